This design comes from an exercise in tuning for small area on the open sky130 flow, not from production work. Where RTL was checked, it was by simulation tests only, not by an equivalence proof against the original. The runs stand in the order in which they began. Some may have run side by side, so a run need not build on the results above it, and the first need not be the original design. Some runs may be left out. An edit can pass the tests and still lose a function that they never use. No functional check of the RTL was part of runs 2 and 5. Power figures rest on the tool's default switching activity, not on a simulated workload.

--- flow/config.mk ---
export PLATFORM = sky130hd
export DESIGN_NAME = execUnit
export DESIGN_NICKNAME = execUnit
export VERILOG_FILES = /design/flow/design.v
export SDC_FILE = /design/flow/constraint.sdc
export NUM_CORES = 4
export LEC_CHECK = 0
export CAP_MARGIN = 20
export CORE_MARGIN = 2
export CORE_UTILIZATION = 40
export SLEW_MARGIN = 20
--- flow/constraint.sdc ---
create_clock -name core_clock -period 8.0 [get_ports {clk}]
set_input_delay 1.6000 -clock core_clock [delete_from_list [all_inputs] [get_ports {clk}]]
set_output_delay 1.6000 -clock core_clock [all_outputs]
set_load 0.01 [all_outputs]
--- flow/design.v ---
package aluPkg;
	typedef logic [1:0] aluOpT;
	localparam aluOpT opDef = 2'b00;
	localparam aluOpT opR   = 2'b01;
	localparam aluOpT opI   = 2'b10;
	localparam aluOpT opLs  = 2'b11;
	typedef logic [4:0] funcCodeT;
	localparam funcCodeT fnAdd  = 5'd0;
	localparam funcCodeT fnSub  = 5'd1;
	localparam funcCodeT fnAnd  = 5'd2;
	localparam funcCodeT fnXor  = 5'd3;
	localparam funcCodeT fnSll  = 5'd4;
	localparam funcCodeT fnSllV = 5'd5;
	localparam funcCodeT fnSrl  = 5'd6;
	localparam funcCodeT fnSrlV = 5'd7;
	localparam funcCodeT fnSra  = 5'd8;
	localparam funcCodeT fnSraV = 5'd9;
	typedef logic [2:0] resOpT;
	localparam resOpT selAdd    = 3'b000;
	localparam resOpT selComp   = 3'b001;
	localparam resOpT selAnd    = 3'b010;
	localparam resOpT selXor    = 3'b011;
	localparam resOpT selShiftL = 3'b100;
	localparam resOpT selShiftA = 3'b101;
	localparam int ShAmtW = 5;
endpackage
package cpuPkg;
	localparam int WordW = 32;
	localparam int IdxW = 3;
	typedef logic [WordW-1:0] wordT;
	typedef logic [IdxW-1:0] regIdxT;
	localparam wordT RegResetVal = '0;
endpackage
module aluControl (
	input  aluPkg::aluOpT    aluOp,
	input  aluPkg::funcCodeT funcCode,
	output aluPkg::resOpT    resOp,
	output logic             cin,
	output logic             dir
);
	always_comb begin
		resOp = aluPkg::selAdd;
		cin   = 1'b0;
		dir   = 1'b0;
		case (aluOp)
			aluPkg::opLs: begin
				resOp = aluPkg::selAdd;
			end
			aluPkg::opI: begin
				if (funcCode == aluPkg::fnSub) begin
					resOp = aluPkg::selComp;
					cin   = 1'b1;
				end else begin
					resOp = aluPkg::selAdd;
				end
			end
			aluPkg::opR: begin
				case (funcCode)
					aluPkg::fnAdd: begin
						resOp = aluPkg::selAdd;
					end
					aluPkg::fnSub: begin
						resOp = aluPkg::selComp;
						cin   = 1'b1;
					end
					aluPkg::fnAnd: begin
						resOp = aluPkg::selAnd;
					end
					aluPkg::fnXor: begin
						resOp = aluPkg::selXor;
					end
					aluPkg::fnSll, aluPkg::fnSllV: begin
						resOp = aluPkg::selShiftL;
						dir   = 1'b0;
					end
					aluPkg::fnSrl, aluPkg::fnSrlV: begin
						resOp = aluPkg::selShiftL;
						dir   = 1'b1;
					end
					aluPkg::fnSra, aluPkg::fnSraV: begin
						resOp = aluPkg::selShiftA;
					end
					default: begin
						resOp = aluPkg::selAdd;
					end
				endcase
			end
			default: begin
				resOp = aluPkg::selAdd;
			end
		endcase
	end
endmodule
module alu (
	input  cpuPkg::wordT              a,
	input  cpuPkg::wordT              b,
	input  logic [aluPkg::ShAmtW-1:0] shAmt,
	input  aluPkg::resOpT             resOp,
	input  logic                      cin,
	input  logic                      dir,
	output cpuPkg::wordT              y
);
	cpuPkg::wordT bOp;
	cpuPkg::wordT sum;
	cpuPkg::wordT andRes;
	cpuPkg::wordT xorRes;
	cpuPkg::wordT shiftLog;
	cpuPkg::wordT shiftArith;
	assign bOp = (resOp == aluPkg::selComp) ? ~b : b;
	assign sum = a + bOp + cpuPkg::wordT'(cin);
	assign andRes = a & b;
	assign xorRes = a ^ b;
	assign shiftLog = dir ? (a >> shAmt) : (a << shAmt);
	assign shiftArith = cpuPkg::wordT'($signed(a) >>> shAmt);
	always_comb begin
		case (resOp)
			aluPkg::selAdd:    y = sum;
			aluPkg::selComp:   y = sum;
			aluPkg::selAnd:    y = andRes;
			aluPkg::selXor:    y = xorRes;
			aluPkg::selShiftL: y = shiftLog;
			aluPkg::selShiftA: y = shiftArith;
			default:   y = sum;
		endcase
	end
endmodule
module regFile #(
	parameter int NumRegs = 8
) (
	input  logic           clk,
	input  logic           rstN,
	input  cpuPkg::regIdxT rdAddrA,
	input  cpuPkg::regIdxT rdAddrB,
	output cpuPkg::wordT   rdDataA,
	output cpuPkg::wordT   rdDataB,
	input  logic           wrEn,
	input  cpuPkg::regIdxT wrAddr,
	input  cpuPkg::wordT   wrData
);
	cpuPkg::wordT regs [NumRegs];
	assign rdDataA = regs[rdAddrA];
	assign rdDataB = regs[rdAddrB];
	always_ff @(posedge clk) begin
		if (!rstN) begin
			for (int i = 0; i < NumRegs; i++) begin
				regs[i] <= cpuPkg::RegResetVal;
			end
		end else if (wrEn) begin
			regs[wrAddr] <= wrData;
		end
	end
endmodule
module execUnit #(
	parameter int NumRegs = 8
) (
	input  logic             clk,
	input  logic             rstN,
	input  logic             issue,
	input  aluPkg::aluOpT    aluOp,
	input  aluPkg::funcCodeT funcCode,
	input  cpuPkg::regIdxT   rs,
	input  cpuPkg::regIdxT   rt,
	input  cpuPkg::regIdxT   rd,
	input  cpuPkg::wordT     imm,
	output cpuPkg::wordT     result,
	output logic             resultValid,
	output logic             zero
);
	cpuPkg::wordT rsData;
	cpuPkg::wordT rtData;
	aluPkg::resOpT resOp;
	logic  cin;
	logic  dir;
	cpuPkg::wordT              opB;
	logic [aluPkg::ShAmtW-1:0] shAmt;
	logic              varShift;
	cpuPkg::wordT              aluY;
	regFile #(
		.NumRegs (NumRegs)
	) regFile_i (
		.clk     (clk),
		.rstN    (rstN),
		.rdAddrA (rs),
		.rdAddrB (rt),
		.rdDataA (rsData),
		.rdDataB (rtData),
		.wrEn    (issue),
		.wrAddr  (rd),
		.wrData  (aluY)
	);
	assign opB = (aluOp == aluPkg::opR) ? rtData : imm;
	assign varShift = (funcCode == aluPkg::fnSllV) || (funcCode == aluPkg::fnSrlV) ||
		(funcCode == aluPkg::fnSraV);
	assign shAmt = varShift ? rtData[aluPkg::ShAmtW-1:0] : imm[aluPkg::ShAmtW-1:0];
	aluControl aluControl_i (
		.aluOp    (aluOp),
		.funcCode (funcCode),
		.resOp    (resOp),
		.cin      (cin),
		.dir      (dir)
	);
	alu alu_i (
		.a     (rsData),
		.b     (opB),
		.shAmt (shAmt),
		.resOp (resOp),
		.cin   (cin),
		.dir   (dir),
		.y     (aluY)
	);
	always_ff @(posedge clk) begin
		if (!rstN) begin
			result      <= '0;
			resultValid <= 1'b0;
			zero        <= 1'b0;
		end else begin
			resultValid <= issue;
			if (issue) begin
				result <= aluY;
				zero   <= (aluY == '0);
			end
		end
	end
endmodule
--- flow/run.sh ---
#!/bin/bash
# synth_recipe.tcl (not shown) runs the flow's synth.tcl, then flattens the netlist and writes it again
# the make line also repeats each setting of config.mk as NAME=value (left out here)
make -C /OpenROAD-flow-scripts/flow DESIGN_CONFIG=/design/flow/config.mk WORK_HOME=/design/flow/orfs CLKGATE_MAP_FILE= SYNTH_SCRIPT=/design/flow/synth_recipe.tcl finish
==> metrics.sh, run 1 <==
CRIT_FANOUT=31
IR_DROP_mV=0.181
CELL_AREA_REPORTED_AFTER_DETAILED_PLACEMENT_UM2=24400
POST-PLACE-CELLS=3031
START_UTIL=0.404
WORST-ENDPOINT-REQUIRED_NS=8.49
SYNTH.LARGEST_AREA_CELL='sky130_fd_sc_hd__edfxtp_1'
SETUP_SLACK_NS=0.766
ROOT_BUFFER='sky130_fd_sc_hd__clkbuf_16'
SYNTH-EDFF-COUNT=256
WORSTSETUPPATHTYPE='in2reg'
CP-END-KIND='flip-flop'
MULTI_INPUT_COMB_AREA_UM2=13000
SYNTH_SEQUENTIAL_AREA_RATIO=0.376
CLK_LATENCY_NS=0.55
FILLER_CELL_COUNT=5282
POST_DRT_WL_PER_CELL_UM=31.1
FINAL_COMMON_CELL='sky130_fd_sc_hd__nor2_1'
PLACEMENTROWS=86
PLACE_WS_NS=0.249
WORSTHOLDPATHCELLS=1
CLOCK-SKEW-FINAL_NS=0.0116
WORST_HOLD_SLACK_NS=0.483
RSZ_0062_RAISED_AFTER_GLOBAL_ROUTING='false'
PORT_BUFFER_CELLS=84
FMAX_MHz=138
POSTCTSRESIZEDCELLS=0
CTSLONGESTPATHBUFFERS=3
HOLD_BUFFERS=0
ROUTED-VIA-COUNT=19900
SYN_AREA_UM2=22300
GRT-OVFL-TOTAL=0
CTS_SINKS=290
FINAL.SETUP.TNS_NS=0
PIN_COUNT_OF_THE_BIGGEST_NET_ENTERING_GLOBAL_ROUTING=63
POSTSYNTHREGISTERBITS=290
INSTANCES_NO_FILL=3079
GP_ROUTABILITY_CONGESTION=1.05
FINALPOWER_mW=5.34
POST_DETAILED_ROUTE_VIA_TO_CELL_RATIO=6.46
FP.COREAREA_UM2=55100
LAYOUT.NETS=2428
POSTSYNTHCELLCOUNT=2224
DIE_WIDTH_UM=240
TIMING.REG2REG.WORST_PATH_DEPTH=21
MOST_USED_DFF_POST_SYNTH='sky130_fd_sc_hd__edfxtp_1'
TIMING.FINAL.SETUP_VIOLATIONS=0
POSTLAYOUTCELLAREA_UM2=25400
SYNTH.AVG_CELL_AREA_UM2=10.0
HOLD_CLASS='reg2reg'
DRT.ANTENNA.VIOLATING_NETS=0
POST-ROUTE-UTIL=0.461
DRTPASS1ITERATIONS=6
TIGHTESTPINTRANSITION_NS=0.993
HTREEDEPTH=1
DPL.HPWL_UM=67900
FINAL_WIRELENGTH_UM=95700
ANTENNA_DIODE_COUNT=0
TIMING.FINAL.HOLD_VIOLATIONS=0
DRTITER0DRC=2528
NUMBER_OF_GLOBAL_ROUTE_VIAS_BEFORE_REPAIR=19600
SYNTH-ASYNC-RESET-RATIO=0
TOTAL_OF_MAX_CAP_VIOLATIONS=0
SYNTHESIS_TO_FINISH_AREA_GROWTH_PCT=14.0
DRIVE_ABOVE_1_SHARE=0.160
LAYOUT_MIN_CYCLE_TIME_NS=7.23
SYN_NETS=2341
SYNTH.LIB_CELLS_USED.DISTINCT=97
ARRIVAL_NS=7.72
POWER_PER_CELL_AREA_nW_PER_UM2=210
DETAILROUTE.WIRELENGTH.MET3_UM=9100
YOSYSTOPAREACELLSHARE=0.345
SYNTH-WARNING-COUNT=4
FINAL-SEQ-AREA_UM2=8370
DRC=0
TOP_SIGNAL_LAYER_USED='met4'
FINALCRITPERIODSHARE=0.904
M1WIRELENGTH_UM=38200
GRTUSAGETOTAL=0.330
SLEW_HEADROOM=0.319
DIE_HEIGHT_UM=240
ANTENNA_VIOLATIONS_BEFORE_REPAIR=0
DIE_AREA_UM2=57600
NUMCTSBUFFERS=26
GRT_FIRST_PASS_WIRELENGTH_UM=138000
PIN_COUNT=85
DR_WL_MET2_UM=43800
YOSYS-TOP-CELLS-AREA='sky130_fd_sc_hd__edfxtp_1 35%, sky130_fd_sc_hd__mux4_2 9.8%, sky130_fd_sc_hd__mux2i_1 9.7%, sky130_fd_sc_hd__nor2_1 6.4%, sky130_fd_sc_hd__nand2_1 3.7%'
P_LEAK_nW=9.96
TIMING.CRITICAL_PATH.FROM_TYPE='primary input'
PATH_CLK_SLEW_NS=0.07
POSTCTSSETUPREPAIRBUFS=0
TIMING.FINAL.MAX_SLEW_VIOLATIONS=0
MOST-COMMON-LAYOUT-CELLS='376 x sky130_fd_sc_hd__nor2_1, 256 x sky130_fd_sc_hd__edfxtp_1, 215 x sky130_fd_sc_hd__mux2i_1, 211 x sky130_fd_sc_hd__nand2_1, 143 x sky130_fd_sc_hd__buf_4'
OUTCOME='finished clean'
TRITONCTS='built'
## final timing paths
kind	slack, ns	endpoint	startpoint
worst min register to register	0.48	result[18]$_SDFFE_PN0P_	result[18]$_SDFFE_PN0P_
worst min-delay path	0.48	result[18]$_SDFFE_PN0P_	result[18]$_SDFFE_PN0P_
worst max register to register	2.20	zero$_SDFFE_PN0P_	regFile_i.regs[3][0]$_SDFFCE_PN0P_
worst max-delay path	0.77	zero$_SDFFE_PN0P_	aluOp[1]
## worst max-delay path: stages
cell	delay, ns
sky130_fd_sc_hd__clkdlybuf4s50_1	0.43
sky130_fd_sc_hd__inv_1	0.07
sky130_fd_sc_hd__ha_2	0.17
sky130_fd_sc_hd__nand2b_1	0.16
sky130_fd_sc_hd__o32ai_1	0.34
sky130_fd_sc_hd__nand2b_1	0.13
sky130_fd_sc_hd__or3_2	0.54
sky130_fd_sc_hd__buf_4	0.33
sky130_fd_sc_hd__xnor2_1	0.26
sky130_fd_sc_hd__fa_1	0.44
sky130_fd_sc_hd__a21o_1	0.19
sky130_fd_sc_hd__a21oi_1	0.26
sky130_fd_sc_hd__o21ai_0	0.15
sky130_fd_sc_hd__a221o_1	0.37
sky130_fd_sc_hd__a31oi_1	0.45
sky130_fd_sc_hd__o311ai_0	0.31
sky130_fd_sc_hd__a31o_2	0.34
sky130_fd_sc_hd__a21oi_1	0.18
sky130_fd_sc_hd__mux2i_1	0.13
sky130_fd_sc_hd__nor4_4	0.27
sky130_fd_sc_hd__buf_4	0.21
sky130_fd_sc_hd__o2111a_1	0.19
sky130_fd_sc_hd__nand4_1	0.10
sky130_fd_sc_hd__nand2_1	0.08
## logic make-up after synthesis
| group | count (synthesis) | share of synthesized area |
|---|---|---|
| AND/OR/NAND/NOR | 733 | 0.138 |
| AO/OA/AOI/OAI | 498 | 0.160 |
| flip-flops | 290 | 0.376 |
| XOR/XNOR | 57 | 0.0224 |
| multiplexers | 359 | 0.221 |
| buffers and inverters | 221 | 0.0448 |
| adder cells (fa/ha/maj) | 66 | 0.0377 |
## Yosys cell counts (7+ instances only)
cell type / count
sky130_fd_sc_hd__xor2_1: 15
sky130_fd_sc_hd__mux2i_1: 215
sky130_fd_sc_hd__nor4_1: 7
sky130_fd_sc_hd__a21oi_1: 135
sky130_fd_sc_hd__inv_1: 52
sky130_fd_sc_hd__clkbuf_1: 97
sky130_fd_sc_hd__nand3_1: 34
sky130_fd_sc_hd__nand4_1: 10
sky130_fd_sc_hd__o22ai_1: 25
sky130_fd_sc_hd__nor3_1: 29
sky130_fd_sc_hd__o31ai_1: 8
sky130_fd_sc_hd__xnor2_1: 42
sky130_fd_sc_hd__o21ai_0: 56
sky130_fd_sc_hd__a21o_1: 20
sky130_fd_sc_hd__o32ai_1: 7
sky130_fd_sc_hd__a22oi_1: 40
sky130_fd_sc_hd__and2_1: 11
sky130_fd_sc_hd__edfxtp_1: 256
sky130_fd_sc_hd__mux2_1: 9
sky130_fd_sc_hd__o21ai_1: 10
sky130_fd_sc_hd__dfxtp_1: 34
sky130_fd_sc_hd__buf_6: 13
sky130_fd_sc_hd__o211a_1: 24
sky130_fd_sc_hd__ha_1: 64
sky130_fd_sc_hd__buf_1: 20
sky130_fd_sc_hd__nor2b_1: 12
sky130_fd_sc_hd__mux2_2: 23
sky130_fd_sc_hd__o21bai_1: 7
sky130_fd_sc_hd__o211ai_1: 18
sky130_fd_sc_hd__mux4_2: 97
sky130_fd_sc_hd__a211oi_1: 12
sky130_fd_sc_hd__nand2_1: 219
sky130_fd_sc_hd__a31oi_1: 32
sky130_fd_sc_hd__nor2_1: 377
sky130_fd_sc_hd__a221oi_1: 16
sky130_fd_sc_hd__mux2i_2: 9
sky130_fd_sc_hd__buf_2: 33
## state kept, by name, summed over array words and instances (netlist names)
register and count:
zero 1, regFile_i.regs 256, resultValid 1, result 32
## layer usage
metal,vias up,track usage
li1,8537,-
met1,9817,0.448
met2,1292,0.525
met3,230,0.0456
met4,0,0.146
met5,-,0
## layout make-up
cell class                 instances  area share
multi-input combinational       1713       0.511
inverter                          52     0.00769
clock inverter                    11     0.00823
clock buffer                      37      0.0301
tap                              748      0.0369
timing repair buffer             228      0.0762
sequential                       290       0.330
## report_power, final
group	switching, mW	internal, mW	leakage (nW)
combinational	1.37	0.749	6.55
sequential	0.0525	1.75	2.93
clock	0.560	0.860	0.468
total	1.98	3.36	9.96
==> inputs of run 2 (changes only) <==
==> flow/design.v (replaced) <==
package aluPkg;
	typedef logic [1:0] aluOpT;
	localparam aluOpT opDef = 2'b00;
	localparam aluOpT opR   = 2'b01;
	localparam aluOpT opI   = 2'b10;
	localparam aluOpT opLs  = 2'b11;
	typedef logic [4:0] funcCodeT;
	localparam funcCodeT fnAdd  = 5'd0;
	localparam funcCodeT fnSub  = 5'd1;
	localparam funcCodeT fnAnd  = 5'd2;
	localparam funcCodeT fnXor  = 5'd3;
	localparam funcCodeT fnSll  = 5'd4;
	localparam funcCodeT fnSllV = 5'd5;
	localparam funcCodeT fnSrl  = 5'd6;
	localparam funcCodeT fnSrlV = 5'd7;
	localparam funcCodeT fnSra  = 5'd8;
	localparam funcCodeT fnSraV = 5'd9;
	typedef logic [2:0] resOpT;
	localparam resOpT selAdd    = 3'b000;
	localparam resOpT selComp   = 3'b001;
	localparam resOpT selAnd    = 3'b010;
	localparam resOpT selXor    = 3'b011;
	localparam resOpT selShiftL = 3'b100;
	localparam resOpT selShiftA = 3'b101;
	localparam int ShAmtW = 5;
endpackage
package cpuPkg;
	localparam int WordW = 32;
	localparam int IdxW = 3;
	typedef logic [WordW-1:0] wordT;
	typedef logic [IdxW-1:0] regIdxT;
	localparam wordT RegResetVal = '0;
endpackage
module execUnit (
	input  logic        clk,
	input  logic        rstN,
	input  logic        issue,
	input  logic [1:0]  aluOp,
	input  logic [4:0]  funcCode,
	input  logic [2:0]  rs,
	input  logic [2:0]  rt,
	input  logic [2:0]  rd,
	input  logic [31:0] imm,
	output logic [31:0] result,
	output logic        resultValid,
	output logic        zero
);
	logic [31:0] regs [8];
	wire [31:0] A = regs[rs];
	wire [31:0] T = regs[rt];
	wire isR    = (aluOp == 2'b01);
	wire sub    = (funcCode == 5'd1) && (aluOp == 2'b01 || aluOp == 2'b10);
	wire opAnd  = isR && (funcCode == 5'd2);
	wire opXor  = isR && (funcCode == 5'd3);
	wire opShl  = isR && (funcCode == 5'd4 || funcCode == 5'd5);
	wire opSrl  = isR && (funcCode == 5'd6 || funcCode == 5'd7);
	wire opSra  = isR && (funcCode == 5'd8 || funcCode == 5'd9);
	wire varSh  = (funcCode == 5'd5 || funcCode == 5'd7 || funcCode == 5'd9);
	wire [31:0] B  = isR ? T : imm;
	wire [4:0]  sh = varSh ? T[4:0] : imm[4:0];
	wire [31:0] sum = A + (B ^ {32{sub}}) + {31'd0, sub};
	function automatic [31:0] rev(input [31:0] x);
		for (int i = 0; i < 32; i++) rev[i] = x[31-i];
	endfunction
	wire [31:0] Ar   = opShl ? rev(A) : A;
	wire        fill = opSra & A[31];
	wire [63:0] ext  = {{32{fill}}, Ar};
	wire [63:0] srx  = ext >> sh;
	wire [31:0] sr   = srx[31:0];
	wire [31:0] shRes = opShl ? rev(sr) : sr;
	wire [31:0] Y = opAnd ? (A & B) :
	                opXor ? (A ^ B) :
	                (opShl | opSrl | opSra) ? shRes : sum;
	wire [31:0] wd = rstN ? Y : 32'd0;
	always_ff @(posedge clk) begin
		for (int i = 0; i < 8; i++)
			if (!rstN || (issue && rd == 3'(i)))
				regs[i] <= wd;
		if (!rstN || issue) begin
			result <= wd;
			zero   <= rstN && (Y == 32'd0);
		end
		resultValid <= rstN && issue;
	end
endmodule
==> flow/flow/run.sh (new file) <==
#!/bin/bash
# Layout flow: the standard flow, with synthesis re-run so that ABC maps
# the combinational logic with an area-oriented script (flow/area.abc).
# Registers come from the same Yosys steps, so names and cell types match the
# standard synthesis; this is checked below.
set -euo pipefail
D=$PWD
EXTRA_ARGS=${EXTRA_ARGS:-}
[[ -f $D/flow/make_args ]] && EXTRA_ARGS="$(cat $D/flow/make_args)"

cp $D/flow/area.abc $D/area.abc
cat > $D/area_synth.tcl <<EOT
proc synth {args} { yosys synth -nofsm -noshare {*}\$args }
proc abc {args} {
  set i [lsearch -exact \$args -script]
  if {\$i >= 0} { lset args [expr {\$i+1}] $D/area.abc }
  yosys abc {*}\$args
}
source \$::env(SCRIPTS_DIR)/synth.tcl
# left out here: clear keep_hierarchy, flatten, clean up
yosys rename -hide {w:*\$func\$*}
write_verilog -noattr -nohex -nodec \$::env(RESULTS_DIR)/1_2_yosys.v
EOT

# Reference: the standard synthesis, in a folder of its own
bash standard.sh WORK_HOME=$D/std synth > $D/std_synth.log 2>&1

# Main flow with the area-oriented mapping
bash standard.sh SYNTH_SCRIPT=$D/area_synth.tcl $EXTRA_ARGS synth > $D/synth.log 2>&1

regs() { grep -oE 'sky130_fd_sc_hd__(e?dfxtp|dfrtp|dfstp|sdf[a-z]*|edf[a-z]*)_[0-9]+ +[^ ]+' "$1" | sed -E 's/_[0-9]+ +/ /' | sort; }
regs $D/std/results/sky130hd/execUnit/base/1_2_yosys.v > $D/regs_std.txt
regs $D/orfs/results/sky130hd/execUnit/base/1_2_yosys.v > $D/regs_area.txt
if ! cmp -s $D/regs_std.txt $D/regs_area.txt; then
  echo "register mismatch against the standard synthesis" >&2
  diff $D/regs_std.txt $D/regs_area.txt | head >&2
  exit 1
fi

bash standard.sh SYNTH_SCRIPT=$D/area_synth.tcl $EXTRA_ARGS > $D/layout.log 2>&1
==> flow/flow/area.abc (new file) <==
strash
 &get -n
 &dch
 &nf -a -R 1000
 &put
 buffer -c
 topo
 stime -c
 upsize -c
 dnsize -c
==> flow/standard.sh (new file) <==
#!/bin/bash
# synth_recipe.tcl (not shown) runs the flow's synth.tcl, then flattens the netlist and writes it again
# the make line also repeats each setting of config.mk as NAME=value (left out here)
make -C /OpenROAD-flow-scripts/flow DESIGN_CONFIG=/design/flow/config.mk WORK_HOME=/design/flow/orfs CLKGATE_MAP_FILE= SYNTH_SCRIPT=/design/flow/synth_recipe.tcl "${@:-finish}"
removed: flow/run.sh
==> run 2 against run 1 <==
- sequential share of layout area increased by 9.9 points
- clock power decreased by 9.9%
- global-route usage fell by 6.1 points
- synthesized cell count down 20%
- synthesized area down 21%
==> metrics.sh, run 2 <==
PLACEMENTROWS=76
MULTI_INPUT_COMB_AREA_UM2=8400
DIE_HEIGHT_UM=214
TIMING.FINAL.SETUP_VIOLATIONS=0
SYNTH.LIB_CELLS_USED.DISTINCT=65
MOST_COMMON_CELL_IN_THE_NETLIST='sky130_fd_sc_hd__edfxtp_1'
P_LEAK_nW=7.30
MOST-COMMON-LAYOUT-CELLS='289 x sky130_fd_sc_hd__edfxtp_1, 210 x sky130_fd_sc_hd__a21oi_1, 177 x sky130_fd_sc_hd__nor2_1, 146 x sky130_fd_sc_hd__o21ai_0, 134 x sky130_fd_sc_hd__nand2_1'
FINAL-SEQ-AREA_UM2=8700
PIN_COUNT_OF_THE_BIGGEST_NET_ENTERING_GLOBAL_ROUTING=63
DRT.ANTENNA.VIOLATING_NETS=0
POST-PLACE-CELLS=2376
REGISTER_CONTAINING_THE_MOST_FLIP_FLOPS_IN_THE_FINAL_LAYOUT='regs'
FILLER_CELL_COUNT=4060
TIMING.CRITICAL_PATH.FROM_TYPE='primary input'
CRITICAL_PATH.TOP_DELAY_FAMILY='compound AO/OA/AOI/OAI gates'
SYN_AREA_UM2=17600
DRC=0
SYNTH_TOP_CELLS_BY_COUNT='289 x sky130_fd_sc_hd__edfxtp_1, 211 x sky130_fd_sc_hd__a21oi_1, 181 x sky130_fd_sc_hd__nor2_1'
GRT_FIRST_PASS_WIRELENGTH_UM=94100
DRIVE_ABOVE_1_SHARE=0.0920
PIN_COUNT=85
CRITICAL_PATH.MOST_COMMON_CELL='sky130_fd_sc_hd__a21oi_1'
ANTENNA_DIODE_COUNT=0
TIMING.REG2REG.WORST_PATH_DEPTH=28
TRITONCTS='built'
HTREEDEPTH=1
GRTUSAGETOTAL=0.269
SYNTH.LARGEST_AREA_CELL='sky130_fd_sc_hd__edfxtp_1'
TIMING.CRITICAL_PATH.SLOWEST_STAGE_CELL='sky130_fd_sc_hd__clkdlybuf4s50_1'
FINALCRITPERIODSHARE=0.934
SYNTH_SEQUENTIAL_AREA_RATIO=0.493
SYNTH.AVG_CELL_AREA_UM2=9.93
FP.COREAREA_UM2=43300
DIE_WIDTH_UM=214
POSTSYNTHREGISTERBITS=290
SYNTH-WARNING-COUNT=2
OUTCOME='finished clean'
CLOCK-SKEW-FINAL_NS=0.0311
SYNTH-ASYNC-RESET-RATIO=0
START_UTIL=0.407
SLEW_HEADROOM=0.390
POST_DETAILED_ROUTE_VIA_TO_CELL_RATIO=6.36
POWER_PER_CELL_AREA_nW_PER_UM2=280
PORT_BUFFER_CELLS=84
HOLD_CLASS='reg2reg'
POSTSYNTHCELLCOUNT=1776
TIGHTESTPINTRANSITION_NS=0.909
LARGEST_REGISTERS='regs (256), result (32)'
YOSYSTOPAREACELLSHARE=0.492
ANTENNA_VIOLATIONS_BEFORE_REPAIR=1
WORST-ENDPOINT-REQUIRED_NS=8.33
RSZ_0062_RAISED_AFTER_GLOBAL_ROUTING='false'
CRITICAL_PATH_BUF_INV_COUNT=2
FINAL_WIRELENGTH_UM=64000
MOST_USED_DFF_POST_SYNTH='sky130_fd_sc_hd__edfxtp_1'
TOTAL_OF_MAX_CAP_VIOLATIONS=0
POST-ROUTE-UTIL=0.470
SYNTHESIS_TO_FINISH_AREA_GROWTH_PCT=15.2
GP_ROUTABILITY_CONGESTION=0.993
SYN_NETS=1891
TIMING.FINAL.MAX_SLEW_VIOLATIONS=0
ROOT_BUFFER='sky130_fd_sc_hd__clkbuf_16'
DRTPASS1ITERATIONS=7
CLK_LATENCY_NS=0.58
LARGEST_REGISTER_FFS=256
CTS_SINKS=290
TIMING.CRITICAL_PATH.SLOWEST_CELL_DELAY_NS=0.56
PATH_CLK_SLEW_NS=0.06
DRTITER0DRC=2043
POST_DRT_WL_PER_CELL_UM=26.4
YOSYS-TOP-CELLS-AREA='sky130_fd_sc_hd__edfxtp_1 49%, sky130_fd_sc_hd__a21oi_1 6.0%, sky130_fd_sc_hd__ha_1 4.5%, sky130_fd_sc_hd__o21ai_0 4.3%, sky130_fd_sc_hd__nor2_1 3.9%'
ARRIVAL_NS=7.80
FINAL_COMMON_CELL='sky130_fd_sc_hd__edfxtp_1'
NUMCTSBUFFERS=30
CP_NUM_CELLS=30
HOLD_BUFFERS=0
WORSTHOLDPATHCELLS=6
DIE_AREA_UM2=45800
SYNTH-EDFF-COUNT=289
INSTANCES_NO_FILL=2422
TIMING.FINAL.HOLD_VIOLATIONS=0
IR_DROP_mV=0.216
GRT-OVFL-TOTAL=0
CRIT_FANOUT=9
CTSLONGESTPATHBUFFERS=3
LAYOUT.NETS=1939
ROUTED-VIA-COUNT=15400
LAYOUT_MIN_CYCLE_TIME_NS=7.47
DPL.HPWL_UM=42900
NUMBER_OF_GLOBAL_ROUTE_VIAS_BEFORE_REPAIR=14800
FMAX_MHz=134
CP-END-KIND='flip-flop'
WORSTSETUPPATHTYPE='in2reg'
==> run 2: path summary, 6_finish.rpt <==
check	startpoint	to	slack, ns
max	rt[1]	zero$_DFFE_PP_	0.53
min	regs[0][30]$_DFFE_PP_	zero$_DFFE_PP_	1.28
max reg2reg	regs[7][1]$_DFFE_PP_	zero$_DFFE_PP_	2.07
min reg2reg	regs[0][30]$_DFFE_PP_	zero$_DFFE_PP_	1.28
==> run 2: power breakdown <==
group	switching, mW	internal, mW
Sequential	0.186	2.23
Combinational	1.29	0.708
Clock	0.553	0.729
==> run 2: area by class of cell <==
cell class / count / area share
sequential: 290 / 0.428
multi-input combinational: 1320 / 0.413
timing repair buffer: 157 / 0.0751
clock buffer: 39 / 0.0397
tap: 585 / 0.0360
inverter: 25 / 0.00462
clock inverter: 6 / 0.00302
==> run 2: through the flow <==
stage	setup slack [ns]	hold slack [ns]	setup TNS, ns	instance area [µm²]	power [mW]
floorplan	1.41	1.02	0	17600	3.59
global route	0.0374	1.42	0	20300	5.97
finish	0.527	1.28	0	20300	5.69
global placement	0.00883	1.19	0	19400	4.36
detailed placement	-0.0507	1.23	-0.455	19400	4.37
CTS	0.484	1.24	0	20300	5.66
==> run 2: timing repair <==
action,4_1_cts,5_1_grt
resized for setup,0,2
setup buffers,0,0
endpoints found under the setup margin,0,18
==> run 2: cells by family (layout without fill, tap and decap cells) <==
group,after synthesis,after routing,share of synthesized area
xor gates and xnor gates,61,61,0.0303
buffers and inverters,166,227,0.0402
DFF,290,290,0.493
AOI/OAI and AO/OA,714,714,0.260
muxes,22,22,0.0126
and+or+nand+nor,459,459,0.118
adders and majority gates,64,64,0.0459
==> run 2: per-layer routing <==
metal | global-route usage | wire, µm | up-vias
met2 | 0.426 | 28800 | 809
li1 | - | - | 6964
met5 | 0 | 0 | -
met1 | 0.385 | 27500 | 7520
met4 | 0.0706 | 1540 | 0
met3 | 0.0423 | 6090 | 115
==> run 2: tightest hold or removal path, delay by kind of cell (launching register included) <==
family	cells	cell delay, ns
flip-flops	1	0.35
AO/OA/AOI/OAI	3	0.43
adder cells (fa/ha/maj)	1	0.20
AND/OR/NAND/NOR	2	0.14
==> inputs of run 3 (changes only) <==
--- a/flow/design.v
+++ b/flow/design.v
@@ -47,39 +47,53 @@
 );
 	logic [31:0] regs [8];
-	wire [31:0] A = regs[rs];
-	wire [31:0] T = regs[rt];
-	wire isR    = (aluOp == 2'b01);
-	wire sub    = (funcCode == 5'd1) && (aluOp == 2'b01 || aluOp == 2'b10);
-	wire opAnd  = isR && (funcCode == 5'd2);
-	wire opXor  = isR && (funcCode == 5'd3);
-	wire opShl  = isR && (funcCode == 5'd4 || funcCode == 5'd5);
-	wire opSrl  = isR && (funcCode == 5'd6 || funcCode == 5'd7);
-	wire opSra  = isR && (funcCode == 5'd8 || funcCode == 5'd9);
-	wire varSh  = (funcCode == 5'd5 || funcCode == 5'd7 || funcCode == 5'd9);
-	wire [31:0] B  = isR ? T : imm;
-	wire [4:0]  sh = varSh ? T[4:0] : imm[4:0];
+	logic        zflag;
+	wire isR   = (aluOp == 2'b01);
+	wire sub   = (funcCode == 5'd1) && (aluOp == 2'b01 || aluOp == 2'b10);
+	wire fAnd  = (funcCode == 5'd2);
+	wire fXor  = (funcCode == 5'd3);
+	wire fSl   = (funcCode[4:1] == 4'd2);
+	wire fSr   = (funcCode[4:1] == 4'd3);
+	wire fSra  = (funcCode[4:1] == 4'd4);
+	wire varSh = (funcCode == 5'd5 || funcCode == 5'd7 || funcCode == 5'd9);
+	wire kAnd = rstN && isR && fAnd;
+	wire kXor = rstN && isR && fXor;
+	wire kSl  = rstN && isR && fSl;
+	wire kSr  = rstN && isR && (fSr || fSra);
+	wire kSum = rstN && !(isR && (fAnd || fXor || fSl || fSr || fSra));
+	wire [7:0] sA = 8'd1 << rs;
+	wire [7:0] sB = isR ? (8'd1 << rt) : 8'd0;
+	wire       sI = !isR;
+	logic [31:0] A, B;
+	for (genvar i = 0; i < 32; i++) begin : gRead
+		assign A[i] = !(!((regs[0][i] & sA[0]) | (regs[1][i] & sA[1]) | (regs[2][i] & sA[2])) &
+			         !((regs[3][i] & sA[3]) | (regs[4][i] & sA[4]) | (regs[5][i] & sA[5])) &
+			         !((regs[6][i] & sA[6]) | (regs[7][i] & sA[7])));
+		assign B[i] = !(!((regs[0][i] & sB[0]) | (regs[1][i] & sB[1]) | (regs[2][i] & sB[2])) &
+			         !((regs[3][i] & sB[3]) | (regs[4][i] & sB[4]) | (regs[5][i] & sB[5])) &
+			         !((regs[6][i] & sB[6]) | (regs[7][i] & sB[7]) | (imm[i] & sI)));
+	end
+	wire [4:0] sh = varSh ? B[4:0] : imm[4:0];
 	wire [31:0] sum = A + (B ^ {32{sub}}) + {31'd0, sub};
-	function automatic [31:0] rev(input [31:0] x);
-		for (int i = 0; i < 32; i++) rev[i] = x[31-i];
-	endfunction
-	wire [31:0] Ar   = opShl ? rev(A) : A;
-	wire        fill = opSra & A[31];
-	wire [63:0] ext  = {{32{fill}}, Ar};
-	wire [63:0] srx  = ext >> sh;
-	wire [31:0] sr   = srx[31:0];
-	wire [31:0] shRes = opShl ? rev(sr) : sr;
-	wire [31:0] Y = opAnd ? (A & B) :
-	                opXor ? (A ^ B) :
-	                (opShl | opSrl | opSra) ? shRes : sum;
-	wire [31:0] wd = rstN ? Y : 32'd0;
+	logic [31:0] X, R;
+	for (genvar i = 0; i < 32; i++) begin : gRev
+		assign X[i] = fSl ? A[31-i] : A[i];
+	end
+	wire fill = fSra & A[31];
+	wire [63:0] srx = {{32{fill}}, X} >> sh;
+	assign R = srx[31:0];
+	logic [31:0] Y;
+	for (genvar i = 0; i < 32; i++) begin : gRes
+		assign Y[i] = (kSum & sum[i]) | (kAnd & A[i] & B[i]) | (kXor & (A[i] ^ B[i])) |
+			       (kSr & R[i]) | (kSl & R[31-i]);
+	end
 	always_ff @(posedge clk) begin
 		for (int i = 0; i < 8; i++)
 			if (!rstN || (issue && rd == 3'(i)))
-				regs[i] <= wd;
-		if (!rstN || issue) begin
-			result <= wd;
-			zero   <= rstN && (Y == 32'd0);
-		end
+				regs[i] <= Y;
+		if (!rstN || issue)
+			result <= Y;
+		zflag       <= rstN && (issue || zflag);
 		resultValid <= rstN && issue;
 	end
+	assign zero = zflag && (result == 32'd0);
 endmodule
==> run 3 against run 2 <==
- cell count is 12% lower
- sequential share of layout area is 2.3 points higher
- highest routed layer unchanged
- sequential cell count is the same
- non-clock buffer count rose by 16
- clock power is essentially flat
- still clean
- clock skew down 0.0062 ns
- setup slack improved by 0.38 ns
- critical endpoint is now result[28]$_DFFE_PP_
- synthesized cell count shrank 16%
- first-iteration DRC count up 68%
==> metrics.sh, run 3 <==
NUMBER_OF_GLOBAL_ROUTE_VIAS_BEFORE_REPAIR=13600
DRIVE_ABOVE_1_SHARE=0.121
NUMCTSBUFFERS=28
CTSLONGESTPATHBUFFERS=3
SYNTH.LIB_CELLS_USED.DISTINCT=66
LARGEST_REGISTER_FFS=256
HOLD_BUFFERS=0
ARRIVAL_NS=7.24
ANTENNA_VIOLATIONS_BEFORE_REPAIR=1
FINALCRITPERIODSHARE=0.886
MOST_COMMON_CELL_IN_THE_NETLIST='sky130_fd_sc_hd__edfxtp_1'
SYNTH.AVG_CELL_AREA_UM2=11.0
TIMING.FINAL.MAX_SLEW_VIOLATIONS=0
START_UTIL=0.404
SYNTHESIS_TO_FINISH_AREA_GROWTH_PCT=17.1
POST_DETAILED_ROUTE_VIA_TO_CELL_RATIO=6.80
POWER_PER_CELL_AREA_nW_PER_UM2=296
POSTSYNTHREGISTERBITS=290
DIE_WIDTH_UM=207
CRIT_FANOUT=16
ANTENNA_DIODE_COUNT=0
TIMING.CRITICAL_PATH.FROM_TYPE='primary input'
FMAX_MHz=141
SYNTH-WARNING-COUNT=2
SYNTH_SEQUENTIAL_AREA_RATIO=0.529
POSTLAYOUTCELLAREA_UM2=19200
WORSTSETUPPATHTYPE='in2reg'
REGISTER_CONTAINING_THE_MOST_FLIP_FLOPS_IN_THE_FINAL_LAYOUT='regs'
P_LEAK_nW=6.69
RSZ_0062_RAISED_AFTER_GLOBAL_ROUTING='false'
CLOCK-SKEW-FINAL_NS=0.0249
IR_DROP_mV=0.227
TIMING.FINAL.SETUP_VIOLATIONS=0
MOST-COMMON-LAYOUT-CELLS='288 x sky130_fd_sc_hd__edfxtp_1, 159 x sky130_fd_sc_hd__a222oi_1, 138 x sky130_fd_sc_hd__a21oi_1, 123 x sky130_fd_sc_hd__nand2_1, 101 x sky130_fd_sc_hd__nor2_1'
PIN_COUNT=85
MOST_USED_DFF_POST_SYNTH='sky130_fd_sc_hd__edfxtp_1'
SLEW_HEADROOM=0.196
FINAL_COMMON_CELL='sky130_fd_sc_hd__edfxtp_1'
GRTUSAGETOTAL=0.297
TOTAL_OF_MAX_CAP_VIOLATIONS=0
POST_DRT_WL_PER_CELL_UM=29.8
DRTPASS1ITERATIONS=14
YOSYS-TOP-CELLS-AREA='sky130_fd_sc_hd__edfxtp_1 53%, sky130_fd_sc_hd__a222oi_1 9.7%, sky130_fd_sc_hd__a21oi_1 4.2%, sky130_fd_sc_hd__xnor2_1 3.4%, sky130_fd_sc_hd__o21ai_0 3.1%'
POSTCTSSETUPREPAIRBUFS=0
YOSYSTOPAREACELLSHARE=0.526
DRT.ANTENNA.VIOLATING_NETS=0
SYNTH-ASYNC-RESET-RATIO=0
PLACEMENTROWS=74
PATH_CLK_SLEW_NS=0.06
DPL.HPWL_UM=46100
SYNTH_TOP_CELLS_BY_COUNT='288 x sky130_fd_sc_hd__edfxtp_1, 159 x sky130_fd_sc_hd__a222oi_1, 138 x sky130_fd_sc_hd__a21oi_1'
PIN_COUNT_OF_THE_BIGGEST_NET_ENTERING_GLOBAL_ROUTING=37
SYNTH-EDFF-COUNT=288
HOLD_CLASS='reg2reg'
LAYOUT_MIN_CYCLE_TIME_NS=7.09
TRITONCTS='built'
FINAL.SETUP.TNS_NS=0
POSTSYNTHCELLCOUNT=1487
POSTCTSRESIZEDCELLS=0
TIMING.FINAL.HOLD_VIOLATIONS=0
SYNTH.LARGEST_AREA_CELL='sky130_fd_sc_hd__edfxtp_1'
LAYOUT.NETS=1669
GRT_FIRST_PASS_WIRELENGTH_UM=92100
FINAL_WIRELENGTH_UM=63800
CELL_AREA_REPORTED_AFTER_DETAILED_PLACEMENT_UM2=18300
CLK_LATENCY_NS=0.57
DRC=0
FILLER_CELL_COUNT=3689
HTREEDEPTH=1
ROOT_BUFFER='sky130_fd_sc_hd__clkbuf_16'
FP.COREAREA_UM2=40600
FINALPOWER_mW=5.70
DIE_HEIGHT_UM=207
GP_ROUTABILITY_CONGESTION=1.03
CP-END-KIND='flip-flop'
GRT-OVFL-TOTAL=0
LARGEST_REGISTERS='regs (256), result (32)'
TIGHTESTPINTRANSITION_NS=1.20
WORST-ENDPOINT-REQUIRED_NS=8.15
CTS_SINKS=290
SYN_AREA_UM2=16400
DIE_AREA_UM2=42700
ROUTED-VIA-COUNT=14600
SYN_NETS=1570
OUTCOME='finished clean'
PORT_BUFFER_CELLS=84
DRTITER0DRC=3432
==> run 3: layer usage <==
metal | track usage | wire length, µm | vias to the layer above
met5 | 0 | 0 | -
met4 | 0.0913 | 1930 | 0
met3 | 0.0736 | 8040 | 137
met2 | 0.470 | 28800 | 1071
met1 | 0.402 | 25100 | 7060
li1 | - | - | 6284
==> run 3: layout make-up <==
cell class	count	area, µm²	area share
tap	532	666	0.0346
inverter	11	41.3	0.00215
clock buffer	30	729	0.0379
sequential	290	8690	0.452
clock inverter	22	179	0.00930
multi-input combinational	1082	7410	0.385
timing repair buffer	173	1520	0.0791
==> run 3: report_power, final <==
group,switching [mW],total [mW],internal (mW)
clock network,0.600,1.31,0.705
registers,0.240,2.50,2.26
logic,1.25,1.89,0.645
total,2.09,5.70,3.61
==> run 3: logic make-up after synthesis <==
logic type	synth area share
AOI/OAI and AO/OA	0.236
DFF	0.529
muxes	0.0256
adders and majority gates	0.0254
and+or+nand+nor	0.109
xor gates and xnor gates	0.0448
buffers and inverters	0.0308
==> run 3: final timing paths <==
| path | from | end | slack [ns] | cells after the start |
|---|---|---|---|---|
| max | aluOp[0] | result[28]$_DFFE_PP_ | 0.91 | 22 |
| min | zflag$_DFF_P_ | zflag$_DFF_P_ | 0.47 | 1 |
| max reg2reg | regs[2][0]$_DFFE_PP_ | result[28]$_DFFE_PP_ | 2.64 | 21 |
| min reg2reg | zflag$_DFF_P_ | zflag$_DFF_P_ | 0.47 | 1 |
==> run 3: stage by stage <==
stage	hold WS, ns	instances	setup WS (ns)	utilization
4_1_cts	0.460	2138	0.874	0.473
5_1_grt	0.476	2140	0.598	0.473
3_3_place_gp	0.437	2086	0.516	0.451
6_report	0.467	2140	0.908	0.473
3_5_place_dp	0.443	2086	0.306	0.451
2_1_floorplan	0.420	1487	1.71	-
==> run 3: critical path: stages <==
cell and delay, ns:
sky130_fd_sc_hd__clkdlybuf4s50_1 0.47, sky130_fd_sc_hd__ha_1 0.33, sky130_fd_sc_hd__nand2b_1 0.22, sky130_fd_sc_hd__nor3_2 0.48
sky130_fd_sc_hd__buf_4 0.38, sky130_fd_sc_hd__a222oi_1 0.14, sky130_fd_sc_hd__nand3_1 0.21, sky130_fd_sc_hd__xnor2_1 0.10
sky130_fd_sc_hd__ha_1 0.38, sky130_fd_sc_hd__and3_1 0.24, sky130_fd_sc_hd__o21ai_1 0.14, sky130_fd_sc_hd__nor3_1 0.20
sky130_fd_sc_hd__nor2_1 0.11, sky130_fd_sc_hd__or3_1 0.38, sky130_fd_sc_hd__o211ai_1 0.15, sky130_fd_sc_hd__a21oi_1 0.17
sky130_fd_sc_hd__or3_1 0.39, sky130_fd_sc_hd__o211ai_1 0.24, sky130_fd_sc_hd__a21oi_1 0.18, sky130_fd_sc_hd__xnor2_1 0.16
sky130_fd_sc_hd__a21oi_1 0.16, sky130_fd_sc_hd__nand3_1 0.40
==> inputs of run 4 (changes only) <==
--- a/flow/flow/run.sh
+++ b/flow/flow/run.sh
@@ -1,11 +1,12 @@
 #!/bin/bash
 # Layout flow: the standard flow, with synthesis re-run so that ABC maps
-# the combinational logic with an area-oriented script (flow/area.abc).
+# the combinational logic with an area-oriented script (flow/area.abc), and
+# with the make variables listed one per line in flow/make_args.
 # Registers come from the same Yosys steps, so names and cell types match the
 # standard synthesis; this is checked below.
 set -euo pipefail
 D=$PWD
-EXTRA_ARGS=${EXTRA_ARGS:-}
-[[ -f $D/flow/make_args ]] && EXTRA_ARGS="$(cat $D/flow/make_args)"
+ARGS=()
+[[ -f $D/flow/make_args ]] && mapfile -t ARGS < <(grep -v '^\s*$' $D/flow/make_args)
 
 cp $D/flow/area.abc $D/area.abc
@@ -26,6 +27,6 @@
 bash standard.sh WORK_HOME=$D/std synth > $D/std_synth.log 2>&1
 
-# Main flow with the area-oriented mapping
-bash standard.sh SYNTH_SCRIPT=$D/area_synth.tcl $EXTRA_ARGS synth > $D/synth.log 2>&1
+# Synthesis with the area-oriented mapping
+bash standard.sh SYNTH_SCRIPT=$D/area_synth.tcl "${ARGS[@]}" synth > $D/synth.log 2>&1
 
 regs() { grep -oE 'sky130_fd_sc_hd__(e?dfxtp|dfrtp|dfstp|sdf[a-z]*|edf[a-z]*)_[0-9]+ +[^ ]+' "$1" | sed -E 's/_[0-9]+ +/ /' | sort; }
@@ -38,3 +39,4 @@
 fi
 
-bash standard.sh SYNTH_SCRIPT=$D/area_synth.tcl $EXTRA_ARGS > $D/layout.log 2>&1
+# Rest of the layout
+bash standard.sh SYNTH_SCRIPT=$D/area_synth.tcl "${ARGS[@]}" > $D/layout.log 2>&1
==> flow/flow/area.abc (replaced) <==
strash
 &get -n
 &dch
 &nf -R 1000
 &put
 buffer -c
 upsize -c -D 5000
 dnsize -c -D 5000
==> flow/flow/make_args (new file) <==
ADDER_MAP_FILE=
SYNTH_OPERATIONS_ARGS=-booth
BUFFER_PORTS_ARGS=-buffer_cell sky130_fd_sc_hd__buf_1
CTS_ARGS=-sink_clustering_enable -repair_clock_nets -dont_use_dummy_load -buf_list sky130_fd_sc_hd__clkbuf_4
==> run 4 against run 3 <==
- setup slack gained 0.45 ns
- first-iteration DRC count down 36%
- critical path depth up 4
- via count fell by 5.8%
- sequential cell count is the same
- die area fell by 2.4%
- register-to-register slack got worse by 0.17 ns
- maximum frequency rose by 6.8%
- clock power decreased by 25%
- sequential power decreased by 5%
- critical endpoint is now regs[0][29]$_DFFE_PP_
==> metrics.sh, run 4 <==
ANTENNA_VIOLATIONS_BEFORE_REPAIR=3
SYNTHESIS_TO_FINISH_AREA_GROWTH_PCT=12.1
FP.COREAREA_UM2=39600
GRT_FIRST_PASS_WIRELENGTH_UM=81600
POST-ROUTE-UTIL=0.453
POSTSYNTHREGISTERBITS=290
YOSYSTOPAREACELLSHARE=0.540
HOLD_CLASS='reg2reg'
TIMING.FINAL.HOLD_VIOLATIONS=0
FINALCRITPERIODSHARE=0.830
PLACEMENTROWS=73
PLACE_WS_NS=0.721
DETAILROUTE.WIRELENGTH.MET3_UM=4850
LARGEST_REGISTER_FFS=256
OUTCOME='finished clean'
CRIT_FANOUT=19
HTREEDEPTH=3
FINAL_WIRELENGTH_UM=55300
ROOT_BUFFER='sky130_fd_sc_hd__clkbuf_4'
LAYOUT_MIN_CYCLE_TIME_NS=6.64
FINAL.SETUP.TNS_NS=0
WORSTSETUPPATHTYPE='in2reg'
DRC=0
M1WIRELENGTH_UM=22200
YOSYS-TOP-CELLS-AREA='sky130_fd_sc_hd__edfxtp_1 54%, sky130_fd_sc_hd__a222oi_1 10%, sky130_fd_sc_hd__mux2i_1 3.8%, sky130_fd_sc_hd__nor2_1 3.4%, sky130_fd_sc_hd__xnor2_1 3.1%'
SETUP_SLACK_NS=1.36
START_UTIL=0.404
DR_WL_MET2_UM=25800
TRITONCTS='built'
MOST_USED_DFF_POST_SYNTH='sky130_fd_sc_hd__edfxtp_1'
TIMING.FINAL.SETUP_VIOLATIONS=0
GRT-OVFL-TOTAL=0
CLOCK-SKEW-FINAL_NS=0.108
SYNTH_SEQUENTIAL_AREA_RATIO=0.542
HOLD_BUFFERS=0
WORST-ENDPOINT-REQUIRED_NS=8.35
DIE_AREA_UM2=41700
IR_DROP_mV=0.141
RSZ_0062_RAISED_AFTER_GLOBAL_ROUTING='false'
DRT.ANTENNA.VIOLATING_NETS=0
SYNTH.LARGEST_AREA_CELL='sky130_fd_sc_hd__edfxtp_1'
POSTSYNTHCELLCOUNT=1447
PIN_COUNT_OF_THE_BIGGEST_NET_ENTERING_GLOBAL_ROUTING=62
SYN_AREA_UM2=16000
SYNTH.AVG_CELL_AREA_UM2=11.1
FMAX_MHz=151
POWER_PER_CELL_AREA_nW_PER_UM2=260
TOTAL_OF_MAX_CAP_VIOLATIONS=0
POST_DRT_WL_PER_CELL_UM=26.3
MOST_COMMON_CELL_IN_THE_NETLIST='sky130_fd_sc_hd__edfxtp_1'
POSTCTSRESIZEDCELLS=0
CLK_LATENCY_NS=0.79
CTSLONGESTPATHBUFFERS=3
ROUTED-VIA-COUNT=13700
REGISTER_CONTAINING_THE_MOST_FLIP_FLOPS_IN_THE_FINAL_LAYOUT='regs'
POST_DETAILED_ROUTE_VIA_TO_CELL_RATIO=6.52
SYNTH-EDFF-COUNT=288
SYNTH_TOP_CELLS_BY_COUNT='288 x sky130_fd_sc_hd__edfxtp_1, 160 x sky130_fd_sc_hd__a222oi_1, 145 x sky130_fd_sc_hd__nor2_1'
GRTUSAGETOTAL=0.264
SYN_NETS=1498
TIMING.FINAL.MAX_SLEW_VIOLATIONS=0
PATH_CLK_SLEW_NS=0.05
MOST-COMMON-LAYOUT-CELLS='288 x sky130_fd_sc_hd__edfxtp_1, 160 x sky130_fd_sc_hd__a222oi_1, 141 x sky130_fd_sc_hd__nor2_1, 126 x sky130_fd_sc_hd__nand2_1, 84 x sky130_fd_sc_hd__buf_1'
GP_ROUTABILITY_CONGESTION=0.962
SYNTH.LIB_CELLS_USED.DISTINCT=56
TIMING.CRITICAL_PATH.FROM_TYPE='primary input'
SLEW_HEADROOM=0.334
SYNTH-ASYNC-RESET-RATIO=0
PIN_COUNT=85
LAYOUT.NETS=1626
SYNTH-WARNING-COUNT=2
FINAL_COMMON_CELL='sky130_fd_sc_hd__edfxtp_1'
NUMBER_OF_GLOBAL_ROUTE_VIAS_BEFORE_REPAIR=13400
DRTITER0DRC=2211
POSTCTSSETUPREPAIRBUFS=0
DIE_WIDTH_UM=204
DIE_HEIGHT_UM=204
NUMCTSBUFFERS=79
LARGEST_REGISTERS='regs (256), result (32)'
WORST_HOLD_SLACK_NS=0.461
PORT_BUFFER_CELLS=84
FILLER_CELL_COUNT=3733
TIGHTESTPINTRANSITION_NS=0.989
DRTPASS1ITERATIONS=11
DRIVE_ABOVE_1_SHARE=0.124
ARRIVAL_NS=6.98
DPL.HPWL_UM=37800
P_LEAK_nW=6.26
CTS_SINKS=290
CP-END-KIND='flip-flop'
TOP_SIGNAL_LAYER_USED='met5'
-- run 4: cell types whose count changed in the layout (fill, tap and decap cells not counted), moves of 15 or more --
| cell | previous run | this run |
|---|---|---|
| sky130_fd_sc_hd__a21oi_1 | 138 | 76 |
| sky130_fd_sc_hd__a221oi_1 | 3 | 19 |
| sky130_fd_sc_hd__a22oi_1 | 35 | 20 |
| sky130_fd_sc_hd__and3_1 | 11 | 39 |
| sky130_fd_sc_hd__buf_1 | 0 | 84 |
| sky130_fd_sc_hd__clkbuf_16 | 29 | 0 |
| sky130_fd_sc_hd__clkbuf_4 | 0 | 79 |
| sky130_fd_sc_hd__clkdlybuf4s50_1 | 84 | 0 |
| sky130_fd_sc_hd__ha_1 | 31 | 0 |
| sky130_fd_sc_hd__mux2i_1 | 30 | 61 |
| sky130_fd_sc_hd__nand3_1 | 70 | 23 |
| sky130_fd_sc_hd__nor2_1 | 101 | 141 |
| sky130_fd_sc_hd__o21ai_1 | 26 | 6 |
| sky130_fd_sc_hd__xor2_1 | 20 | 45 |
-- run 4: worst max-delay path: stages --
cell                        delay [ns]
sky130_fd_sc_hd__buf_1            0.15
sky130_fd_sc_hd__and2b_1          0.26
sky130_fd_sc_hd__nand2_1          0.18
sky130_fd_sc_hd__nor3_2           0.19
sky130_fd_sc_hd__buf_4            0.33
sky130_fd_sc_hd__a222oi_1         0.11
sky130_fd_sc_hd__and3_1           0.24
sky130_fd_sc_hd__or2_2            0.33
sky130_fd_sc_hd__a32o_1           0.26
sky130_fd_sc_hd__nand3b_1         0.09
sky130_fd_sc_hd__o211ai_1         0.18
sky130_fd_sc_hd__and4b_1          0.24
sky130_fd_sc_hd__a2111oi_2        0.32
sky130_fd_sc_hd__buf_4            0.20
sky130_fd_sc_hd__o21ai_1          0.17
sky130_fd_sc_hd__a311o_1          0.40
sky130_fd_sc_hd__and3_1           0.18
sky130_fd_sc_hd__a2111oi_0        0.47
sky130_fd_sc_hd__buf_4            0.21
sky130_fd_sc_hd__nor2_1           0.05
sky130_fd_sc_hd__nor2_1           0.12
sky130_fd_sc_hd__xor2_1           0.08
sky130_fd_sc_hd__nand2_1          0.08
sky130_fd_sc_hd__o221ai_1         0.10
sky130_fd_sc_hd__nor2_1           0.09
sky130_fd_sc_hd__o21ai_0          0.32
-- run 4: path summary, 6_finish.rpt --
kind                   startpoint                     to  slack [ns]  cells past startpoint
max                      aluOp[0]  regs[0][29]$_DFFE_PP_        1.36                     26
min                 zflag$_DFF_P_          zflag$_DFF_P_        0.46                      1
max reg2reg  regs[2][1]$_DFFE_PP_  regs[0][29]$_DFFE_PP_        2.47                     22
min reg2reg         zflag$_DFF_P_          zflag$_DFF_P_        0.46                      1
-- run 4: power breakdown --
part           internal [mW]  total [mW]  switching [mW]
registers               2.18        2.37           0.186
clock network          0.446       0.979           0.533
logic                  0.451        1.33           0.878
total                   3.08        4.68            1.60
-- run 4: layer usage --
layer,vias to the layer above,GRT usage
li1,6107,-
met1,6660,0.338
met2,791,0.423
met3,147,0.0547
met4,2,0.138
met5,-,0
-- run 4: final cells by class --
type                       instances  area (µm²)  share of cell area
antenna                            4        10.0            0.000557
multi-input combinational       1040        7090               0.394
inverter                           3        11.3            0.000627
clock buffer                      79         593              0.0330
sequential                       290        8690               0.483
tap                              525         657              0.0365
timing repair buffer             161         926              0.0515
-- run 4: kinds of logic (layout without fill, tap and decap cells) --
kind of cell | count (synthesis) | after routing | synth area share
other | 0 | 4 | 0
XOR/XNOR | 101 | 101 | 0.0552
buffers and inverters | 117 | 243 | 0.0275
AND/OR/NAND/NOR | 422 | 422 | 0.122
flip-flops | 290 | 290 | 0.542
AO/OA/AOI/OAI | 452 | 452 | 0.213
adder cells (fa/ha/maj) | 2 | 2 | 0.00125
multiplexers | 63 | 63 | 0.0395
-- run 4: metrics by stage --
step	power, mW	cell area, µm²	cells
after floorplan	3.21	16000	1447
after global placement	3.68	17300	2018
after detailed placement	3.70	17300	2018
after CTS	4.69	17900	2097
after global routing	4.94	18000	2101
final	4.68	18000	2102
==> inputs of run 5 (changes only) <==
--- a/flow/design.v
+++ b/flow/design.v
@@ -32,4 +32,158 @@
 	localparam wordT RegResetVal = '0;
 endpackage
+module bkCarry (
+	input  logic [31:0] p,
+	input  logic [31:0] g,
+	input  logic        cin,
+	output logic [32:0] c
+);
+	wire bg1_1 = g[1] | (p[1] & g[0]);
+	wire bp1_1 = p[1] & p[0];
+	wire bg1_3 = g[3] | (p[3] & g[2]);
+	wire bp1_3 = p[3] & p[2];
+	wire bg1_5 = g[5] | (p[5] & g[4]);
+	wire bp1_5 = p[5] & p[4];
+	wire bg1_7 = g[7] | (p[7] & g[6]);
+	wire bp1_7 = p[7] & p[6];
+	wire bg1_9 = g[9] | (p[9] & g[8]);
+	wire bp1_9 = p[9] & p[8];
+	wire bg1_11 = g[11] | (p[11] & g[10]);
+	wire bp1_11 = p[11] & p[10];
+	wire bg1_13 = g[13] | (p[13] & g[12]);
+	wire bp1_13 = p[13] & p[12];
+	wire bg1_15 = g[15] | (p[15] & g[14]);
+	wire bp1_15 = p[15] & p[14];
+	wire bg1_17 = g[17] | (p[17] & g[16]);
+	wire bp1_17 = p[17] & p[16];
+	wire bg1_19 = g[19] | (p[19] & g[18]);
+	wire bp1_19 = p[19] & p[18];
+	wire bg1_21 = g[21] | (p[21] & g[20]);
+	wire bp1_21 = p[21] & p[20];
+	wire bg1_23 = g[23] | (p[23] & g[22]);
+	wire bp1_23 = p[23] & p[22];
+	wire bg1_25 = g[25] | (p[25] & g[24]);
+	wire bp1_25 = p[25] & p[24];
+	wire bg1_27 = g[27] | (p[27] & g[26]);
+	wire bp1_27 = p[27] & p[26];
+	wire bg1_29 = g[29] | (p[29] & g[28]);
+	wire bp1_29 = p[29] & p[28];
+	wire bg1_31 = g[31] | (p[31] & g[30]);
+	wire bp1_31 = p[31] & p[30];
+	wire bg2_3 = bg1_3 | (bp1_3 & bg1_1);
+	wire bp2_3 = bp1_3 & bp1_1;
+	wire bg2_7 = bg1_7 | (bp1_7 & bg1_5);
+	wire bp2_7 = bp1_7 & bp1_5;
+	wire bg2_11 = bg1_11 | (bp1_11 & bg1_9);
+	wire bp2_11 = bp1_11 & bp1_9;
+	wire bg2_15 = bg1_15 | (bp1_15 & bg1_13);
+	wire bp2_15 = bp1_15 & bp1_13;
+	wire bg2_19 = bg1_19 | (bp1_19 & bg1_17);
+	wire bp2_19 = bp1_19 & bp1_17;
+	wire bg2_23 = bg1_23 | (bp1_23 & bg1_21);
+	wire bp2_23 = bp1_23 & bp1_21;
+	wire bg2_27 = bg1_27 | (bp1_27 & bg1_25);
+	wire bp2_27 = bp1_27 & bp1_25;
+	wire bg2_31 = bg1_31 | (bp1_31 & bg1_29);
+	wire bp2_31 = bp1_31 & bp1_29;
+	wire bg3_7 = bg2_7 | (bp2_7 & bg2_3);
+	wire bp3_7 = bp2_7 & bp2_3;
+	wire bg3_15 = bg2_15 | (bp2_15 & bg2_11);
+	wire bp3_15 = bp2_15 & bp2_11;
+	wire bg3_23 = bg2_23 | (bp2_23 & bg2_19);
+	wire bp3_23 = bp2_23 & bp2_19;
+	wire bg3_31 = bg2_31 | (bp2_31 & bg2_27);
+	wire bp3_31 = bp2_31 & bp2_27;
+	wire bg4_15 = bg3_15 | (bp3_15 & bg3_7);
+	wire bp4_15 = bp3_15 & bp3_7;
+	wire bg4_31 = bg3_31 | (bp3_31 & bg3_23);
+	wire bp4_31 = bp3_31 & bp3_23;
+	wire bg5_31 = bg4_31 | (bp4_31 & bg4_15);
+	wire bp5_31 = bp4_31 & bp4_15;
+	wire bd3_23 = bg3_23 | (bp3_23 & bg4_15);
+	wire bdp3_23 = bp3_23 & bp4_15;
+	wire bd2_11 = bg2_11 | (bp2_11 & bg3_7);
+	wire bdp2_11 = bp2_11 & bp3_7;
+	wire bd2_19 = bg2_19 | (bp2_19 & bg4_15);
+	wire bdp2_19 = bp2_19 & bp4_15;
+	wire bd2_27 = bg2_27 | (bp2_27 & bd3_23);
+	wire bdp2_27 = bp2_27 & bdp3_23;
+	wire bd1_5 = bg1_5 | (bp1_5 & bg2_3);
+	wire bdp1_5 = bp1_5 & bp2_3;
+	wire bd1_9 = bg1_9 | (bp1_9 & bg3_7);
+	wire bdp1_9 = bp1_9 & bp3_7;
+	wire bd1_13 = bg1_13 | (bp1_13 & bd2_11);
+	wire bdp1_13 = bp1_13 & bdp2_11;
+	wire bd1_17 = bg1_17 | (bp1_17 & bg4_15);
+	wire bdp1_17 = bp1_17 & bp4_15;
+	wire bd1_21 = bg1_21 | (bp1_21 & bd2_19);
+	wire bdp1_21 = bp1_21 & bdp2_19;
+	wire bd1_25 = bg1_25 | (bp1_25 & bd3_23);
+	wire bdp1_25 = bp1_25 & bdp3_23;
+	wire bd1_29 = bg1_29 | (bp1_29 & bd2_27);
+	wire bdp1_29 = bp1_29 & bdp2_27;
+	wire bd0_2 = g[2] | (p[2] & bg1_1);
+	wire bdp0_2 = p[2] & bp1_1;
+	wire bd0_4 = g[4] | (p[4] & bg2_3);
+	wire bdp0_4 = p[4] & bp2_3;
+	wire bd0_6 = g[6] | (p[6] & bd1_5);
+	wire bdp0_6 = p[6] & bdp1_5;
+	wire bd0_8 = g[8] | (p[8] & bg3_7);
+	wire bdp0_8 = p[8] & bp3_7;
+	wire bd0_10 = g[10] | (p[10] & bd1_9);
+	wire bdp0_10 = p[10] & bdp1_9;
+	wire bd0_12 = g[12] | (p[12] & bd2_11);
+	wire bdp0_12 = p[12] & bdp2_11;
+	wire bd0_14 = g[14] | (p[14] & bd1_13);
+	wire bdp0_14 = p[14] & bdp1_13;
+	wire bd0_16 = g[16] | (p[16] & bg4_15);
+	wire bdp0_16 = p[16] & bp4_15;
+	wire bd0_18 = g[18] | (p[18] & bd1_17);
+	wire bdp0_18 = p[18] & bdp1_17;
+	wire bd0_20 = g[20] | (p[20] & bd2_19);
+	wire bdp0_20 = p[20] & bdp2_19;
+	wire bd0_22 = g[22] | (p[22] & bd1_21);
+	wire bdp0_22 = p[22] & bdp1_21;
+	wire bd0_24 = g[24] | (p[24] & bd3_23);
+	wire bdp0_24 = p[24] & bdp3_23;
+	wire bd0_26 = g[26] | (p[26] & bd1_25);
+	wire bdp0_26 = p[26] & bdp1_25;
+	wire bd0_28 = g[28] | (p[28] & bd2_27);
+	wire bdp0_28 = p[28] & bdp2_27;
+	wire bd0_30 = g[30] | (p[30] & bd1_29);
+	wire bdp0_30 = p[30] & bdp1_29;
+	assign c[0] = cin;
+	assign c[1] = g[0] | (p[0] & cin);
+	assign c[2] = bg1_1 | (bp1_1 & cin);
+	assign c[3] = bd0_2 | (bdp0_2 & cin);
+	assign c[4] = bg2_3 | (bp2_3 & cin);
+	assign c[5] = bd0_4 | (bdp0_4 & cin);
+	assign c[6] = bd1_5 | (bdp1_5 & cin);
+	assign c[7] = bd0_6 | (bdp0_6 & cin);
+	assign c[8] = bg3_7 | (bp3_7 & cin);
+	assign c[9] = bd0_8 | (bdp0_8 & cin);
+	assign c[10] = bd1_9 | (bdp1_9 & cin);
+	assign c[11] = bd0_10 | (bdp0_10 & cin);
+	assign c[12] = bd2_11 | (bdp2_11 & cin);
+	assign c[13] = bd0_12 | (bdp0_12 & cin);
+	assign c[14] = bd1_13 | (bdp1_13 & cin);
+	assign c[15] = bd0_14 | (bdp0_14 & cin);
+	assign c[16] = bg4_15 | (bp4_15 & cin);
+	assign c[17] = bd0_16 | (bdp0_16 & cin);
+	assign c[18] = bd1_17 | (bdp1_17 & cin);
+	assign c[19] = bd0_18 | (bdp0_18 & cin);
+	assign c[20] = bd2_19 | (bdp2_19 & cin);
+	assign c[21] = bd0_20 | (bdp0_20 & cin);
+	assign c[22] = bd1_21 | (bdp1_21 & cin);
+	assign c[23] = bd0_22 | (bdp0_22 & cin);
+	assign c[24] = bd3_23 | (bdp3_23 & cin);
+	assign c[25] = bd0_24 | (bdp0_24 & cin);
+	assign c[26] = bd1_25 | (bdp1_25 & cin);
+	assign c[27] = bd0_26 | (bdp0_26 & cin);
+	assign c[28] = bd2_27 | (bdp2_27 & cin);
+	assign c[29] = bd0_28 | (bdp0_28 & cin);
+	assign c[30] = bd1_29 | (bdp1_29 & cin);
+	assign c[31] = bd0_30 | (bdp0_30 & cin);
+	assign c[32] = bg5_31 | (bp5_31 & cin);
+endmodule
 module execUnit (
 	input  logic        clk,
@@ -74,5 +228,10 @@
 	end
 	wire [4:0] sh = varSh ? B[4:0] : imm[4:0];
-	wire [31:0] sum = A + (B ^ {32{sub}}) + {31'd0, sub};
+	wire [31:0] Bx = B ^ {32{sub}};
+	wire [31:0] p  = A ^ Bx;
+	wire [31:0] g  = A & Bx;
+	wire [32:0] c;
+	bkCarry bkCarry_i (.p(p), .g(g), .cin(sub), .c(c));
+	wire [31:0] sum = p ^ c[31:0];
 	logic [31:0] X, R;
 	for (genvar i = 0; i < 32; i++) begin : gRev
@@ -84,5 +243,5 @@
 	logic [31:0] Y;
 	for (genvar i = 0; i < 32; i++) begin : gRes
-		assign Y[i] = (kSum & sum[i]) | (kAnd & A[i] & B[i]) | (kXor & (A[i] ^ B[i])) |
+		assign Y[i] = (kSum & sum[i]) | (kAnd & g[i]) | (kXor & p[i]) |
 			       (kSr & R[i]) | (kSl & R[31-i]);
 	end
==> flow/flow/area.abc (replaced) <==
strash
 &get -n
 &dch
 &nf -R 1000
 &put
==> run 5 against run 4 <==
- worst hold slack worse by 0.00063 ns
- still clean
- first-iteration DRC count is 14% higher
- critical path type unchanged
- critical path depth shrank 2
- clock skew decreased by 0.023 ns
- power fell by 2.9%
- maximum frequency fell by 2.6%
==> metrics.sh, run 5 <==
OUTCOME='finished clean'
DIE_AREA_UM2=39800
WORST-ENDPOINT-REQUIRED_NS=8.32
CRITICAL_PATH.TOP_DELAY_FAMILY='compound AO/OA/AOI/OAI gates'
LARGEST_REGISTER_FFS=256
CP_CELL_SEQUENCE='buf_1 > nand2b_2 > buf_4 > nor3_2 > buf_4 > a222oi_1 > nand3_1 > xnor2_1 > nand2b_1 > o21ai_0 > a211oi_1 > buf_4 > nor2_1 > nor3_1 > buf_4 > o221ai_1 > a21oi_1 > o21ai_0 > nand2_1 > or2_0 > nand2_1 > maj3_1 > xor2_1 > o21ai_0'
POSTSYNTHCELLCOUNT=1330
LAYOUT.NETS=1617
CTSLONGESTPATHBUFFERS=3
POSTSYNTHREGISTERBITS=290
CLOCK-SKEW-FINAL_NS=0.0850
RSZ_0062_RAISED_AFTER_GLOBAL_ROUTING='false'
TIMING.CRITICAL_PATH.FROM_TYPE='primary input'
MOST_COMMON_CELL_IN_THE_NETLIST='sky130_fd_sc_hd__edfxtp_1'
ARRIVAL_NS=7.13
HOLD_START='zflag$_DFF_P_'
PIN_COUNT=85
DRTPASS1ITERATIONS=12
ROUTED-VIA-COUNT=13800
REGISTER_CONTAINING_THE_MOST_FLIP_FLOPS_IN_THE_FINAL_LAYOUT='regs'
HOLD_CLASS='reg2reg'
CRITICAL_PATH_BUF_INV_COUNT=5
FINAL_WIRELENGTH_UM=55600
YOSYS-TOP-CELLS-AREA='sky130_fd_sc_hd__edfxtp_1 57%, sky130_fd_sc_hd__a222oi_1 11%, sky130_fd_sc_hd__o21ai_0 3.6%, sky130_fd_sc_hd__nand2_1 3.3%, sky130_fd_sc_hd__nor2_1 3.3%'
PIN_COUNT_OF_THE_BIGGEST_NET_ENTERING_GLOBAL_ROUTING=67
POST_DRT_WL_PER_CELL_UM=26.8
SYNTH.LIB_CELLS_USED.DISTINCT=46
SYNTH_TOP_CELLS_BY_COUNT='288 x sky130_fd_sc_hd__edfxtp_1, 162 x sky130_fd_sc_hd__a222oi_1, 135 x sky130_fd_sc_hd__nand2_1'
SLEW_HEADROOM=0.255
DIE_HEIGHT_UM=200
WORSTSETUPPATHTYPE='in2reg'
R2R_SETUP_SLACK_NS=2.38
MOST_USED_DFF_POST_SYNTH='sky130_fd_sc_hd__edfxtp_1'
TIMING.FINAL.HOLD_VIOLATIONS=0
DRC=0
REG_TO_REG_CRITICAL_PATH_ENDPOINT='regs[1][23]$_DFFE_PP_'
CRIT_FANOUT=16
ROOT_BUFFER='sky130_fd_sc_hd__clkbuf_4'
TIMING.FINAL.MAX_SLEW_VIOLATIONS=0
HTREEDEPTH=3
MOST-COMMON-LAYOUT-CELLS='288 x sky130_fd_sc_hd__edfxtp_1, 162 x sky130_fd_sc_hd__a222oi_1, 135 x sky130_fd_sc_hd__nand2_1, 130 x sky130_fd_sc_hd__nor2_1, 97 x sky130_fd_sc_hd__a21oi_1'
FILLER_CELL_COUNT=3552
POST-PLACE-CELLS=1998
SYNTH-SIMPLE-AREA-SHARE=0.125
TIMING.CRITICAL_PATH.SLOWEST_CELL_DELAY_NS=0.81
POST_DETAILED_ROUTE_VIA_TO_CELL_RATIO=6.66
IR_DROP_mV=0.132
NUMBER_OF_GLOBAL_ROUTE_VIAS_BEFORE_REPAIR=13300
SYNTH-WARNING-COUNT=2
PLACEMENTROWS=71
SYNTH-EDFF-COUNT=288
FP.COREAREA_UM2=37700
TIMING.CRITICAL_PATH.SLOWEST_STAGE_CELL='sky130_fd_sc_hd__o21ai_0'
HOLD_BUFFERS=0
DRT.ANTENNA.VIOLATING_NETS=0
START_UTIL=0.406
TIMING.FINAL.SETUP_VIOLATIONS=0
LARGEST_REGISTERS='regs (256), result (32)'
DIE_WIDTH_UM=200
SYNTHESIS_TO_FINISH_AREA_GROWTH_PCT=15.0
TRITONCTS='built'
SYN_AREA_UM2=15300
FINALCRITPERIODSHARE=0.852
DRIVE_ABOVE_1_SHARE=0.114
LAYOUT_MIN_CYCLE_TIME_NS=6.82
PATH_CLK_SLEW_NS=0.05
SYNTH_COMPOUND_GATE_AREA_SHARE=0.231
DOMINANT_COMBINATIONAL_CELL_FAMILY_BY_AREA_AFTER_SYNTHESIS='compound AO/OA/AOI/OAI gates'
NUMCTSBUFFERS=77
ANTENNA_VIOLATIONS_BEFORE_REPAIR=2
CTS_SINKS=290
TIGHTESTPINTRANSITION_NS=1.11
FMAX_MHz=147
YOSYS.AREA_SHARE.XOR_XNOR=0.0435
YOSYS-MUX-AREA-FRACTION=0.0264
WORSTHOLDPATHCELLS=1
SYNTH-ASYNC-RESET-RATIO=0
CP-END-KIND='flip-flop'
TIMING.REG2REG.WORST_PATH_DEPTH=19
SYNTH.AVG_CELL_AREA_UM2=11.5
PORT_BUFFER_CELLS=84
POSTCTSRESIZEDCELLS=0
POWER_PER_CELL_AREA_nW_PER_UM2=258
SYNTH_SEQUENTIAL_AREA_RATIO=0.568
GP_ROUTABILITY_CONGESTION=1.02
GRTUSAGETOTAL=0.279
GRT_FIRST_PASS_WIRELENGTH_UM=81700
FINAL.SETUP.TNS_NS=0
POSTCTSSETUPREPAIRBUFS=0
SYNTH.LARGEST_AREA_CELL='sky130_fd_sc_hd__edfxtp_1'
YOSYSTOPAREACELLSHARE=0.565
TIMING.HOLD.WORST_ENDPOINT='zflag$_DFF_P_'
CRITICAL_PATH.MOST_COMMON_CELL='sky130_fd_sc_hd__buf_4'
SYN_NETS=1381
FINAL_COMMON_CELL='sky130_fd_sc_hd__edfxtp_1'
DPL.HPWL_UM=38000
GRT-OVFL-TOTAL=0
INSTANCES_NO_FILL=2077
CLK_LATENCY_NS=0.74
DRTITER0DRC=2517
SYNTH_ADDER_AREA_SHARE=0.00262
TIMING.RR.START='regs[4][1]$_DFFE_PP_'
P_LEAK_nW=6.02
TOTAL_OF_MAX_CAP_VIOLATIONS=0
[run 5: changes by cell type in the layout (fill, tap and decap cells not counted), moves of 11 or more]
cell | before | now
sky130_fd_sc_hd__mux2i_1 | 61 | 35
sky130_fd_sc_hd__o22ai_1 | 22 | 11
sky130_fd_sc_hd__clkinv_1 | 0 | 15
sky130_fd_sc_hd__and3_1 | 39 | 11
sky130_fd_sc_hd__nand3_1 | 23 | 55
sky130_fd_sc_hd__or2_0 | 0 | 13
sky130_fd_sc_hd__xor2_1 | 45 | 19
sky130_fd_sc_hd__nor2_1 | 141 | 130
sky130_fd_sc_hd__o21ai_0 | 81 | 95
sky130_fd_sc_hd__a21oi_1 | 76 | 97
[run 5: stage by stage]
stage | power (mW) | util | worst slack (ns) | cell area [µm²] | hold WS, ns
global placement | 3.56 | 0.452 | 0.731 | 17000 | 0.447
CTS | 4.54 | 0.467 | 1.36 | 17600 | 0.463
floorplan | 3.09 | - | 0.110 | 15300 | 0.432
finish | 4.54 | 0.467 | 1.18 | 17600 | 0.461
global route | 4.79 | 0.467 | 0.778 | 17600 | 0.492
detailed placement | 3.57 | 0.452 | 0.650 | 17000 | 0.451
[run 5: layout make-up]
type                    count  area [µm²]  share of cell area
inverters                  15        56.3             0.00320
clock buffers              77         578              0.0328
well taps                 511         639              0.0363
diodes                      2        5.00            0.000284
multi-input cells        1025        6770               0.385
repair buffers            157         863              0.0491
flip-flops and latches    290        8690               0.494
[run 5: cell families (layout without fill, tap and decap cells)]
group           count (synthesis)  after routing
fa+ha+maj                       4              4
mux                            40             40
flops                         290            290
buf+inv                        15            249
simple gates                  425            425
xor+xnor                       76             76
compound gates                480            480
other cells                     0              2
[run 5: layer usage]
| layer | share of wire | GRT usage | vias to the layer above |
|---|---|---|---|
| li1 | - | - | 6065 |
| met1 | 0.42 | 0.390 | 6723 |
| met2 | 0.45 | 0.430 | 936 |
| met3 | 0.10 | 0.0523 | 117 |
| met4 | 0.026 | 0.110 | 0 |
| met5 | 0 | 0 | - |
[run 5: worst max path at each step]
stage | start | to | depth (start not counted)
after CTS | aluOp[1] | regs[1][23]$_DFFE_PP_ | 24
final | aluOp[1] | regs[1][23]$_DFFE_PP_ | 24
after global placement | aluOp[0] | result[23]$_DFFE_PP_ | 24
after floorplan | aluOp[1] | regs[0][23]$_DFFE_PP_ | 20
after global routing | aluOp[0] | regs[2][23]$_DFFE_PP_ | 25
after detailed placement | aluOp[1] | regs[7][23]$_DFFE_PP_ | 24
[run 5: power by group]
part / switching (mW) / internal [mW]
Sequential: 0.194 / 2.18
Combinational: 0.831 / 0.381
Clock: 0.523 / 0.436
==> inputs of run 6 (changes only) <==
--- a/flow/design.v
+++ b/flow/design.v
@@ -38,5 +38,6 @@
 	output logic [32:0] c
 );
-	wire bg1_1 = g[1] | (p[1] & g[0]);
+	wire g0c = g[0] | (p[0] & cin);
+	wire bg1_1 = g[1] | (p[1] & g0c);
 	wire bp1_1 = p[1] & p[0];
 	wire bg1_3 = g[3] | (p[3] & g[2]);
@@ -153,36 +154,36 @@
 	wire bdp0_30 = p[30] & bdp1_29;
 	assign c[0] = cin;
-	assign c[1] = g[0] | (p[0] & cin);
-	assign c[2] = bg1_1 | (bp1_1 & cin);
-	assign c[3] = bd0_2 | (bdp0_2 & cin);
-	assign c[4] = bg2_3 | (bp2_3 & cin);
-	assign c[5] = bd0_4 | (bdp0_4 & cin);
-	assign c[6] = bd1_5 | (bdp1_5 & cin);
-	assign c[7] = bd0_6 | (bdp0_6 & cin);
-	assign c[8] = bg3_7 | (bp3_7 & cin);
-	assign c[9] = bd0_8 | (bdp0_8 & cin);
-	assign c[10] = bd1_9 | (bdp1_9 & cin);
-	assign c[11] = bd0_10 | (bdp0_10 & cin);
-	assign c[12] = bd2_11 | (bdp2_11 & cin);
-	assign c[13] = bd0_12 | (bdp0_12 & cin);
-	assign c[14] = bd1_13 | (bdp1_13 & cin);
-	assign c[15] = bd0_14 | (bdp0_14 & cin);
-	assign c[16] = bg4_15 | (bp4_15 & cin);
-	assign c[17] = bd0_16 | (bdp0_16 & cin);
-	assign c[18] = bd1_17 | (bdp1_17 & cin);
-	assign c[19] = bd0_18 | (bdp0_18 & cin);
-	assign c[20] = bd2_19 | (bdp2_19 & cin);
-	assign c[21] = bd0_20 | (bdp0_20 & cin);
-	assign c[22] = bd1_21 | (bdp1_21 & cin);
-	assign c[23] = bd0_22 | (bdp0_22 & cin);
-	assign c[24] = bd3_23 | (bdp3_23 & cin);
-	assign c[25] = bd0_24 | (bdp0_24 & cin);
-	assign c[26] = bd1_25 | (bdp1_25 & cin);
-	assign c[27] = bd0_26 | (bdp0_26 & cin);
-	assign c[28] = bd2_27 | (bdp2_27 & cin);
-	assign c[29] = bd0_28 | (bdp0_28 & cin);
-	assign c[30] = bd1_29 | (bdp1_29 & cin);
-	assign c[31] = bd0_30 | (bdp0_30 & cin);
-	assign c[32] = bg5_31 | (bp5_31 & cin);
+	assign c[1] = g0c;
+	assign c[2] = bg1_1;
+	assign c[3] = bd0_2;
+	assign c[4] = bg2_3;
+	assign c[5] = bd0_4;
+	assign c[6] = bd1_5;
+	assign c[7] = bd0_6;
+	assign c[8] = bg3_7;
+	assign c[9] = bd0_8;
+	assign c[10] = bd1_9;
+	assign c[11] = bd0_10;
+	assign c[12] = bd2_11;
+	assign c[13] = bd0_12;
+	assign c[14] = bd1_13;
+	assign c[15] = bd0_14;
+	assign c[16] = bg4_15;
+	assign c[17] = bd0_16;
+	assign c[18] = bd1_17;
+	assign c[19] = bd0_18;
+	assign c[20] = bd2_19;
+	assign c[21] = bd0_20;
+	assign c[22] = bd1_21;
+	assign c[23] = bd0_22;
+	assign c[24] = bd3_23;
+	assign c[25] = bd0_24;
+	assign c[26] = bd1_25;
+	assign c[27] = bd0_26;
+	assign c[28] = bd2_27;
+	assign c[29] = bd0_28;
+	assign c[30] = bd1_29;
+	assign c[31] = bd0_30;
+	assign c[32] = bg5_31;
 endmodule
 module execUnit (
==> flow/flow/make_args (replaced) <==
ADDER_MAP_FILE=
SYNTH_OPERATIONS_ARGS=-booth
BUFFER_PORTS_ARGS=-buffer_cell sky130_fd_sc_hd__buf_1
CTS_ARGS=-sink_clustering_enable -repair_clock_nets -dont_use_dummy_load -buf_list sky130_fd_sc_hd__clkbuf_8 -sink_clustering_size 16 -sink_clustering_max_diameter 80
==> run 6 against run 5 <==
- first-iteration DRC count grew 0.75%
- highest routed layer unchanged
- largest cell class unchanged
- register-to-register slack lost 0.18 ns
- maximum frequency shrank 8.6%
- non-clock buffer count grew 3
==> metrics.sh, run 6 <==
OUTCOME='finished clean'
DRC=0
CRITICAL_PATH.MOST_COMMON_CELL='sky130_fd_sc_hd__nor3_1'
GP_ROUTABILITY_CONGESTION=0.961
ROOT_BUFFER='sky130_fd_sc_hd__clkbuf_8'
SYNTH-EDFF-COUNT=288
ANTENNA_DIODE_COUNT=0
IR_DROP_mV=0.147
CRIT_FANOUT=37
DRT.ANTENNA.VIOLATING_NETS=0
RSZ_0062_RAISED_AFTER_GLOBAL_ROUTING='false'
PLACEMENTROWS=71
TIMING.CRITICAL_PATH.FROM_TYPE='primary input'
LARGEST_REGISTER_FFS=256
YOSYS-TOP-CELLS-AREA='sky130_fd_sc_hd__edfxtp_1 57%, sky130_fd_sc_hd__a222oi_1 11%, sky130_fd_sc_hd__mux2i_1 4.4%, sky130_fd_sc_hd__o21ai_0 3.0%, sky130_fd_sc_hd__nor2_1 2.6%'
MOST_COMMON_CELL_IN_THE_NETLIST='sky130_fd_sc_hd__edfxtp_1'
P_LEAK_nW=5.85
HOLD_CLASS='reg2reg'
TIMING.FINAL.HOLD_VIOLATIONS=0
GRT-OVFL-TOTAL=0
TIMING.FINAL.SETUP_VIOLATIONS=0
CRITICAL_PATH.TOP_DELAY_FAMILY='simple AND/OR/NAND/NOR gates'
LAYOUT.NETS=1489
FINALPOWER_mW=4.40
CP-END-KIND='flip-flop'
CTSLONGESTPATHBUFFERS=3
NUMCTSBUFFERS=22
TIMING.CRITICAL_PATH.SLOWEST_CELL_DELAY_NS=0.70
POSTSYNTHREGISTERBITS=290
LARGEST_REGISTERS='regs (256), result (32)'
CP_CELL_SEQUENCE='buf_1 > nand2b_2 > buf_4 > nor3_4 > buf_4 > a222oi_1 > and3_1 > xor2_1 > xnor2_1 > o31a_1 > nor3_1 > or3_1 > a31oi_1 > o21ai_0 > nand3_1 > nand3_1 > a211oi_1 > nor3_1 > nor3_1 > maj3_1 > a21oi_1 > or4_1'
MOST-COMMON-LAYOUT-CELLS='288 x sky130_fd_sc_hd__edfxtp_1, 160 x sky130_fd_sc_hd__a222oi_1, 99 x sky130_fd_sc_hd__nor2_1, 91 x sky130_fd_sc_hd__nand2_1, 84 x sky130_fd_sc_hd__buf_1'
DRIVE_ABOVE_1_SHARE=0.0884
POSTLAYOUTCELLAREA_UM2=17300
DRTPASS1ITERATIONS=11
FINAL.SETUP.TNS_NS=0
POST-ROUTE-UTIL=0.461
POSTCTSSETUPREPAIRBUFS=0
CLK_LATENCY_NS=0.59
SYNTH.LIB_CELLS_USED.DISTINCT=44
SYNTH-ASYNC-RESET-RATIO=0
YOSYSTOPAREACELLSHARE=0.571
CLOCK-SKEW-FINAL_NS=0.0424
SLEW_HEADROOM=0.247
CRITICAL_PATH_BUF_INV_COUNT=3
ANTENNA_VIOLATIONS_BEFORE_REPAIR=0
POST_DETAILED_ROUTE_VIA_TO_CELL_RATIO=6.80
WORSTSETUPPATHTYPE='in2reg'
SYNTHESIS_TO_FINISH_AREA_GROWTH_PCT=14.1
DRTITER0DRC=2536
FMAX_MHz=134
FINALCRITPERIODSHARE=0.932
FINAL_COMMON_CELL='sky130_fd_sc_hd__edfxtp_1'
REGISTER_CONTAINING_THE_MOST_FLIP_FLOPS_IN_THE_FINAL_LAYOUT='regs'
TIMING.FINAL.MAX_SLEW_VIOLATIONS=0
NUMBER_OF_GLOBAL_ROUTE_VIAS_BEFORE_REPAIR=12600
TRITONCTS='built'
WORST-ENDPOINT-REQUIRED_NS=8.24
DPL.HPWL_UM=36400
POSTSYNTHCELLCOUNT=1254
SYNTH-WARNING-COUNT=2
TIMING.CRITICAL_PATH.SLOWEST_STAGE_CELL='sky130_fd_sc_hd__or4_1'
POSTCTSRESIZEDCELLS=0
TOTAL_OF_MAX_CAP_VIOLATIONS=0
SYNTH.AVG_CELL_AREA_UM2=12.1
PIN_COUNT=85
DIE_AREA_UM2=39400
HOLD_BUFFERS=0
FINAL_WIRELENGTH_UM=55100
SYNTH.LARGEST_AREA_CELL='sky130_fd_sc_hd__edfxtp_1'
POST_DRT_WL_PER_CELL_UM=28.3
CTS_SINKS=290
INSTANCES_NO_FILL=1947
CELL_AREA_REPORTED_AFTER_DETAILED_PLACEMENT_UM2=17000
DIE_WIDTH_UM=199
PIN_COUNT_OF_THE_BIGGEST_NET_ENTERING_GLOBAL_ROUTING=67
ROUTED-VIA-COUNT=13200
SYNTH_TOP_CELLS_BY_COUNT='288 x sky130_fd_sc_hd__edfxtp_1, 160 x sky130_fd_sc_hd__a222oi_1, 103 x sky130_fd_sc_hd__nor2_1'
SYN_NETS=1305
FILLER_CELL_COUNT=3502
FP.COREAREA_UM2=37500
SYNTH_SEQUENTIAL_AREA_RATIO=0.574
LAYOUT_MIN_CYCLE_TIME_NS=7.45
GRTUSAGETOTAL=0.274
PORT_BUFFER_CELLS=84
PATH_CLK_SLEW_NS=0.07
ARRIVAL_NS=7.69
DIE_HEIGHT_UM=199
HTREEDEPTH=1
POWER_PER_CELL_AREA_nW_PER_UM2=254
POST-PLACE-CELLS=1923
MOST_USED_DFF_POST_SYNTH='sky130_fd_sc_hd__edfxtp_1'
GRT_FIRST_PASS_WIRELENGTH_UM=80500
START_UTIL=0.404
TIGHTESTPINTRANSITION_NS=1.12
SYN_AREA_UM2=15100
==> run 6: changes by cell type in the layout (fill, tap and decap cells not counted), sizes merged, moves of 18 or more <==
cell and delta:
xnor2 -19, o21ai -18, xor2 +25, nand2 -44, a21oi -20, nor2 -31
mux2i +30, o22ai +35, clkbuf -54
==> run 6: kinds of logic (layout without fill, tap and decap cells) <==
kind of cell | Yosys count | after routing | share of synthesized area
DFF | 290 | 290 | 0.574
AOI/OAI and AO/OA | 459 | 459 | 0.225
xor gates and xnor gates | 82 | 82 | 0.0474
buffers and inverters | 16 | 198 | 0.00397
and+or+nand+nor | 334 | 334 | 0.101
muxes | 69 | 69 | 0.0458
adders and majority gates | 4 | 4 | 0.00264
==> run 6: path summary, 6_finish.rpt <==
check / startpoint / endpoint / slack (ns) / depth (start not counted)
worst max-delay path: aluOp[1] / regs[5][31]$_DFFE_PP_ / 0.55 / 22
worst min-delay path: zflag$_DFF_P_ / zflag$_DFF_P_ / 0.48 / 1
worst max register to register: regs[5][0]$_DFFE_PP_ / regs[5][31]$_DFFE_PP_ / 2.20 / 18
worst min register to register: zflag$_DFF_P_ / zflag$_DFF_P_ / 0.48 / 1
==> run 6: area by class of cell <==
class,instances,area (µm²),area share
inverter,16,60.1,0.00348
clock buffer,22,303,0.0175
multi-input combinational,948,6630,0.383
sequential,290,8690,0.503
tap,511,639,0.0370
timing repair buffer,160,966,0.0559
==> run 6: stage by stage <==
stage | setup WS (ns) | hold WS, ns
floorplan | 0.267 | 0.432
CTS | 0.510 | 0.481
global route | 0.281 | 0.500
detailed placement | -0.0588 | 0.457
global placement | 0.112 | 0.449
finish | 0.547 | 0.481
==> run 6: routing by layer <==
layer	GRT usage	share of wire	up-vias
li1	-	-	5714
met1	0.385	0.41	6466
met2	0.430	0.45	942
met3	0.0504	0.11	108
met4	0.0862	0.027	0
met5	0	0	-
==> run 6: report_power, final <==
group	total, mW	internal [mW]	switching, mW
clock	0.709	0.246	0.463
sequential	2.41	2.21	0.207
combinational	1.28	0.410	0.866
==> inputs of run 7 (changes only) <==
--- a/flow/design.v
+++ b/flow/design.v
@@ -216,4 +216,6 @@
 	wire kSr  = rstN && isR && (fSr || fSra);
 	wire kSum = rstN && !(isR && (fAnd || fXor || fSl || fSr || fSra));
+	wire kPx  = kSum || kXor;
+	wire cEn  = !(isR && fXor);
 	wire [7:0] sA = 8'd1 << rs;
 	wire [7:0] sB = isR ? (8'd1 << rt) : 8'd0;
@@ -231,5 +233,5 @@
 	wire [31:0] Bx = B ^ {32{sub}};
 	wire [31:0] p  = A ^ Bx;
-	wire [31:0] g  = A & Bx;
+	wire [31:0] g  = A & Bx & {32{cEn}};
 	wire [32:0] c;
 	bkCarry bkCarry_i (.p(p), .g(g), .cin(sub), .c(c));
@@ -244,5 +246,5 @@
 	logic [31:0] Y;
 	for (genvar i = 0; i < 32; i++) begin : gRes
-		assign Y[i] = (kSum & sum[i]) | (kAnd & g[i]) | (kXor & p[i]) |
+		assign Y[i] = (kPx & sum[i]) | (kAnd & A[i] & !p[i]) |
 			       (kSr & R[i]) | (kSl & R[31-i]);
 	end
==> run 7 against run 6 <==
- via count increased by 0.76%
- sequential share of layout area rose by 0.56 points
- first-iteration DRC count grew 4.1%
- global-route usage about the same
- count of clock-buffer cells in the layout is the same
- synthesized area is 0.20% lower
- register-to-register slack better by 0.69 ns
- non-clock buffer count decreased by 16
- power is 6.6% lower
- clock power hardly changed
- highest routed layer unchanged
==> metrics.sh, run 7 <==
POSTSYNTHREGISTERBITS=290
POST-PLACE-CELLS=1945
MULTI_INPUT_COMB_AREA_UM2=6620
LAYOUT_MIN_CYCLE_TIME_NS=6.54
LARGEST_REGISTERS='regs (256), result (32)'
POST-ROUTE-UTIL=0.457
ROUTED-VIA-COUNT=13300
ANTENNA_DIODE_COUNT=0
POSTSYNTHCELLCOUNT=1291
FINAL.SETUP.TNS_NS=0
LARGEST_REGISTER_FFS=256
NUMBER_OF_GLOBAL_ROUTE_VIAS_BEFORE_REPAIR=12300
TIGHTESTPINTRANSITION_NS=1.04
FILLER_CELL_COUNT=3479
MOST-COMMON-LAYOUT-CELLS='288 x sky130_fd_sc_hd__edfxtp_1, 160 x sky130_fd_sc_hd__a222oi_1, 152 x sky130_fd_sc_hd__nand2_1, 104 x sky130_fd_sc_hd__nor2_1, 94 x sky130_fd_sc_hd__a21oi_1'
REG_TO_REG_CRITICAL_PATH_ENDPOINT='regs[0][23]$_DFFE_PP_'
DR_WL_MET2_UM=24300
NUMCTSBUFFERS=22
HTREEDEPTH=1
FINALCRITPERIODSHARE=0.818
SYNTH-EDFF-COUNT=288
SYNTH-SIMPLE-AREA-SHARE=0.123
DIE_WIDTH_UM=198
SYNTH_SEQUENTIAL_AREA_RATIO=0.575
PLACEMENTROWS=71
FINAL_WIRELENGTH_UM=54600
GRTUSAGETOTAL=0.274
SYNTHESIS_TO_FINISH_AREA_GROWTH_PCT=13.1
RSZ_0062_RAISED_AFTER_GLOBAL_ROUTING='false'
LAYOUT.NETS=1510
SYNTH.LIB_CELLS_USED.DISTINCT=47
POST_DETAILED_ROUTE_VIA_TO_CELL_RATIO=6.77
R2R_SETUP_SLACK_NS=2.89
DRC=0
CTSLONGESTPATHBUFFERS=3
SYNTH.AVG_CELL_AREA_UM2=11.7
GP_ROUTABILITY_CONGESTION=0.942
CRIT_FANOUT=22
DRT.ANTENNA.VIOLATING_NETS=0
DRTITER0DRC=2639
POSTCTSSETUPREPAIRBUFS=0
DRIVE_ABOVE_1_SHARE=0.0776
SYNTH.LARGEST_AREA_CELL='sky130_fd_sc_hd__edfxtp_1'
GRT_FIRST_PASS_WIRELENGTH_UM=79200
HOLD_START='zflag$_DFF_P_'
FP.COREAREA_UM2=37400
TOTAL_OF_MAX_CAP_VIOLATIONS=0
HOLD_CLASS='reg2reg'
TIMING.FINAL.SETUP_VIOLATIONS=0
WORST_HOLD_SLACK_NS=0.479
PIN_COUNT_OF_THE_BIGGEST_NET_ENTERING_GLOBAL_ROUTING=60
WORSTHOLDPATHCELLS=1
INSTANCES_NO_FILL=1968
TIMING.RR.START='regs[1][0]$_DFFE_PP_'
PORT_BUFFER_CELLS=84
TIMING.HOLD.WORST_ENDPOINT='zflag$_DFF_P_'
POST_DRT_WL_PER_CELL_UM=27.8
IR_DROP_mV=0.0996
CP-END-KIND='flip-flop'
SYNTH_ADDER_AREA_SHARE=0
ARRIVAL_NS=6.84
DOMINANT_COMBINATIONAL_CELL_FAMILY_BY_AREA_AFTER_SYNTHESIS='compound AO/OA/AOI/OAI gates'
SYNTH_COMPOUND_GATE_AREA_SHARE=0.235
P_LEAK_nW=5.66
TIMING.CRITICAL_PATH.FROM_TYPE='primary input'
YOSYS-MUX-AREA-FRACTION=0.0276
GRT-OVFL-TOTAL=0
FINAL_COMMON_CELL='sky130_fd_sc_hd__edfxtp_1'
SYNTH-WARNING-COUNT=2
TIMING.FINAL.MAX_SLEW_VIOLATIONS=0
PIN_COUNT=85
YOSYS-TOP-CELLS-AREA='sky130_fd_sc_hd__edfxtp_1 57%, sky130_fd_sc_hd__a222oi_1 11%, sky130_fd_sc_hd__nand2_1 3.8%, sky130_fd_sc_hd__a21oi_1 3.2%, sky130_fd_sc_hd__o21ai_0 3.1%'
PATH_CLK_SLEW_NS=0.10
DRTPASS1ITERATIONS=15
SYNTH_TOP_CELLS_BY_COUNT='288 x sky130_fd_sc_hd__edfxtp_1, 160 x sky130_fd_sc_hd__a222oi_1, 152 x sky130_fd_sc_hd__nand2_1'
DPL.HPWL_UM=35800
SYN_AREA_UM2=15100
YOSYSTOPAREACELLSHARE=0.572
ANTENNA_VIOLATIONS_BEFORE_REPAIR=1
REGISTER_CONTAINING_THE_MOST_FLIP_FLOPS_IN_THE_FINAL_LAYOUT='regs'
CLK_LATENCY_NS=0.60
WORST-ENDPOINT-REQUIRED_NS=8.30
TOP_SIGNAL_LAYER_USED='met4'
ROOT_BUFFER='sky130_fd_sc_hd__clkbuf_8'
M1WIRELENGTH_UM=22800
WORSTSETUPPATHTYPE='in2reg'
TIMING.REG2REG.WORST_PATH_DEPTH=20
TIMING.FINAL.HOLD_VIOLATIONS=0
SLEW_HEADROOM=0.302
POSTCTSRESIZEDCELLS=0
FMAX_MHz=153
CTS_SINKS=290
YOSYS.AREA_SHARE.XOR_XNOR=0.0383
HOLD_BUFFERS=0
DIE_AREA_UM2=39300
OUTCOME='finished clean'
TRITONCTS='built'
DETAILROUTE.WIRELENGTH.MET3_UM=5610
START_UTIL=0.404
SYN_NETS=1342
MOST_USED_DFF_POST_SYNTH='sky130_fd_sc_hd__edfxtp_1'
SYNTH-ASYNC-RESET-RATIO=0
MOST_COMMON_CELL_IN_THE_NETLIST='sky130_fd_sc_hd__edfxtp_1'
FINAL-SEQ-AREA_UM2=8690
CLOCK-SKEW-FINAL_NS=0.0560
DIE_HEIGHT_UM=198
POWER_PER_CELL_AREA_nW_PER_UM2=240
-- run 7: cell types whose count changed after synthesis, moves of 13 or more --
cell                       before  now
sky130_fd_sc_hd__o211ai_1       2   24
sky130_fd_sc_hd__xnor2_1       38   25
sky130_fd_sc_hd__mux2i_1       67   36
sky130_fd_sc_hd__a21oi_1       77   98
sky130_fd_sc_hd__o22ai_1       46    6
sky130_fd_sc_hd__nand2_1       91  152
-- run 7: how the worst max path moves through the flow --
stage,from,end,slack (ns),cells after the start
2_1_floorplan,aluOp[1],regs[0][31]$_DFFE_PP_,0.006,22
3_3_place_gp,aluOp[1],regs[7][31]$_DFFE_PP_,1.06,25
3_5_place_dp,aluOp[1],result[31]$_DFFE_PP_,0.90,25
4_1_cts,aluOp[1],regs[3][31]$_DFFE_PP_,1.55,25
5_1_grt,aluOp[1],regs[3][31]$_DFFE_PP_,0.88,25
6_report,aluOp[1],regs[3][31]$_DFFE_PP_,1.46,25
-- run 7: power by group --
group	switching (mW)	internal, mW
registers	0.171	2.12
logic	0.760	0.344
clock network	0.463	0.247
total	1.39	2.72
-- run 7: area by class of cell --
class / count / share of cell area
Inverter: 7 / 0.00154
Sequential cell: 290 / 0.508
Clock buffer: 22 / 0.0177
Tap cell: 511 / 0.0374
Multi-Input combinational cell: 994 / 0.388
Timing Repair Buffer: 144 / 0.0474
-- run 7: logic make-up (layout without fill, tap and decap cells) --
kind of cell,count (synthesis),after routing
AND/OR/NAND/NOR,409,409
XOR/XNOR,66,66
AO/OA/AOI/OAI,478,478
flip-flops,290,290
buffers and inverters,7,173
multiplexers,41,41
-- run 7: per-layer routing --
layer	vias to the layer above	global-route usage
li1	5796	-
met1	6534	0.392
met2	865	0.426
met3	135	0.0382
met4	0	0.0966
met5	-	0
-- run 7: stage by stage --
stage               power [mW]  setup slack, ns  area, µm²
finish                    4.11             1.46      17100
global route              4.31            0.876      17100
CTS                       4.09             1.55      17100
detailed placement        3.40            0.901      16800
global placement          3.39             1.06      16800
floorplan                 2.98          0.00613      15100
-- run 7: worst max-delay path, stage by stage --
cell                       delay, ns
sky130_fd_sc_hd__buf_1          0.10
sky130_fd_sc_hd__nand2b_2       0.54
sky130_fd_sc_hd__nor3_2         0.40
sky130_fd_sc_hd__buf_4          0.35
sky130_fd_sc_hd__a222oi_1       0.13
sky130_fd_sc_hd__and3_1         0.22
sky130_fd_sc_hd__xor2_1         0.18
sky130_fd_sc_hd__xnor2_1        0.19
sky130_fd_sc_hd__o21ai_0        0.14
sky130_fd_sc_hd__nand2_1        0.14
sky130_fd_sc_hd__nand3_1        0.11
sky130_fd_sc_hd__o211ai_1       0.23
sky130_fd_sc_hd__a41oi_1        0.18
sky130_fd_sc_hd__buf_4          0.19
sky130_fd_sc_hd__o211ai_1       0.25
sky130_fd_sc_hd__a31oi_1        0.22
sky130_fd_sc_hd__nor4bb_1       0.30
sky130_fd_sc_hd__a221oi_1       0.09
sky130_fd_sc_hd__buf_4          0.18
sky130_fd_sc_hd__nor3_1         0.30
sky130_fd_sc_hd__o21ai_0        0.15
sky130_fd_sc_hd__o31ai_1        0.10
sky130_fd_sc_hd__xnor2_1        0.15
sky130_fd_sc_hd__nand2_1        0.07
sky130_fd_sc_hd__o211ai_1       0.31
==> inputs of run 8 (changes only) <==
==> flow/flow/area.abc (replaced) <==
strash
 &get -n
 &dch
 &nf -p -R 1000
 &put
==> flow/flow/make_args (replaced) <==
ADDER_MAP_FILE=
SYNTH_OPERATIONS_ARGS=-booth
BUFFER_PORTS_ARGS=-buffer_cell sky130_fd_sc_hd__buf_1
CTS_ARGS=-sink_clustering_enable -repair_clock_nets -dont_use_dummy_load -buf_list sky130_fd_sc_hd__clkbuf_4 -sink_clustering_size 10 -sink_clustering_max_diameter 60
==> run 8 against run 7 <==
- still clean
- synthesized area hardly changed
- wire length is 2.4% lower
- clock power is 4.8% lower
- die area hardly changed
- sequential cell count stayed put
- count of clock-buffer cells in the layout is 14 higher
- non-clock buffer count is 4 lower
- sequential power hardly changed
- critical path depth is 1 lower
- power is 1.4% lower
- largest power group unchanged
- highest routed layer unchanged
==> metrics.sh, run 8 <==
PATH_CLK_SLEW_NS=0.09
TIMING.FINAL.SETUP_VIOLATIONS=0
POST-PLACE-CELLS=1937
TIMING.RR.START='regs[0][0]$_DFFE_PP_'
SYNTH_SEQUENTIAL_AREA_RATIO=0.575
LAYOUT_MIN_CYCLE_TIME_NS=6.80
TIMING.CRITICAL_PATH.FROM_TYPE='primary input'
GRT_FIRST_PASS_WIRELENGTH_UM=78400
CTS_SINKS=290
YOSYS-TOP-CELLS-AREA='sky130_fd_sc_hd__edfxtp_1 57%, sky130_fd_sc_hd__a222oi_1 11%, sky130_fd_sc_hd__nand2_1 3.8%, sky130_fd_sc_hd__o21ai_0 3.2%, sky130_fd_sc_hd__a21oi_1 3.1%'
SYN_AREA_UM2=15100
CLK_LATENCY_NS=0.69
TIMING.HOLD.WORST_ENDPOINT='zflag$_DFF_P_'
SETUP_SLACK_NS=1.20
DRTPASS1ITERATIONS=10
INSTANCES_NO_FILL=1975
DIE_AREA_UM2=39300
POST_DRT_WL_PER_CELL_UM=27.0
DIE_WIDTH_UM=198
CLOCK-SKEW-FINAL_NS=0.106
HOLD_START='zflag$_DFF_P_'
HTREEDEPTH=2
WORST-ENDPOINT-REQUIRED_NS=8.35
SYNTH_TOP_CELLS_BY_COUNT='288 x sky130_fd_sc_hd__edfxtp_1, 160 x sky130_fd_sc_hd__a222oi_1, 154 x sky130_fd_sc_hd__nand2_1'
REGISTER_CONTAINING_THE_MOST_FLIP_FLOPS_IN_THE_FINAL_LAYOUT='regs'
TRITONCTS='built'
PORT_BUFFER_CELLS=84
POSTSYNTHCELLCOUNT=1286
MULTI_INPUT_COMB_AREA_UM2=6650
POSTSYNTHREGISTERBITS=290
POSTCTSRESIZEDCELLS=0
SYNTH.LARGEST_AREA_CELL='sky130_fd_sc_hd__edfxtp_1'
FINALCRITPERIODSHARE=0.850
DRT.ANTENNA.VIOLATING_NETS=0
GP_ROUTABILITY_CONGESTION=0.899
SYNTH.LIB_CELLS_USED.DISTINCT=47
NUMBER_OF_GLOBAL_ROUTE_VIAS_BEFORE_REPAIR=12400
ARRIVAL_NS=7.15
NUMCTSBUFFERS=36
TIMING.REG2REG.WORST_PATH_DEPTH=22
TIMING.CRITICAL_PATH.SLOWEST_STAGE_CELL='sky130_fd_sc_hd__a221oi_1'
SYNTHESIS_TO_FINISH_AREA_GROWTH_PCT=12.7
SYNTH-ASYNC-RESET-RATIO=0
ANTENNA_VIOLATIONS_BEFORE_REPAIR=2
POWER_PER_CELL_AREA_nW_PER_UM2=238
SYNTH.AVG_CELL_AREA_UM2=11.7
POSTCTSSETUPREPAIRBUFS=0
ROUTED-VIA-COUNT=13200
PIN_COUNT=85
SYNTH-EDFF-COUNT=288
SYN_NETS=1337
MOST-COMMON-LAYOUT-CELLS='288 x sky130_fd_sc_hd__edfxtp_1, 160 x sky130_fd_sc_hd__a222oi_1, 154 x sky130_fd_sc_hd__nand2_1, 99 x sky130_fd_sc_hd__nor2_1'
P_LEAK_nW=5.63
CELL_AREA_REPORTED_AFTER_DETAILED_PLACEMENT_UM2=16700
YOSYSTOPAREACELLSHARE=0.573
WORST_HOLD_SLACK_NS=0.476
MOST_USED_DFF_POST_SYNTH='sky130_fd_sc_hd__edfxtp_1'
START_UTIL=0.404
LARGEST_REGISTER_FFS=256
POST_DETAILED_ROUTE_VIA_TO_CELL_RATIO=6.67
FP.COREAREA_UM2=37400
DIE_HEIGHT_UM=198
ROOT_BUFFER='sky130_fd_sc_hd__clkbuf_4'
FILLER_CELL_COUNT=3450
LAYOUT.NETS=1515
R2R_SETUP_SLACK_NS=2.39
SLEW_HEADROOM=0.267
FINAL_COMMON_CELL='sky130_fd_sc_hd__edfxtp_1'
DRC=0
WORSTHOLDPATHCELLS=1
DPL.HPWL_UM=34600
FINAL_WIRELENGTH_UM=53300
RSZ_0062_RAISED_AFTER_GLOBAL_ROUTING='false'
SYNTH-WARNING-COUNT=2
TOTAL_OF_MAX_CAP_VIOLATIONS=0
HOLD_CLASS='reg2reg'
PIN_COUNT_OF_THE_BIGGEST_NET_ENTERING_GLOBAL_ROUTING=60
TIMING.FINAL.HOLD_VIOLATIONS=0
CP-END-KIND='flip-flop'
TIMING.FINAL.MAX_SLEW_VIOLATIONS=0
PLACEMENTROWS=71
GRT-OVFL-TOTAL=0
HOLD_BUFFERS=0
POSTLAYOUTCELLAREA_UM2=17000
CRITICAL_PATH.TOP_DELAY_FAMILY='compound AO/OA/AOI/OAI gates'
PLACE_WS_NS=0.656
CRITICAL_PATH_BUF_INV_COUNT=2
CRIT_FANOUT=10
REG_TO_REG_CRITICAL_PATH_ENDPOINT='regs[2][31]$_DFFE_PP_'
TIGHTESTPINTRANSITION_NS=1.10
TIMING.CRITICAL_PATH.SLOWEST_CELL_DELAY_NS=0.56
WORSTSETUPPATHTYPE='in2reg'
MOST_COMMON_CELL_IN_THE_NETLIST='sky130_fd_sc_hd__edfxtp_1'
LARGEST_REGISTERS='regs (256), result (32)'
IR_DROP_mV=0.105
FINAL.SETUP.TNS_NS=0
CP_CELL_SEQUENCE='buf_1 > and3b_1 > a222oi_1 > nand2_1 > a221oi_1 > xor2_1 > nor2_1 > o21ai_0 > nand2_1 > nand3_1 > o211ai_1 > a21oi_1 > buf_4 > o211ai_1 > a31oi_1 > nor4bb_1 > a221oi_1 > nor3_1 > nor3_1 > nand2b_1 > o21ai_0 > xnor2_1 > nand2_1 > o211ai_1'
FMAX_MHz=147
OUTCOME='finished clean'
DRIVE_ABOVE_1_SHARE=0.0841
DRTITER0DRC=2441
GRTUSAGETOTAL=0.268
FINAL-SEQ-AREA_UM2=8690
CTSLONGESTPATHBUFFERS=3
==> run 8: cells by family (layout without fill, tap and decap cells) <==
kind of cell / Yosys count / count (layout) / share of synthesized area
flip-flops: 290 / 290 / 0.575
buffers and inverters: 2 / 178 / 0.000497
XOR/XNOR: 65 / 65 / 0.0377
AND/OR/NAND/NOR: 412 / 412 / 0.125
multiplexers: 41 / 41 / 0.0276
AO/OA/AOI/OAI: 476 / 476 / 0.234
other: 0 / 2 / 0
==> run 8: layout make-up <==
type / count / share of cell area
antenna: 2 / 0.000294
clock buffer: 36 / 0.0159
inverter: 2 / 0.000441
multi-input combinational: 994 / 0.391
sequential: 290 / 0.511
tap: 511 / 0.0376
timing repair buffer: 140 / 0.0440
==> run 8: worst max path at each step <==
stage               startpoint                     to  slack (ns)  cells past startpoint
finish                   rs[1]  regs[2][31]$_DFFE_PP_        1.20                     24
global route             rs[1]  regs[2][31]$_DFFE_PP_        0.77                     24
CTS                      rs[1]  regs[1][31]$_DFFE_PP_        1.32                     24
detailed placement       rs[1]  regs[4][31]$_DFFE_PP_        0.66                     24
global placement         rs[1]  regs[0][31]$_DFFE_PP_        0.83                     24
floorplan             aluOp[1]  regs[0][13]$_DFFE_PP_        0.32                     16
==> run 8: metrics by stage <==
| step | utilization | total power [mW] |
|---|---|---|
| 2_1_floorplan | - | 2.97 |
| 3_3_place_gp | 0.447 | 3.36 |
| 3_5_place_dp | 0.447 | 3.38 |
| 4_1_cts | 0.455 | 4.04 |
| 5_1_grt | 0.455 | 4.25 |
| 6_report | 0.455 | 4.05 |
==> run 8: report_power, final <==
group	leakage, nW	internal, mW	switching [mW]
Sequential	2.99	2.12	0.174
Combinational	2.48	0.338	0.740
Clock	0.166	0.208	0.467
==> run 8: layer usage <==
layer / share of wire / global-route usage / vias up
li1: - / - / 5814
met1: 0.42 / 0.376 / 6412
met2: 0.46 / 0.430 / 835
met3: 0.099 / 0.0380 / 104
met4: 0.025 / 0.0816 / 0
met5: 0 / 0 / -

## re-timing with driven ports
The results above use ideal ports. As a check the final layouts listed here were re-extracted and re-timed, cells and wires unchanged.
Step 1 sets driving cells, clkbuf_16 on the clock port and buf_2 on the other inputs (assumed; they add their load-dependent delay and slew).
Step 2, shift: input delay + t, output delay - t, t = (earliest + latest rising clock arrival at the registers) / 2. This alone moves slack from input paths to output paths.
a / b / c = no drivers / after step 1 / after step 2; a / b = the first two.
run	t (ns)	setup slack, ns	hold slack, ns	worst data-port slew with drivers (ns)	pins driven straight from the clock port
run 1	0.597	0.766 / 0.792 / 0.196	0.483 / 0.483 / 0.483	0.06	1
run 2	0.615	0.527 / 0.551 / -0.063	1.278 / 1.278 / 1.278	0.05	1
run 3	0.603	0.908 / 0.928 / 0.326	0.467 / 0.467 / 0.467	0.07	1
run 4	0.780	1.362 / 1.385 / 0.605	0.461 / 0.461 / 0.461	0.06	1
run 5	0.750	1.184 / 1.209 / 0.459	0.461 / 0.461 / 0.461	0.05	1
run 6	0.618	0.547 / 0.570 / -0.048	0.481 / 0.481 / 0.481	0.04	1
run 7	0.625	1.457 / 1.486 / 0.861	0.479 / 0.479 / 0.479	0.14	1
run 8	0.682	1.201 / 1.132 / 0.449	0.476 / 0.476 / 0.476	0.11	1
With both steps, setup timing fails in run 2 and run 6, where it was met with ideal ports. For run 4, which loses most, drivers alone change the setup slack by +0.023 ns; drivers and shift together by -0.757 ns.
